Background: an optimization exercise with open tools, aiming at small area and a short achievable clock period. Do not read the settings as production practice.
The RTL was checked by simulation tests, not by an equivalence proof against the original design.
The runs stand in the order in which they began. Some may have run side by side, so a run need not build on the results above it, and the first need not be the original design.
Some runs may be left out. An edit can pass the tests and still lose a function that they never use.
Power figures rest on the tool's default switching activity, not on a simulated workload.

`flow/design.v`:
```
package mips_pkg;
    typedef logic [31:0] word_t;       
    typedef logic [4:0]  reg_addr_t;   
    typedef logic [5:0]  alu_op_t;     
    localparam logic [5:0] OPC_RTYPE = 6'h00;
    localparam logic [5:0] OPC_ADDI  = 6'h08;
    localparam logic [5:0] OPC_SLTI  = 6'h0a;
    localparam logic [5:0] OPC_ANDI  = 6'h0c;
    localparam logic [5:0] OPC_ORI   = 6'h0d;
    localparam logic [5:0] OPC_SW    = 6'h2b;
    localparam alu_op_t FN_ADD = 6'h20;
    localparam alu_op_t FN_SUB = 6'h22;
    localparam alu_op_t FN_AND = 6'h24;
    localparam alu_op_t FN_OR  = 6'h25;
    localparam alu_op_t FN_XOR = 6'h26;
    localparam alu_op_t FN_NOR = 6'h27;
    localparam alu_op_t FN_SLT = 6'h2a;
endpackage
`timescale 1ns/1ps
module reg_file
    (
        input  logic               clk,
        input  logic               reset,
        input  mips_pkg::reg_addr_t rs_addr_i,
        input  mips_pkg::reg_addr_t rt_addr_i,
        input  logic               wr_en_i,
        input  mips_pkg::reg_addr_t wr_addr_i,
        input  mips_pkg::word_t     wr_data_i,
        output mips_pkg::word_t     rs_data_o,
        output mips_pkg::word_t     rt_data_o
    );
    mips_pkg::word_t regs [1:31];   
    logic            wr_act;
    assign wr_act = wr_en_i && (wr_addr_i != '0);
    always_ff @(posedge clk or posedge reset)
    begin
        if (reset)
        begin
            for (int i = 1; i < 32; i++)
                regs[i] <= '0;
        end
        else if (wr_act)
        begin
            regs[wr_addr_i] <= wr_data_i;
        end
    end
    always_comb
    begin
        if (rs_addr_i == '0)
            rs_data_o = '0;
        else if (wr_act && (wr_addr_i == rs_addr_i))
            rs_data_o = wr_data_i;
        else
            rs_data_o = regs[rs_addr_i];
    end
    always_comb
    begin
        if (rt_addr_i == '0)
            rt_data_o = '0;
        else if (wr_act && (wr_addr_i == rt_addr_i))
            rt_data_o = wr_data_i;
        else
            rt_data_o = regs[rt_addr_i];
    end
endmodule
`timescale 1ns/1ps
module issue_decode
    (
        input  logic                clk,
        input  logic                reset,
        input  logic                instr_valid_i,
        input  mips_pkg::word_t     instr_i,
        input  logic                wb_en_i,
        input  mips_pkg::reg_addr_t wb_addr_i,
        input  mips_pkg::word_t     wb_data_i,
        output logic                reg_wr_o,
        output logic                mem_wr_o,
        output mips_pkg::alu_op_t   alu_op_o,
        output logic                alu_src_o,
        output logic                reg_dst_o,
        output mips_pkg::reg_addr_t rs_o,
        output mips_pkg::reg_addr_t rt_o,
        output mips_pkg::reg_addr_t rd_o,
        output mips_pkg::word_t     r_data_p1_o,
        output mips_pkg::word_t     r_data_p2_o,
        output mips_pkg::word_t     sign_imm_o
    );
    logic [5:0]  opcode;
    logic [5:0]  funct;
    logic [15:0] imm;
    logic        known_alu;   
    logic        is_store;
    assign opcode     = instr_i[31:26];
    assign rs_o       = instr_i[25:21];
    assign rt_o       = instr_i[20:16];
    assign rd_o       = instr_i[15:11];
    assign funct      = instr_i[5:0];
    assign imm        = instr_i[15:0];
    assign sign_imm_o = {{16{imm[15]}}, imm};
    always_comb
    begin
        known_alu = 1'b0;
        is_store  = 1'b0;
        alu_op_o  = mips_pkg::FN_ADD;
        alu_src_o = 1'b1;   
        reg_dst_o = 1'b0;
        case (opcode)
            mips_pkg::OPC_RTYPE:
            begin
                alu_op_o  = funct;
                alu_src_o = 1'b0;
                reg_dst_o = 1'b1;
                case (funct)
                    mips_pkg::FN_ADD, mips_pkg::FN_SUB, mips_pkg::FN_AND,
                    mips_pkg::FN_OR, mips_pkg::FN_XOR, mips_pkg::FN_NOR,
                    mips_pkg::FN_SLT: known_alu = 1'b1;
                    default:          known_alu = 1'b0;
                endcase
            end
            mips_pkg::OPC_ADDI: known_alu = 1'b1;
            mips_pkg::OPC_ANDI:
            begin
                alu_op_o  = mips_pkg::FN_AND;
                known_alu = 1'b1;
            end
            mips_pkg::OPC_ORI:
            begin
                alu_op_o  = mips_pkg::FN_OR;
                known_alu = 1'b1;
            end
            mips_pkg::OPC_SLTI:
            begin
                alu_op_o  = mips_pkg::FN_SLT;
                known_alu = 1'b1;
            end
            mips_pkg::OPC_SW: is_store = 1'b1;   
            default: known_alu = 1'b0;
        endcase
    end
    assign reg_wr_o = instr_valid_i && known_alu;
    assign mem_wr_o = instr_valid_i && is_store;
    reg_file u_reg_file
    (
        .clk       (clk),
        .reset     (reset),
        .rs_addr_i (rs_o),
        .rt_addr_i (rt_o),
        .wr_en_i   (wb_en_i),
        .wr_addr_i (wb_addr_i),
        .wr_data_i (wb_data_i),
        .rs_data_o (r_data_p1_o),
        .rt_data_o (r_data_p2_o)
    );
endmodule
`timescale 1ns/1ps
module ex_pipe_reg
    (
        input  logic                clk,
        input  logic                reset,
        input  logic                clr_i,
        input  logic                reg_wr_i,
        input  logic                mem_wr_i,
        input  mips_pkg::alu_op_t   alu_op_i,
        input  logic                alu_src_i,
        input  logic                reg_dst_i,
        input  mips_pkg::reg_addr_t rs_i,
        input  mips_pkg::reg_addr_t rt_i,
        input  mips_pkg::reg_addr_t rd_i,
        input  mips_pkg::word_t     r_data_p1_i,
        input  mips_pkg::word_t     r_data_p2_i,
        input  mips_pkg::word_t     sign_imm_i,
        output logic                reg_wr_o,
        output logic                mem_wr_o,
        output mips_pkg::alu_op_t   alu_op_o,
        output logic                alu_src_o,
        output logic                reg_dst_o,
        output mips_pkg::reg_addr_t rs_o,
        output mips_pkg::reg_addr_t rt_o,
        output mips_pkg::reg_addr_t rd_o,
        output mips_pkg::word_t     r_data_p1_o,
        output mips_pkg::word_t     r_data_p2_o,
        output mips_pkg::word_t     sign_imm_o
    );
    always_ff @(posedge clk or posedge reset)
    begin
        if (reset)
        begin
            reg_wr_o    <= 1'b0;
            mem_wr_o    <= 1'b0;
            alu_op_o    <= '0;
            alu_src_o   <= 1'b0;
            reg_dst_o   <= 1'b0;
            rs_o        <= '0;
            rt_o        <= '0;
            rd_o        <= '0;
            r_data_p1_o <= '0;
            r_data_p2_o <= '0;
            sign_imm_o  <= '0;
        end
        else if (clr_i)
        begin
            reg_wr_o    <= 1'b0;
            mem_wr_o    <= 1'b0;
            alu_op_o    <= '0;
            alu_src_o   <= 1'b0;
            reg_dst_o   <= 1'b0;
            rs_o        <= '0;
            rt_o        <= '0;
            rd_o        <= '0;
            r_data_p1_o <= '0;
            r_data_p2_o <= '0;
            sign_imm_o  <= '0;
        end
        else
        begin
            reg_wr_o    <= reg_wr_i;
            mem_wr_o    <= mem_wr_i;
            alu_op_o    <= alu_op_i;
            alu_src_o   <= alu_src_i;
            reg_dst_o   <= reg_dst_i;
            rs_o        <= rs_i;
            rt_o        <= rt_i;
            rd_o        <= rd_i;
            r_data_p1_o <= r_data_p1_i;
            r_data_p2_o <= r_data_p2_i;
            sign_imm_o  <= sign_imm_i;
        end
    end
endmodule
`timescale 1ns/1ps
module execute_stage
    (
        input  logic                clk,
        input  logic                reset,
        input  logic                reg_wr_i,
        input  logic                mem_wr_i,
        input  mips_pkg::alu_op_t   alu_op_i,
        input  logic                alu_src_i,
        input  logic                reg_dst_i,
        input  mips_pkg::reg_addr_t rs_i,
        input  mips_pkg::reg_addr_t rt_i,
        input  mips_pkg::reg_addr_t rd_i,
        input  mips_pkg::word_t     r_data_p1_i,
        input  mips_pkg::word_t     r_data_p2_i,
        input  mips_pkg::word_t     sign_imm_i,
        output logic                wb_en_o,
        output mips_pkg::reg_addr_t wb_addr_o,
        output mips_pkg::word_t     wb_data_o,
        output logic                mem_wr_o,
        output mips_pkg::word_t     mem_addr_o,
        output mips_pkg::word_t     mem_wdata_o
    );
    logic                fwd_rs;
    logic                fwd_rt;
    mips_pkg::word_t     op_a;
    mips_pkg::word_t     op_rt;   
    mips_pkg::word_t     op_b;
    mips_pkg::word_t     alu_result;
    mips_pkg::reg_addr_t dest;
    assign fwd_rs = wb_en_o && (wb_addr_o != '0) && (wb_addr_o == rs_i);
    assign fwd_rt = wb_en_o && (wb_addr_o != '0) && (wb_addr_o == rt_i);
    assign op_a  = fwd_rs ? wb_data_o : r_data_p1_i;
    assign op_rt = fwd_rt ? wb_data_o : r_data_p2_i;
    assign op_b  = alu_src_i ? sign_imm_i : op_rt;
    always_comb
    begin
        case (alu_op_i)
            mips_pkg::FN_ADD: alu_result = op_a + op_b;
            mips_pkg::FN_SUB: alu_result = op_a - op_b;
            mips_pkg::FN_AND: alu_result = op_a & op_b;
            mips_pkg::FN_OR:  alu_result = op_a | op_b;
            mips_pkg::FN_XOR: alu_result = op_a ^ op_b;
            mips_pkg::FN_NOR: alu_result = ~(op_a | op_b);
            mips_pkg::FN_SLT: alu_result = {31'b0, $signed(op_a) < $signed(op_b)};
            default:          alu_result = '0;
        endcase
    end
    assign dest = reg_dst_i ? rd_i : rt_i;
    always_ff @(posedge clk or posedge reset)
    begin
        if (reset)
        begin
            wb_en_o  <= 1'b0;
            mem_wr_o <= 1'b0;
        end
        else
        begin
            wb_en_o  <= reg_wr_i && (dest != '0);   
            mem_wr_o <= mem_wr_i;
        end
    end
    always_ff @(posedge clk)
    begin
        wb_addr_o   <= dest;
        wb_data_o   <= alu_result;
        mem_addr_o  <= alu_result;   
        mem_wdata_o <= op_rt;
    end
endmodule
`timescale 1ns/1ps
module mips_issue_ex
    (
        input  logic                clk,
        input  logic                reset,
        input  logic                instr_valid_i,
        input  mips_pkg::word_t     instr_i,
        input  logic                flush_i,
        output logic                result_valid_o,
        output mips_pkg::reg_addr_t result_dest_o,
        output mips_pkg::word_t     result_o,
        output logic                mem_wr_o,
        output mips_pkg::word_t     mem_addr_o,
        output mips_pkg::word_t     mem_wdata_o
    );
    logic                id_reg_wr;
    logic                id_mem_wr;
    mips_pkg::alu_op_t   id_alu_op;
    logic                id_alu_src;
    logic                id_reg_dst;
    mips_pkg::reg_addr_t id_rs;
    mips_pkg::reg_addr_t id_rt;
    mips_pkg::reg_addr_t id_rd;
    mips_pkg::word_t     id_r_data_p1;
    mips_pkg::word_t     id_r_data_p2;
    mips_pkg::word_t     id_sign_imm;
    logic                ex_reg_wr;
    logic                ex_mem_wr;
    mips_pkg::alu_op_t   ex_alu_op;
    logic                ex_alu_src;
    logic                ex_reg_dst;
    mips_pkg::reg_addr_t ex_rs;
    mips_pkg::reg_addr_t ex_rt;
    mips_pkg::reg_addr_t ex_rd;
    mips_pkg::word_t     ex_r_data_p1;
    mips_pkg::word_t     ex_r_data_p2;
    mips_pkg::word_t     ex_sign_imm;
    issue_decode u_issue_decode
    (
        .clk           (clk),
        .reset         (reset),
        .instr_valid_i (instr_valid_i),
        .instr_i       (instr_i),
        .wb_en_i       (result_valid_o),   
        .wb_addr_i     (result_dest_o),
        .wb_data_i     (result_o),
        .reg_wr_o      (id_reg_wr),
        .mem_wr_o      (id_mem_wr),
        .alu_op_o      (id_alu_op),
        .alu_src_o     (id_alu_src),
        .reg_dst_o     (id_reg_dst),
        .rs_o          (id_rs),
        .rt_o          (id_rt),
        .rd_o          (id_rd),
        .r_data_p1_o   (id_r_data_p1),
        .r_data_p2_o   (id_r_data_p2),
        .sign_imm_o    (id_sign_imm)
    );
    ex_pipe_reg u_ex_pipe_reg
    (
        .clk         (clk),
        .reset       (reset),
        .clr_i       (flush_i),
        .reg_wr_i    (id_reg_wr),
        .mem_wr_i    (id_mem_wr),
        .alu_op_i    (id_alu_op),
        .alu_src_i   (id_alu_src),
        .reg_dst_i   (id_reg_dst),
        .rs_i        (id_rs),
        .rt_i        (id_rt),
        .rd_i        (id_rd),
        .r_data_p1_i (id_r_data_p1),
        .r_data_p2_i (id_r_data_p2),
        .sign_imm_i  (id_sign_imm),
        .reg_wr_o    (ex_reg_wr),
        .mem_wr_o    (ex_mem_wr),
        .alu_op_o    (ex_alu_op),
        .alu_src_o   (ex_alu_src),
        .reg_dst_o   (ex_reg_dst),
        .rs_o        (ex_rs),
        .rt_o        (ex_rt),
        .rd_o        (ex_rd),
        .r_data_p1_o (ex_r_data_p1),
        .r_data_p2_o (ex_r_data_p2),
        .sign_imm_o  (ex_sign_imm)
    );
    execute_stage u_execute_stage
    (
        .clk         (clk),
        .reset       (reset),
        .reg_wr_i    (ex_reg_wr),
        .mem_wr_i    (ex_mem_wr),
        .alu_op_i    (ex_alu_op),
        .alu_src_i   (ex_alu_src),
        .reg_dst_i   (ex_reg_dst),
        .rs_i        (ex_rs),
        .rt_i        (ex_rt),
        .rd_i        (ex_rd),
        .r_data_p1_i (ex_r_data_p1),
        .r_data_p2_i (ex_r_data_p2),
        .sign_imm_i  (ex_sign_imm),
        .wb_en_o     (result_valid_o),
        .wb_addr_o   (result_dest_o),
        .wb_data_o   (result_o),
        .mem_wr_o    (mem_wr_o),
        .mem_addr_o  (mem_addr_o),
        .mem_wdata_o (mem_wdata_o)
    );
endmodule
```
`flow/run.sh`:
```
#!/bin/bash
# synth_recipe.tcl (not shown) runs the flow's synth.tcl, then flattens the netlist and writes it again
# the make line also repeats each setting of config.mk as NAME=value (left out here)
make -C /OpenROAD-flow-scripts/flow DESIGN_CONFIG=/design/flow/config.mk WORK_HOME=/design/flow/orfs CLKGATE_MAP_FILE= SYNTH_SCRIPT=/design/flow/synth_recipe.tcl finish
```
`flow/config.mk`:
```
export PLATFORM = sky130hd
export DESIGN_NAME = mips_issue_ex
export DESIGN_NICKNAME = mips_issue_ex
export VERILOG_FILES = /design/flow/design.v
export SDC_FILE = /design/flow/constraint.sdc
export NUM_CORES = 4
export LEC_CHECK = 0
export CAP_MARGIN = 20
export CORE_MARGIN = 2
export CORE_UTILIZATION = 30
export PLACE_DENSITY = 0.5
export SLEW_MARGIN = 20
```
`flow/constraint.sdc`:
```
create_clock -name core_clock -period 5.5 [get_ports {clk}]
set_input_delay 1.1000 -clock core_clock [delete_from_list [all_inputs] [get_ports {clk}]]
set_output_delay 1.1000 -clock core_clock [all_outputs]
set_load 0.01 [all_outputs]
```
==> results of run 1 <==
==> power by group <==
group	total (mW)	internal (mW)	switching [mW]
logic	1.51	0.402	1.11
clock network	9.50	5.54	3.95
registers	8.69	8.62	0.0648
total	19.7	14.6	5.13
==> through the flow <==
stage | power, mW | utilization | area, um^2 | setup slack (ns)
floorplan | 9.584 | - | 60310 | -10.69
global placement | 10.31 | 0.3343 | 66810 | 0.4554
detailed placement | 10.31 | 0.3350 | 66950 | 0.4354
CTS | 19.72 | 0.3579 | 71520 | 0.4200
global route | 20.16 | 0.3581 | 71580 | 0.1587
finish | 19.70 | 0.3582 | 71590 | 0.3976
==> logic make-up (layout without fill, tap and decap cells) <==
kind of cell / after synthesis / in the layout
buf+inv: 634 / 856
fa+ha+maj: 115 / 115
compound gates: 1368 / 1368
xor+xnor: 42 / 42
flops: 1163 / 1163
mux: 1096 / 1096
simple gates: 1016 / 1016
other cells: 0 / 9
==> final cells by class <==
type                       instances  area, um^2
inverter                         112       426.7
clock buffer                     192        3959
timing repair buffer             500        4856
multi-input combinational       3637       29620
clock inverter                    52       615.6
tap                             2656        3323
fill                           19740      128300
antenna                            9       22.52
sequential                      1163       28760
==> routing by layer <==
metal | global-route usage | share of wire | vias to the layer above
met4 | 0.1624 | 0.067 | 20
met2 | 0.4393 | 0.42 | 4198
li1 | - | - | 20690
met5 | 0 | 0.00051 | -
met3 | 0.1019 | 0.13 | 1165
met1 | 0.3776 | 0.38 | 27130
==> placed cells by master, fill, tap and decap left out, drive strengths merged, types with 42 or more instances in the layout <==
master,synthesis,layout
nand2,201,201
inv,111,117
a222oi,55,55
nand4,127,127
buf,219,362
o21ai,79,79
a22oi,815,815
a21oi,229,229
nor3,82,82
nand3,75,75
dfrtp,1094,1094
dfxtp,69,69
mux2,1060,1060
nor2,325,325
ha,113,113
clkdlybuf4s50,0,138
nor4,42,42
clkbuf,303,192
==> worst max-delay path by stage <==
| stage | to | slack (ns) | cells past startpoint | startpoint |
|---|---|---|---|---|
| 3_3_place_gp | u_execute_stage.mem_addr_o[26] | 0.46 | 18 | u_execute_stage.wb_addr_o[3] |
| 3_5_place_dp | u_execute_stage.mem_addr_o[30] | 0.44 | 18 | u_execute_stage.wb_addr_o[3] |
| 5_1_grt | u_execute_stage.mem_addr_o[28] | 0.16 | 17 | u_execute_stage.wb_addr_o[2] |
| 6_report | u_execute_stage.mem_addr_o[30] | 0.40 | 18 | u_execute_stage.wb_addr_o[3] |
| 4_1_cts | u_execute_stage.mem_addr_o[26] | 0.42 | 18 | u_execute_stage.wb_addr_o[3] |
| 2_1_floorplan | u_ex_pipe_reg.alu_op_o[0] | -10.69 | 1 | reset |
==> critical path: cells and delay by family, from the launching register on <==
family                     cells  cell delay, ns
xor gates and xnor gates       1            0.18
muxes                          2            0.60
adders and majority gates      2            0.70
and+or+nand+nor                3            0.54
AOI/OAI and AO/OA              8            2.17
buffers and inverters          2            0.42
DFF                            1            0.33
==> impl_metrics.json, run 1 <==
{
  "outcome": "timing/DRC/antenna clean",
  "worst_pin_slew_ns": 1.285,
  "synth_comb_area_leader": "multiplexers",
  "cts_sinks": 1163,
  "start_kind": "flip-flop",
  "antenna_found_initial": 19,
  "reg2reg_depth": 18,
  "synth.most_common_cell": "dfrtp_1",
  "ys_seq_area_frac": 0.4768,
  "holdBufCountCts": 0,
  "rsz0062_at_grt": "no",
  "yosysUniqueCellTypes": 84,
  "dpl.cell_count": 8066,
  "finClkSkew_ns": 0.03590,
  "fin_crit_ns": 5.102,
  "syn_area_per_cell_um2": 11.10,
  "synthesis.area_mm2": 0.06031,
  "grt_first_pass_wirelength_um": 428700,
  "crit_type": "flip-flop to flip-flop",
  "cts_tree": "done",
  "r2r_end": "u_execute_stage.mem_addr_o[30]",
  "first_global_vias": 51530,
  "path_cells": "or2_1 > o41ai_4 > nor4_4 > buf_4 > mux2_2 > mux2_2 > ha_1 > fa_1 > nor2_1 > o311a_1 > o211a_1 > o21ai_0 > buf_4 > a21oi_1 > o21ai_0 > a22oi_1 > xor2_1 > o22ai_1",
  "synth_edf_count": 0,
  "insertion_delay_ns": 0.82,
  "fmax_mhz": 196.0,
  "wl_per_cell_um": 37.45,
  "start_util": 0.3018,
  "path_max_fanout": 15,
  "syn2layout_area_growth_pct": 18.70,
  "final-setup-viol-count": 0,
  "critical_path_required_ns": 6.16,
  "stdcell_count": 8321,
  "syn_nets": 5585,
  "yosysTopAreaCellShare": 0.4539,
  "max-clock-path-buffers": 3,
  "drive_gt1_frac": 0.3122,
  "fin_crit_sh": 0.9277,
  "yosys.area.top_type": "dfrtp_1",
  "die_y_um": 452.4,
  "synth_common_cells": "dfrtp_1 (1,094), mux2_2 (1,055), a22oi_1 (815)",
  "clk_pin_slew_ns": 0.06,
  "die-area_mm2": 0.2046,
  "io_pins": 139,
  "ant_nets": 0,
  "portBuffers": 138,
  "cts_resized": 0,
  "dieWidth_um": 452.4,
  "slew_viol_final": 0,
  "cts_max_level": 4,
  "via_per_inst": 6.393,
  "cpPeakStageDelay_ns": 0.57,
  "synth_ff_type": "dfrtp_1",
  "leakagePower_nw": 32.56,
  "largest_register_ffs": 992,
  "hold_viol": 0,
  "yosysWarnings": 5,
  "arrival_ns": 5.77,
  "synthCells": 5434,
  "synth-compound-area-share": 0.1624,
  "crit_slowest_cell": "o41ai_4",
  "std_cell_rows": 164,
  "gp_congestion": 0.9647,
  "synth_area_leaders": "dfrtp_1 (45%), mux2_2 (20%), a22oi_1 (10%), ha_1 (2.3%), dfxtp_1 (2.3%)",
  "synth_adder_area_share": 0.02411,
  "ys_async_sr_fraction": 0.9407,
  "largest_register": "u_issue_decode.u_reg_file.regs",
  "r2r_start": "u_execute_stage.wb_addr_o[3]",
  "drc": 0,
  "synth_xor_xnor_area_share": 0.006099,
  "grt_usage": 0.2965,
  "p_per_area_mw_per_mm2": 275.1,
  "drt-pass1-iter-count": 9,
  "postCtsSetupBuffers": 0,
  "gr-total-overflow": 0,
  "hp-class": "flip-flop to flip-flop",
  "core_area_mm2": 0.1999,
  "ff2ff_setup_slack_ns": 0.40,
  "vias": 53200,
  "muxShareOfSynthArea": 0.2039,
  "maxCapViolations": 0,
  "whs_ns": 0.3548,
  "wl_um": 311600,
  "min_from": "u_ex_pipe_reg.mem_wr_o",
  "grt_max_degree": 154,
  "cts_root_buf": "clkbuf_16",
  "holdPathEnd": "u_execute_stage.mem_wr_o",
  "ys_ff_latch": 1163,
  "final_nets": 5700,
  "hold_depth": 0,
  "peakVddDrop_v": 0.0003595,
  "synthSimpleGateAreaFrac": 0.08255,
  "hpwl_um": 196100,
  "first_iter_violations": 9072,
  "tns_ns": 0,
  "endpoint_kind": "flip-flop",
  "numCtsBuffers": 135,
  "max-slew-margin-rel": 0.1415
}
==> inputs of run 2 (changes only) <==
==> flow/design.v (replaced) <==
package mips_pkg;
    typedef logic [31:0] word_t;       
    typedef logic [4:0]  reg_addr_t;   
    typedef logic [5:0]  alu_op_t;     
    localparam logic [5:0] OPC_RTYPE = 6'h00;
    localparam logic [5:0] OPC_ADDI  = 6'h08;
    localparam logic [5:0] OPC_SLTI  = 6'h0a;
    localparam logic [5:0] OPC_ANDI  = 6'h0c;
    localparam logic [5:0] OPC_ORI   = 6'h0d;
    localparam logic [5:0] OPC_SW    = 6'h2b;
    localparam alu_op_t FN_ADD = 6'h20;
    localparam alu_op_t FN_SUB = 6'h22;
    localparam alu_op_t FN_AND = 6'h24;
    localparam alu_op_t FN_OR  = 6'h25;
    localparam alu_op_t FN_XOR = 6'h26;
    localparam alu_op_t FN_NOR = 6'h27;
    localparam alu_op_t FN_SLT = 6'h2a;
endpackage
`timescale 1ns/1ps
module mips_issue_ex
    (
        input  logic                clk,
        input  logic                reset,
        input  logic                instr_valid_i,
        input  mips_pkg::word_t     instr_i,
        input  logic                flush_i,
        output logic                result_valid_o,
        output mips_pkg::reg_addr_t result_dest_o,
        output mips_pkg::word_t     result_o,
        output logic                mem_wr_o,
        output mips_pkg::word_t     mem_addr_o,
        output mips_pkg::word_t     mem_wdata_o
    );
    logic [5:0]  opcode;
    logic [5:0]  funct;
    logic [4:0]  rs, rt, rd, dest;
    logic        is_r, r_ok, i_ok, is_sw, wr;
    logic        d_add, d_sub, d_and, d_or, d_xor, d_nor, d_slt;
    assign opcode = instr_i[31:26];
    assign funct  = instr_i[5:0];
    assign rs     = instr_i[25:21];
    assign rt     = instr_i[20:16];
    assign rd     = instr_i[15:11];
    assign is_r  = (opcode == mips_pkg::OPC_RTYPE);
    assign is_sw = (opcode == mips_pkg::OPC_SW);
    assign dest  = is_r ? rd : rt;
    always_comb
    begin
        d_add = 1'b0;
        d_sub = 1'b0;
        d_and = 1'b0;
        d_or  = 1'b0;
        d_xor = 1'b0;
        d_nor = 1'b0;
        d_slt = 1'b0;
        r_ok  = 1'b0;
        i_ok  = 1'b0;
        if (is_r)
        begin
            case (funct)
                mips_pkg::FN_ADD: begin d_add = 1'b1; r_ok = 1'b1; end
                mips_pkg::FN_SUB: begin d_sub = 1'b1; r_ok = 1'b1; end
                mips_pkg::FN_AND: begin d_and = 1'b1; r_ok = 1'b1; end
                mips_pkg::FN_OR:  begin d_or  = 1'b1; r_ok = 1'b1; end
                mips_pkg::FN_XOR: begin d_xor = 1'b1; r_ok = 1'b1; end
                mips_pkg::FN_NOR: begin d_nor = 1'b1; r_ok = 1'b1; end
                mips_pkg::FN_SLT: begin d_slt = 1'b1; r_ok = 1'b1; end
                default: ;
            endcase
        end
        else
        begin
            case (opcode)
                mips_pkg::OPC_ADDI: begin d_add = 1'b1; i_ok = 1'b1; end
                mips_pkg::OPC_SLTI: begin d_slt = 1'b1; i_ok = 1'b1; end
                mips_pkg::OPC_ANDI: begin d_and = 1'b1; i_ok = 1'b1; end
                mips_pkg::OPC_ORI:  begin d_or  = 1'b1; i_ok = 1'b1; end
                mips_pkg::OPC_SW:   d_add = 1'b1;
                default: ;
            endcase
        end
    end
    assign wr = (r_ok || i_ok) && (dest != '0);   
    mips_pkg::word_t rf [1:31];   
    mips_pkg::word_t rf_wd;
    logic            res_we;
    assign res_we = result_valid_o;   
    assign rf_wd  = result_o & {32{~reset}};
    for (genvar i = 1; i < 32; i++)
    begin : g_rf
        always_ff @(posedge clk)
            if (reset || (res_we && (result_dest_o == i)))
                rf[i] <= rf_wd;
    end
    mips_pkg::word_t rd_a, rd_b, op_a_d, op_b_d;
    logic            wt_a, wt_b;
    always_comb
    begin
        rd_a = '0;
        rd_b = '0;
        for (int i = 1; i < 32; i++)
        begin
            rd_a = rd_a | (rf[i] & {32{rs == i}});
            rd_b = rd_b | (rf[i] & {32{rt == i}});
        end
    end
    assign wt_a   = res_we && (result_dest_o == rs);
    assign wt_b   = res_we && (result_dest_o == rt);
    assign op_a_d = wt_a ? result_o : rd_a;
    assign op_b_d = wt_b ? result_o : rd_b;
    logic                ex_we, ex_st;
    logic                ex_fwd_a, ex_fwd_b, ex_imm;
    logic                ex_add, ex_sub, ex_and, ex_or, ex_xor, ex_nor, ex_slt;
    mips_pkg::reg_addr_t ex_dest;
    mips_pkg::word_t     ex_a, ex_b;
    logic [15:0]         ex_simm;
    logic                accept;
    assign accept = instr_valid_i && !flush_i;
    always_ff @(posedge clk or posedge reset)
    begin
        if (reset)
        begin
            ex_we <= 1'b0;
            ex_st <= 1'b0;
        end
        else
        begin
            ex_we <= accept && wr;
            ex_st <= accept && is_sw;
        end
    end
    always_ff @(posedge clk)
    begin
        ex_fwd_a <= ex_we && (ex_dest == rs);
        ex_fwd_b <= ex_we && (ex_dest == rt);
        ex_imm   <= !is_r;
        ex_add   <= d_add;
        ex_sub   <= d_sub;
        ex_and   <= d_and;
        ex_or    <= d_or;
        ex_xor   <= d_xor;
        ex_nor   <= d_nor;
        ex_slt   <= d_slt;
        ex_dest  <= dest;
        ex_a     <= op_a_d;
        ex_b     <= op_b_d;
        ex_simm  <= instr_i[15:0];
    end
    mips_pkg::word_t op_a, op_rt, op_b, sum, logic_r, alu;
    logic            inv_b, lt;
    assign op_a  = ex_fwd_a ? result_o : ex_a;
    assign op_rt = ex_fwd_b ? result_o : ex_b;   
    assign op_b  = ex_imm ? {{16{ex_simm[15]}}, ex_simm} : op_rt;
    assign inv_b = ex_sub || ex_slt;
    assign sum   = op_a + (op_b ^ {32{inv_b}}) + {31'b0, inv_b};
    assign lt    = (op_a[31] ^ op_b[31]) ? op_a[31] : sum[31];
    assign logic_r = ({32{ex_and}} & (op_a & op_b))
                   | ({32{ex_or}}  & (op_a | op_b))
                   | ({32{ex_xor}} & (op_a ^ op_b))
                   | ({32{ex_nor}} & ~(op_a | op_b));
    assign alu = logic_r
               | ({32{ex_add || ex_sub}} & sum)
               | {31'b0, ex_slt && lt};
    always_ff @(posedge clk or posedge reset)
    begin
        if (reset)
        begin
            result_valid_o <= 1'b0;
            mem_wr_o       <= 1'b0;
        end
        else
        begin
            result_valid_o <= ex_we;
            mem_wr_o       <= ex_st;
        end
    end
    always_ff @(posedge clk)
    begin
        result_dest_o <= ex_dest;
        result_o      <= alu;
        mem_wdata_o   <= op_rt;
    end
    assign mem_addr_o = result_o;   
endmodule
==> impl_metrics.json, run 2 <==
{
  "outcome": "timing/DRC/antenna clean",
  "drc": 0,
  "gr-total-overflow": 0,
  "cts_max_level": 3,
  "syn_nets": 3800,
  "first_iter_violations": 9937,
  "synthCells": 3669,
  "synth_edf_count": 992,
  "first_global_vias": 39800,
  "numCtsBuffers": 120,
  "cts_tree": "done",
  "path_cells": "buf_4 > mux2_2 > mux2i_1 > xor2_1 > ha_1 > a21oi_1 > o21ai_0 > a21o_1 > a21oi_1 > a21oi_4 > a31oi_1 > or4_1 > nand3_1",
  "dpl.cell_count": 5983,
  "endpoint_kind": "flip-flop",
  "critical_path_required_ns": 6.22,
  "peakVddDrop_v": 0.0002635,
  "postCtsSetupBuffers": 0,
  "largest_register": "rf",
  "insertion_delay_ns": 0.79,
  "arrival_ns": 5.10,
  "hold_depth": 0,
  "rsz0062_at_grt": "no",
  "yosys.area.top_type": "edfxtp_1",
  "critPathMostFrequentCell": "a21oi_1",
  "vias": 42570,
  "cts_resized": 0,
  "synth_ff_type": "edfxtp_1",
  "final-setup-viol-count": 0,
  "io_pins": 139,
  "fin_crit_sh": 0.7957,
  "finClkSkew_ns": 0.04968,
  "max-clock-path-buffers": 3,
  "ys_ff_latch": 1160,
  "synthesis.area_mm2": 0.05069,
  "gp_congestion": 1.005,
  "grt_usage": 0.2965,
  "hp-class": "flip-flop to flip-flop",
  "layout_commonest_cell": "edfxtp_1",
  "cts_sinks": 1160,
  "die-area_mm2": 0.1723,
  "fin_area_mm2": 0.06094,
  "ant_nets": 0,
  "grt_first_pass_wirelength_um": 352700,
  "holdBufCountCts": 0,
  "leakagePower_nw": 21.40,
  "syn_area_per_cell_um2": 13.82,
  "yosysWarnings": 2,
  "start_util": 0.3028,
  "hold_viol": 0,
  "synth_area_leaders": "edfxtp_1 (59%), dfxtp_1 (6.5%), a22oi_1 (6.3%), a221oi_1 (4.6%), a22o_1 (4.1%)",
  "fin_ws_ns": 1.124,
  "power_mw": 21.31,
  "maxCapViolations": 0,
  "fmax_mhz": 228.5,
  "clk_pin_slew_ns": 0.06,
  "ys_async_sr_fraction": 0.003448,
  "reg2reg_depth": 13,
  "synth_common_cells": "edfxtp_1 (992), a22oi_1 (427), a221oi_1 (265)",
  "via_per_inst": 6.839,
  "max-slew-margin-rel": 0.1432,
  "syn2layout_area_growth_pct": 20.22,
  "core_area_mm2": 0.1674,
  "cts_root_buf": "clkbuf_16",
  "ys_seq_area_frac": 0.6544,
  "wl_per_cell_um": 42.60,
  "whs_ns": 0.3502,
  "fin_util": 0.3640,
  "pre_cts_ws_ns": 1.054,
  "yosysTopAreaCellShare": 0.5877,
  "largest_register_ffs": 992,
  "dpl-instance-area_mm2": 0.05661,
  "slew_viol_final": 0,
  "std_cell_rows": 150,
  "worst_pin_slew_ns": 1.282,
  "p_per_area_mw_per_mm2": 349.6,
  "drive_gt1_frac": 0.1636,
  "drt-pass1-iter-count": 13,
  "dieWidth_um": 415.0,
  "stdcell_count": 6224,
  "yosysUniqueCellTypes": 73,
  "antenna_found_initial": 15,
  "synth.most_common_cell": "edfxtp_1",
  "crit_type": "flip-flop to flip-flop",
  "crit_slowest_cell": "o21ai_0",
  "grt_max_degree": 37,
  "wl_um": 265100,
  "ff2ff_setup_slack_ns": 1.12,
  "hpwl_um": 160800,
  "fin_crit_ns": 4.376,
  "tns_ns": 0,
  "final_cell_mix": "edfxtp_1 (992), a22oi_1 (427), a221oi_1 (265), buf_4 (244), a22o_1 (237)",
  "start_kind": "flip-flop",
  "path_max_fanout": 10,
  "fillers": 15880,
  "cpPeakStageDelay_ns": 0.77,
  "final_nets": 4036,
  "portBuffers": 138,
  "die_y_um": 415.0
}
==> run 2: changes by cell type after synthesis, sizes merged, moves of 91 or more <==
cell | before | now
clkbuf | 303 | 212
dfrtp | 1094 | 4
mux2 | 1060 | 59
a22o | 15 | 237
a22oi | 815 | 427
buf | 219 | 79
nand2 | 201 | 70
nor2 | 325 | 158
a221oi | 23 | 266
dfxtp | 69 | 164
a21oi | 229 | 96
edfxtp | 0 | 992
==> run 2: worst paths after layout <==
| kind | from | to |
|---|---|---|
| min | ex_st | mem_wr_o |
| max | ex_fwd_b | result_o[27] |
| min reg2reg | ex_st | mem_wr_o |
| max in group asynchronous | reset | ex_we |
| min in group asynchronous | reset | result_valid_o |
| max reg2reg | ex_fwd_b | result_o[27] |
==> run 2: critical path, delay by kind of cell, from the launching register on <==
family | cells | cell delay, ns
AOI/OAI and AO/OA | 6 | 1.72
xor gates and xnor gates | 1 | 0.14
adders and majority gates | 1 | 0.46
buffers and inverters | 1 | 0.24
DFF | 1 | 0.47
muxes | 2 | 0.73
and+or+nand+nor | 2 | 0.56
==> run 2: cell type report <==
| class | instances | area [um^2] | share of cell area |
|---|---|---|---|
| Antenna cell | 9 | 22.52 | 0.0003696 |
| Timing Repair Buffer | 405 | 3690 | 0.06055 |
| Clock inverter | 82 | 1005 | 0.01649 |
| Tap cell | 2204 | 2758 | 0.04525 |
| Inverter | 78 | 294.0 | 0.004825 |
| Sequential cell | 1160 | 33180 | 0.5444 |
| Clock buffer | 146 | 3142 | 0.05156 |
| Multi-Input combinational cell | 2140 | 16850 | 0.2765 |
==> run 2: logic make-up (layout without fill, tap and decap cells) <==
group                    count (synthesis)  count (layout)  share of synthesized area
other                                    0               9                          0
XOR/XNOR                                74              74                    0.01279
adder cells (fa/ha/maj)                 95              95                    0.02360
multiplexers                           114             114                    0.02412
AO/OA/AOI/OAI                         1228            1228                     0.1915
AND/OR/NAND/NOR                        629             629                    0.06332
flip-flops                            1160            1160                     0.6544
buffers and inverters                  369             711                    0.03026
==> run 2: layer usage <==
metal	wire, um	global-route usage	up-vias
met5	16	0.001111	-
met4	19600	0.1688	4
met3	41960	0.1187	1293
met2	109200	0.4314	4657
met1	94330	0.3721	20900
li1	-	-	15710
==> run 2: where the power goes <==
part	internal, mW	switching, mW	leakage, nW
clock network	4.99	3.75	2.01
registers	10.0	0.431	11.7
logic	0.656	1.45	7.74
==> inputs of run 3 (changes only) <==
--- a/flow/design.v
+++ b/flow/design.v
@@ -93,6 +93,5 @@
                 rf[i] <= rf_wd;
     end
-    mips_pkg::word_t rd_a, rd_b, op_a_d, op_b_d;
-    logic            wt_a, wt_b;
+    mips_pkg::word_t rd_a, rd_b;
     always_comb
     begin
@@ -105,10 +104,5 @@
         end
     end
-    assign wt_a   = res_we && (result_dest_o == rs);
-    assign wt_b   = res_we && (result_dest_o == rt);
-    assign op_a_d = wt_a ? result_o : rd_a;
-    assign op_b_d = wt_b ? result_o : rd_b;
     logic                ex_we, ex_st;
-    logic                ex_fwd_a, ex_fwd_b, ex_imm;
     logic                ex_add, ex_sub, ex_and, ex_or, ex_xor, ex_nor, ex_slt;
     mips_pkg::reg_addr_t ex_dest;
@@ -116,5 +110,13 @@
     logic [15:0]         ex_simm;
     logic                accept;
+    logic                fa1, fa2, fb1, fb2;
+    logic                sa_res, sa_prev, sa_reg;
+    logic                st_res, st_prev, st_reg;
+    logic                sb_res, sb_prev, sb_reg, sb_imm;
     assign accept = instr_valid_i && !flush_i;
+    assign fa1 = ex_we && (ex_dest == rs);
+    assign fb1 = ex_we && (ex_dest == rt);
+    assign fa2 = !fa1 && res_we && (result_dest_o == rs);
+    assign fb2 = !fb1 && res_we && (result_dest_o == rt);
     always_ff @(posedge clk or posedge reset)
     begin
@@ -132,24 +134,40 @@
     always_ff @(posedge clk)
     begin
-        ex_fwd_a <= ex_we && (ex_dest == rs);
-        ex_fwd_b <= ex_we && (ex_dest == rt);
-        ex_imm   <= !is_r;
-        ex_add   <= d_add;
-        ex_sub   <= d_sub;
-        ex_and   <= d_and;
-        ex_or    <= d_or;
-        ex_xor   <= d_xor;
-        ex_nor   <= d_nor;
-        ex_slt   <= d_slt;
-        ex_dest  <= dest;
-        ex_a     <= op_a_d;
-        ex_b     <= op_b_d;
-        ex_simm  <= instr_i[15:0];
-    end
-    mips_pkg::word_t op_a, op_rt, op_b, sum, logic_r, alu;
+        sa_res  <= fa1;
+        sa_prev <= fa2;
+        sa_reg  <= !fa1 && !fa2;
+        st_res  <= fb1;
+        st_prev <= fb2;
+        st_reg  <= !fb1 && !fb2;
+        sb_res  <= fb1 && is_r;
+        sb_prev <= fb2 && is_r;
+        sb_reg  <= !fb1 && !fb2 && is_r;
+        sb_imm  <= !is_r;
+        ex_add  <= d_add;
+        ex_sub  <= d_sub;
+        ex_and  <= d_and;
+        ex_or   <= d_or;
+        ex_xor  <= d_xor;
+        ex_nor  <= d_nor;
+        ex_slt  <= d_slt;
+        ex_dest <= dest;
+        ex_a    <= rd_a;
+        ex_b    <= rd_b;
+        ex_simm <= instr_i[15:0];
+    end
+    mips_pkg::word_t prev_q;   
+    mips_pkg::word_t op_a, op_rt, op_b, sum, logic_r, alu, simm;
     logic            inv_b, lt;
-    assign op_a  = ex_fwd_a ? result_o : ex_a;
-    assign op_rt = ex_fwd_b ? result_o : ex_b;   
-    assign op_b  = ex_imm ? {{16{ex_simm[15]}}, ex_simm} : op_rt;
+    assign simm  = {{16{ex_simm[15]}}, ex_simm};
+    assign op_a  = ({32{sa_res}}  & result_o)
+                 | ({32{sa_prev}} & prev_q)
+                 | ({32{sa_reg}}  & ex_a);
+    assign op_rt = ({32{st_res}}  & result_o)
+                 | ({32{st_prev}} & prev_q)
+                 | ({32{st_reg}}  & ex_b);   
+    assign op_b  = ({32{sb_res}}  & result_o)
+                 | ({32{sb_prev}} & prev_q)
+                 | ({32{sb_reg}}  & ex_b)
+                 | ({32{sb_imm}}  & simm);
     assign inv_b = ex_sub || ex_slt;
     assign sum   = op_a + (op_b ^ {32{inv_b}}) + {31'b0, inv_b};
@@ -179,4 +197,5 @@
         result_dest_o <= ex_dest;
         result_o      <= alu;
+        prev_q        <= result_o;
         mem_wdata_o   <= op_rt;
     end
--- a/flow/config.mk
+++ b/flow/config.mk
@@ -8,5 +8,7 @@
 export CAP_MARGIN = 20
 export CORE_MARGIN = 2
-export CORE_UTILIZATION = 30
-export PLACE_DENSITY = 0.5
+export CORE_UTILIZATION = 55
+export CTS_BUF_LIST = sky130_fd_sc_hd__clkbuf_8
+export PLACE_DENSITY = 0.7
+export SETUP_SLACK_MARGIN = 2.8
 export SLEW_MARGIN = 20
==> impl_metrics.json, run 3 <==
{
  "hpwl_um": 133200,
  "endpoint_kind": "flip-flop",
  "syn_nets": 3824,
  "wl_per_cell_um": 43.06,
  "fin_ws_ns": 2.029,
  "grt_usage": 0.4921,
  "synthesis.area_mm2": 0.05121,
  "ys_async_sr_fraction": 0.003336,
  "finClkSkew_ns": 0.07843,
  "ant_nets": 0,
  "slew_viol_final": 0,
  "largest_register_ffs": 992,
  "vias": 45680,
  "numCtsBuffers": 186,
  "yosysTopAreaCellShare": 0.5817,
  "ys_ff_latch": 1199,
  "dieWidth_um": 309.1,
  "gr-total-overflow": 0,
  "leakagePower_nw": 23.72,
  "ys_seq_area_frac": 0.6630,
  "worst_pin_slew_ns": 1.320,
  "synth_area_leaders": "edfxtp_1 (58%), a22oi_1 (9.5%), dfxtp_1 (7.9%), a221oi_1 (3.1%), a22o_1 (2.6%)",
  "whs_ns": 0.2055,
  "synth_ff_type": "edfxtp_1",
  "wl_um": 241300,
  "synth_common_cells": "edfxtp_1 (992), a22oi_1 (645), clkbuf_1 (240)",
  "antenna_found_initial": 14,
  "layout_commonest_cell": "edfxtp_1",
  "yosysWarnings": 2,
  "syn2layout_area_growth_pct": 22.60,
  "grt_first_pass_wirelength_um": 321500,
  "synthCells": 3693,
  "cts_max_level": 4,
  "critical_path_required_ns": 6.24,
  "final_nets": 4314,
  "holdBufCountCts": 0,
  "start_util": 0.5570,
  "cts_sinks": 1199,
  "crit_slowest_cell": "a222oi_1",
  "grt_max_degree": 33,
  "gp_congestion": 1.004,
  "dpl.cell_count": 4971,
  "die-area_mm2": 0.09557,
  "pre_cts_ws_ns": 1.027,
  "first_global_vias": 41960,
  "path_cells": "a222oi_1 > a21bo_2 > and2_4 > fa_2 > a211oi_2 > o21bai_1 > a21oi_2 > o41ai_4 > buf_4 > a311o_1 > a21oi_2 > xor2_1 > o21ai_0",
  "via_per_inst": 8.151,
  "die_y_um": 309.1,
  "rsz0062_at_grt": "yes",
  "std_cell_rows": 111,
  "synth.most_common_cell": "edfxtp_1",
  "largest_register": "rf",
  "core_area_mm2": 0.09194,
  "fin_crit_ns": 3.471,
  "cts_root_buf": "clkbuf_8",
  "insertion_delay_ns": 0.92,
  "maxCapViolations": 0,
  "syn_area_per_cell_um2": 13.87,
  "stdcell_count": 5604,
  "tns_ns": 0,
  "synth_edf_count": 992,
  "power_mw": 21.08,
  "peakVddDrop_v": 0.0003490,
  "drt-pass1-iter-count": 14,
  "yosys.area.top_type": "edfxtp_1",
  "final_cell_mix": "edfxtp_1 (992), a22oi_1 (639), buf_4 (371), clkbuf_8 (204), a221oi_1 (177)",
  "critPathMostFrequentCell": "a21oi_2",
  "cts_tree": "done",
  "clk_pin_slew_ns": 0.07,
  "fin_crit_sh": 0.6310,
  "drc": 0,
  "drive_gt1_frac": 0.2539,
  "io_pins": 139,
  "hold_viol": 0,
  "path_max_fanout": 3,
  "arrival_ns": 4.22,
  "cpPeakStageDelay_ns": 0.46,
  "start_kind": "flip-flop",
  "final-setup-viol-count": 0,
  "crit_type": "flip-flop to flip-flop",
  "first_iter_violations": 12600,
  "fmax_mhz": 288.1,
  "yosysUniqueCellTypes": 63,
  "outcome": "timing/DRC/antenna clean",
  "p_per_area_mw_per_mm2": 335.7,
  "max-slew-margin-rel": 0.1180,
  "portBuffers": 138,
  "max-clock-path-buffers": 3,
  "hp-class": "input pin to asynchronous set/reset pin"
}
run 3: final timing paths:
check | slack [ns] | end | depth (start not counted) | startpoint
min in group core_clock | 0.35 | mem_wr_o | 0 | ex_st
setup reg to reg | 2.03 | result_o[24] | 13 | result_o[0]
max in group asynchronous | 4.24 | result_valid_o | 3 | reset
hold / removal | 0.21 | ex_st | 2 | reset
hold reg to reg | 0.35 | mem_wr_o | 0 | ex_st
setup / recovery | 2.03 | result_o[24] | 13 | result_o[0]
run 3: per-stage QoR:
step                      instance area [um^2]  utilization
after detailed placement                 55570       0.6045
after floorplan                          51790            -
final                                    62790       0.6829
after global placement                   55540       0.6041
after global routing                     62750       0.6825
after CTS                                61860       0.6729
run 3: area by class of cell:
type / count / area, um^2
repair buffers: 594 / 5318
multi-input cells: 2092 / 17440
diodes: 17 / 42.54
fillers: 6314 / 29150
inverters: 110 / 415.4
clock inverters: 145 / 1090
well taps: 1243 / 1555
clock buffers: 204 / 2808
flip-flops and latches: 1199 / 34120
run 3: power breakdown:
part	leakage, nW	switching (mW)	internal [mW]
clock	2.23	3.71	4.20
combinational	9.50	1.48	0.874
sequential	12.0	0.472	10.3
run 3: worst max-delay path: cells and delay by family (launching register included):
kind | cells | cell delay [ns]
simple gates | 1 | 0.16
compound gates | 9 | 2.09
xor+xnor | 1 | 0.17
fa+ha+maj | 1 | 0.36
buf+inv | 1 | 0.19
flops | 1 | 0.36
run 3: what timing repair did:
item / 4_1_cts / 5_1_grt
setup buffers: 220 / 43
pin swaps: 84 / 71
gates cloned: 2 / 1
resized for setup: 361 / 182
endpoints found under the setup margin: 718 / 389
hold endpoints to repair: 0 / 0
run 3: layer usage:
layer  wire [um]  track usage
met4       24330       0.3470
met2       93230       0.6672
met1       73910       0.5814
met5         447      0.02376
met3       49360       0.2831
run 3: cell families (layout without fill, tap and decap cells):
group,Yosys count,after routing,share of synthesized area
simple gates,624,626,0.06496
xor+xnor,76,76,0.01300
other cells,0,17,0
buf+inv,404,1053,0.03230
mux,38,38,0.008234
compound gates,1257,1257,0.1952
flops,1199,1199,0.6630
fa+ha+maj,95,95,0.02336
==> inputs of run 4 (changes only) <==
--- a/flow/design.v
+++ b/flow/design.v
@@ -105,18 +105,35 @@
     end
     logic                ex_we, ex_st;
-    logic                ex_add, ex_sub, ex_and, ex_or, ex_xor, ex_nor, ex_slt;
+    logic                ex_inv, ex_arith, ex_and, ex_or, ex_xor, ex_nor, ex_slt;
     mips_pkg::reg_addr_t ex_dest;
-    mips_pkg::word_t     ex_a, ex_b;
-    logic [15:0]         ex_simm;
-    logic                accept;
-    logic                fa1, fa2, fb1, fb2;
-    logic                sa_res, sa_prev, sa_reg;
-    logic                st_res, st_prev, st_reg;
-    logic                sb_res, sb_prev, sb_reg, sb_imm;
-    assign accept = instr_valid_i && !flush_i;
-    assign fa1 = ex_we && (ex_dest == rs);
-    assign fb1 = ex_we && (ex_dest == rt);
-    assign fa2 = !fa1 && res_we && (result_dest_o == rs);
-    assign fb2 = !fb1 && res_we && (result_dest_o == rt);
+    mips_pkg::word_t     ex_a, ex_b, ex_s;
+    logic                accept, inv, use_imm;
+    logic                fxa, fxb, fwa, fwb;
+    mips_pkg::word_t     alu, alu0, alu1, sel, simm;
+    assign accept  = instr_valid_i && !flush_i;
+    assign inv     = d_sub || d_slt;
+    assign use_imm = !is_r;
+    assign simm    = {{16{instr_i[15]}}, instr_i[15:0]};
+    assign fxa = ex_we && (ex_dest == rs);
+    assign fxb = ex_we && (ex_dest == rt);
+    assign fwa = res_we && (result_dest_o == rs);
+    assign fwb = res_we && (result_dest_o == rt);
+    mips_pkg::word_t oth_a, oth_t, src_a, src_t, src_b;
+    mips_pkg::word_t a0, a1, t0, t1, b0, b1;
+    assign oth_a = fwa ? result_o : rd_a;
+    assign oth_t = fwb ? result_o : rd_b;
+    assign a0 = fxa ? alu0 : oth_a;
+    assign a1 = fxa ? alu1 : oth_a;
+    assign t0 = fxb ? alu0 : oth_t;
+    assign t1 = fxb ? alu1 : oth_t;
+    assign b0 = (use_imm ? simm : t0) ^ {32{inv}};
+    assign b1 = (use_imm ? simm : t1) ^ {32{inv}};
+    for (genvar i = 0; i < 32; i++)
+    begin : g_src
+        assign src_a[i] = sel[i] ? a1[i] : a0[i];
+        assign src_t[i] = sel[i] ? t1[i] : t0[i];
+        assign src_b[i] = sel[i] ? b1[i] : b0[i];
+        assign alu[i]   = sel[i] ? alu1[i] : alu0[i];
+    end
     always_ff @(posedge clk or posedge reset)
     begin
@@ -134,50 +151,52 @@
     always_ff @(posedge clk)
     begin
-        sa_res  <= fa1;
-        sa_prev <= fa2;
-        sa_reg  <= !fa1 && !fa2;
-        st_res  <= fb1;
-        st_prev <= fb2;
-        st_reg  <= !fb1 && !fb2;
-        sb_res  <= fb1 && is_r;
-        sb_prev <= fb2 && is_r;
-        sb_reg  <= !fb1 && !fb2 && is_r;
-        sb_imm  <= !is_r;
-        ex_add  <= d_add;
-        ex_sub  <= d_sub;
-        ex_and  <= d_and;
-        ex_or   <= d_or;
-        ex_xor  <= d_xor;
-        ex_nor  <= d_nor;
-        ex_slt  <= d_slt;
-        ex_dest <= dest;
-        ex_a    <= rd_a;
-        ex_b    <= rd_b;
-        ex_simm <= instr_i[15:0];
-    end
-    mips_pkg::word_t prev_q;   
-    mips_pkg::word_t op_a, op_rt, op_b, sum, logic_r, alu, simm;
-    logic            inv_b, lt;
-    assign simm  = {{16{ex_simm[15]}}, ex_simm};
-    assign op_a  = ({32{sa_res}}  & result_o)
-                 | ({32{sa_prev}} & prev_q)
-                 | ({32{sa_reg}}  & ex_a);
-    assign op_rt = ({32{st_res}}  & result_o)
-                 | ({32{st_prev}} & prev_q)
-                 | ({32{st_reg}}  & ex_b);   
-    assign op_b  = ({32{sb_res}}  & result_o)
-                 | ({32{sb_prev}} & prev_q)
-                 | ({32{sb_reg}}  & ex_b)
-                 | ({32{sb_imm}}  & simm);
-    assign inv_b = ex_sub || ex_slt;
-    assign sum   = op_a + (op_b ^ {32{inv_b}}) + {31'b0, inv_b};
-    assign lt    = (op_a[31] ^ op_b[31]) ? op_a[31] : sum[31];
-    assign logic_r = ({32{ex_and}} & (op_a & op_b))
-                   | ({32{ex_or}}  & (op_a | op_b))
-                   | ({32{ex_xor}} & (op_a ^ op_b))
-                   | ({32{ex_nor}} & ~(op_a | op_b));
-    assign alu = logic_r
-               | ({32{ex_add || ex_sub}} & sum)
-               | {31'b0, ex_slt && lt};
+        ex_inv   <= inv;
+        ex_arith <= d_add || d_sub;
+        ex_and   <= d_and;
+        ex_or    <= d_or;
+        ex_xor   <= d_xor;
+        ex_nor   <= d_nor;
+        ex_slt   <= d_slt;
+        ex_dest  <= dest;
+        ex_a     <= src_a;
+        ex_b     <= src_b;
+        ex_s     <= src_t;
+    end
+    mips_pkg::word_t logic_r;
+    logic [31:0] kg [0:5];
+    logic [31:0] kp [0:5];
+    logic [31:0] hp, cy;
+    assign hp    = ex_a ^ ex_b;
+    assign kg[0] = (ex_a & ex_b) | {31'b0, hp[0] & ex_inv};
+    assign kp[0] = hp;
+    for (genvar l = 0; l < 5; l++)
+    begin : g_ks
+        for (genvar i = 0; i < 32; i++)
+        begin : g_bit
+            if (i >= (1 << l))
+            begin : g_op
+                assign kg[l+1][i] = kg[l][i] | (kp[l][i] & kg[l][i - (1 << l)]);
+                assign kp[l+1][i] = kp[l][i] & kp[l][i - (1 << l)];
+            end
+            else
+            begin : g_pass
+                assign kg[l+1][i] = kg[l][i];
+                assign kp[l+1][i] = kp[l][i];
+            end
+        end
+    end
+    assign cy  = {kg[5][30:0], ex_inv};
+    assign logic_r = ({32{ex_and}} & (ex_a & ex_b))
+                   | ({32{ex_or}}  & (ex_a | ex_b))
+                   | ({32{ex_xor}} & (ex_a ^ ex_b))
+                   | ({32{ex_nor}} & ~(ex_a | ex_b));
+    logic same_sign, lt0, lt1, early0;
+    assign same_sign = (ex_a[31] != ex_b[31]);
+    assign lt0       = same_sign ? hp[31] : ex_a[31];
+    assign lt1       = same_sign ? !hp[31] : ex_a[31];
+    assign early0    = ex_arith ? (hp[0] ^ ex_inv) : logic_r[0];
+    assign sel  = {cy[31:1], cy[31]};
+    assign alu0 = {(ex_arith ? hp[31:1] : logic_r[31:1]), (ex_slt ? lt0 : early0)};
+    assign alu1 = {(ex_arith ? ~hp[31:1] : logic_r[31:1]), (ex_slt ? lt1 : early0)};
     always_ff @(posedge clk or posedge reset)
     begin
@@ -197,6 +216,5 @@
         result_dest_o <= ex_dest;
         result_o      <= alu;
-        prev_q        <= result_o;
-        mem_wdata_o   <= op_rt;
+        mem_wdata_o   <= ex_s;
     end
     assign mem_addr_o = result_o;   
--- a/flow/config.mk
+++ b/flow/config.mk
@@ -8,7 +8,6 @@
 export CAP_MARGIN = 20
 export CORE_MARGIN = 2
-export CORE_UTILIZATION = 55
-export CTS_BUF_LIST = sky130_fd_sc_hd__clkbuf_8
-export PLACE_DENSITY = 0.7
-export SETUP_SLACK_MARGIN = 2.8
+export CORE_UTILIZATION = 45
+export PLACE_DENSITY = 0.6
+export SETUP_SLACK_MARGIN = 2.4
 export SLEW_MARGIN = 20
==> impl_metrics.json, run 4 <==
{
  "synth_ff_type": "edfxtp_1",
  "synthesis.area_mm2": 0.05203,
  "first_global_vias": 42740,
  "ys_seq_area_frac": 0.6426,
  "yosysTopAreaCellShare": 0.5725,
  "final-setup-viol-count": 0,
  "largest_register_ffs": 992,
  "synth_common_cells": "edfxtp_1 (992), a22oi_1 (784), nand2_1 (421)",
  "drive_gt1_frac": 0.2049,
  "arrival_ns": 3.80,
  "max-slew-margin-rel": 0.1966,
  "hpwl_um": 156200,
  "ys_async_sr_fraction": 0.003410,
  "std_cell_rows": 124,
  "die-area_mm2": 0.1184,
  "portBuffers": 138,
  "fin_crit_sh": 0.5744,
  "final_cell_mix": "edfxtp_1 (992), a22oi_1 (783), nand2_1 (403), buf_4 (337), dfxtp_1 (157)",
  "hold_viol": 0,
  "hp-class": "flip-flop to flip-flop",
  "die_y_um": 344.0,
  "largest_register": "rf",
  "syn2layout_area_growth_pct": 23.38,
  "synth.most_common_cell": "edfxtp_1",
  "critical_path_required_ns": 6.14,
  "numCtsBuffers": 117,
  "yosysWarnings": 4,
  "syn_nets": 4235,
  "start_util": 0.4544,
  "endpoint_kind": "flip-flop",
  "insertion_delay_ns": 0.78,
  "syn_area_per_cell_um2": 12.59,
  "path_cells": "buf_4 > nand3_1 > nor2_4 > buf_4 > buf_6 > a22oi_1 > and4_1 > nand4_1 > nor3_4 > buf_4 > o22ai_1 > o21ai_1 > xnor2_1",
  "layout_commonest_cell": "edfxtp_1",
  "first_iter_violations": 10690,
  "gp_congestion": 1.025,
  "final_nets": 4611,
  "rsz0062_at_grt": "yes",
  "yosys.area.top_type": "edfxtp_1",
  "fillers": 9329,
  "worst_pin_slew_ns": 1.205,
  "comb_power_share": 0.115,
  "yosysUniqueCellTypes": 95,
  "cts_tree": "done",
  "wl_um": 269000,
  "synth_edf_count": 992,
  "antenna_found_initial": 20,
  "start_kind": "input pin",
  "power_switching_mw": 5.726,
  "p_clk_frac": 0.395,
  "internal_power_mw": 15.67,
  "p_sw_frac": 0.2676,
  "ant_nets": 0,
  "gr-total-overflow": 0,
  "critPathMostFrequentCell": "buf_4",
  "max-clock-path-buffers": 3,
  "outcome": "timing/DRC/antenna clean",
  "leakagePower_nw": 24.17,
  "tns_ns": 0,
  "cts_max_level": 3,
  "core_area_mm2": 0.1145,
  "dieWidth_um": 344.0,
  "io_pins": 139,
  "crit_type": "input pin to flip-flop",
  "grt_usage": 0.4432,
  "vias": 46240,
  "maxCapViolations": 0,
  "via_per_inst": 7.530,
  "finClkSkew_ns": 0.03691,
  "drc": 0,
  "fmax_mhz": 316.5,
  "fin_crit_ns": 3.159,
  "synth_area_leaders": "edfxtp_1 (57%), a22oi_1 (11%), dfxtp_1 (6.8%), nand2_1 (3.0%), ha_1 (1.5%)",
  "p_per_area_mw_per_mm2": 333.3,
  "cpPeakStageDelay_ns": 0.66,
  "wl_per_cell_um": 43.81,
  "cts_root_buf": "clkbuf_16",
  "peakVddDrop_v": 0.0002711,
  "synthCells": 4134,
  "ys_ff_latch": 1173,
  "slew_viol_final": 0,
  "whs_ns": 0.3262,
  "path_max_fanout": 13,
  "clk_pin_slew_ns": 0.06,
  "drt-pass1-iter-count": 10,
  "crit_slowest_cell": "nor2_4",
  "cts_sinks": 1173,
  "grt_max_degree": 65,
  "holdBufCountCts": 0,
  "grt_first_pass_wirelength_um": 356100,
  "p_seq_frac": 0.490
}
## run 4: changes by cell type after synthesis, moves of 83 or more
| cell | delta |
|---|---|
| a22oi_1 | +139 |
| buf_2 | +99 |
| nand2_1 | +339 |
| a222oi_1 | -83 |
| a221oi_1 | -117 |
| clkbuf_1 | -96 |
## run 4: power by group through the flow
stage	sequential [mW]	clock, mW	combinational (mW)
2_1_floorplan	10.5	0	1.02
3_5_place_dp	10.6	0	2.07
3_3_place_gp	10.6	0	2.06
4_1_cts	10.5	8.39	2.24
6_report	10.5	8.45	2.45
5_1_grt	10.5	8.76	2.48
## run 4: final cells by class
cell class	count	area, um^2	area share
flip-flops and latches	1173	33460	0.5213
clock buffers	139	3104	0.04836
well taps	1512	1892	0.02947
diodes	17	42.54	0.0006627
inverters	93	349.1	0.005438
repair buffers	578	5851	0.09114
clock inverters	82	920.9	0.01434
multi-input cells	2547	18570	0.2893
## run 4: path summary, 6_finish.rpt
check | startpoint | to | slack, ns | depth (start not counted)
min in group asynchronous | reset | result_valid_o | 1.11 | 3
hold reg to reg | ex_s[20] | mem_wdata_o[20] | 0.33 | 0
setup reg to reg | ex_a[22] | ex_b[30] | 2.46 | 11
hold / removal | ex_s[20] | mem_wdata_o[20] | 0.33 | 0
max in group asynchronous | reset | result_valid_o | 4.09 | 3
setup / recovery | instr_i[20] | ex_b[21] | 2.34 | 13
## run 4: metrics by stage
stage | instances | utilization | cell area [um^2] | worst slack, ns | power (mW)
2_1_floorplan | 4134 | - | 52120 | 1.635 | 11.52
3_3_place_gp | 5709 | 0.4976 | 56980 | 0.4562 | 12.71
3_5_place_dp | 5709 | 0.4976 | 56980 | 0.3583 | 12.70
4_1_cts | 6103 | 0.5557 | 63630 | 2.398 | 21.09
5_1_grt | 6127 | 0.5604 | 64160 | 2.312 | 21.74
6_report | 6141 | 0.5607 | 64200 | 2.341 | 21.39
## run 4: repair_timing
action,in CTS,in global routing
gates resized for setup,211,75
cloned,4,1
setup buffers,169,20
pin swaps,75,29
setup endpoints to repair,172,94
## run 4: critical path: cells and delay by family
kind | cells | cell delay, ns
buf+inv | 4 | 0.69
compound gates | 3 | 0.32
xor+xnor | 1 | 0.17
simple gates | 5 | 1.48
## run 4: cells by family after synthesis
logic type	Yosys count	share of synthesized area
buf+inv	416	0.03593
compound gates	1312	0.1888
fa+ha+maj	65	0.01578
flops	1173	0.6426
simple gates	1054	0.09660
mux	45	0.008777
xor+xnor	69	0.01162
## run 4: per-layer routing
layer  wire, um  global-route usage
met2     108700              0.6276
met5        524             0.01723
met4      27470              0.3385
met3      46960              0.2189
met1      85370              0.5120
==> inputs of run 5 (changes only) <==
--- a/flow/config.mk
+++ b/flow/config.mk
@@ -9,4 +9,6 @@
 export CORE_MARGIN = 2
 export CORE_UTILIZATION = 45
+export CTS_CLUSTER_DIAMETER = 80
+export CTS_CLUSTER_SIZE = 24
 export PLACE_DENSITY = 0.6
 export SETUP_SLACK_MARGIN = 2.4
==> impl_metrics.json, run 5 <==
{
  "fin_crit_ns": 3.220,
  "drt-pass1-iter-count": 14,
  "start_kind": "input pin",
  "cpPeakStageDelay_ns": 0.62,
  "outcome": "timing/DRC/antenna clean",
  "power_switching_mw": 5.066,
  "critPathMostFrequentCell": "o21ai_0",
  "endpoint_kind": "flip-flop",
  "numCtsBuffers": 58,
  "yosys.area.top_type": "edfxtp_1",
  "p_clk_frac": 0.285,
  "grt_first_pass_wirelength_um": 354100,
  "ys_async_sr_fraction": 0.003410,
  "maxCapViolations": 0,
  "insertion_delay_ns": 0.76,
  "r2r_start": "result_dest_o[0]",
  "synth_edf_count": 992,
  "max-slew-margin-rel": 0.1936,
  "largest_register_ffs": 992,
  "ant_nets": 0,
  "fin_crit_sh": 0.5855,
  "arrival_ns": 3.85,
  "whs_ns": 0.3327,
  "grt_max_degree": 65,
  "slew_viol_final": 0,
  "wl_um": 269600,
  "path_cells": "clkdlybuf4s15_2 > or3b_4 > nor2_4 > buf_4 > clkbuf_16 > a22oi_1 > nand2_1 > nor4_1 > nand3_2 > o21ai_0 > o21ai_0",
  "worst_pin_slew_ns": 1.210,
  "die-area_mm2": 0.1184,
  "io_pins": 139,
  "final-setup-viol-count": 0,
  "max-clock-path-buffers": 3,
  "finClkSkew_ns": 0.03465,
  "leakagePower_nw": 23.18,
  "wl_per_cell_um": 44.81,
  "layout_commonest_cell": "edfxtp_1",
  "syn2layout_area_growth_pct": 19.71,
  "pre_cts_ws_ns": 0.3583,
  "ys_ff_latch": 1173,
  "std_cell_rows": 124,
  "crit_slowest_cell": "nor4_1",
  "min_from": "ex_s[20]",
  "first_global_vias": 41900,
  "core_area_mm2": 0.1145,
  "r2r_end": "rf[3][2]",
  "stdcell_count": 6015,
  "synth.most_common_cell": "edfxtp_1",
  "vias": 45830,
  "p_sw_frac": 0.2794,
  "tns_ns": 0,
  "gr-total-overflow": 0,
  "dpl.cell_count": 5709,
  "p_seq_frac": 0.577,
  "cts_max_level": 2,
  "hold_depth": 0,
  "final_cell_mix": "edfxtp_1 (992), a22oi_1 (779), nand2_1 (402), buf_4 (331), dfxtp_1 (157)",
  "synth_area_leaders": "edfxtp_1 (57%), a22oi_1 (11%), dfxtp_1 (6.8%), nand2_1 (3.0%), ha_1 (1.5%)",
  "largest_register": "rf",
  "cts_tree": "done",
  "synthCells": 4134,
  "fin_area_mm2": 0.06228,
  "cts_sinks": 1173,
  "clk_pin_slew_ns": 0.10,
  "rsz0062_at_grt": "yes",
  "final_nets": 4555,
  "holdPathEnd": "mem_wdata_o[20]",
  "portBuffers": 138,
  "dpl-instance-area_mm2": 0.05698,
  "hpwl_um": 156200,
  "grt_usage": 0.4404,
  "syn_area_per_cell_um2": 12.59,
  "drive_gt1_frac": 0.1917,
  "fmax_mhz": 310.5,
  "worst-path-buf-inv": 3,
  "comb_power_share": 0.138,
  "fin_ws_ns": 2.280,
  "synth_common_cells": "edfxtp_1 (992), a22oi_1 (784), nand2_1 (421)",
  "dieWidth_um": 344.0,
  "drc": 0,
  "synthesis.area_mm2": 0.05203,
  "antenna_found_initial": 22,
  "reg2reg_depth": 4,
  "first_iter_violations": 10390,
  "internal_power_mw": 13.07,
  "cp-startpoint": "instr_i[25]",
  "start_util": 0.4544,
  "power_mw": 18.13,
  "hold_viol": 0,
  "ff2ff_setup_slack_ns": 2.44,
  "crit_family": "simple AND/OR/NAND/NOR gates",
  "cts_root_buf": "clkbuf_16",
  "yosysWarnings": 4,
  "via_per_inst": 7.619,
  "p_per_area_mw_per_mm2": 291.1,
  "ys_seq_area_frac": 0.6426,
  "syn_nets": 4235,
  "path_max_fanout": 16,
  "gp_congestion": 1.025,
  "critical_path_required_ns": 6.13,
  "synth_ff_type": "edfxtp_1",
  "die_y_um": 344.0,
  "fin_util": 0.5440,
  "yosysUniqueCellTypes": 95,
  "yosysTopAreaCellShare": 0.5725,
  "peakVddDrop_v": 0.0002806,
  "crit_type": "input pin to flip-flop",
  "hp-class": "flip-flop to flip-flop"
}
-- run 5: worst max-delay path by stage --
| stage | slack (ns) | end | cells after the start |
|---|---|---|---|
| floorplan | 1.63 | rf[28][0] | 3 |
| global placement | 0.46 | ex_b[16] | 12 |
| detailed placement | 0.36 | ex_b[16] | 12 |
| CTS | 2.41 | ex_a[19] | 12 |
| global route | 2.35 | ex_a[14] | 11 |
| finish | 2.28 | ex_a[14] | 11 |
-- run 5: kinds of logic (layout without fill, tap and decap cells) --
group	after synthesis	after routing	share of synthesized area
DFF	1173	1173	0.6426
and+or+nand+nor	1054	1056	0.09660
adders and majority gates	65	65	0.01578
AOI/OAI and AO/OA	1312	1312	0.1888
other	0	16	0
buffers and inverters	416	767	0.03593
muxes	45	45	0.008777
xor gates and xnor gates	69	69	0.01162
-- run 5: what timing repair did --
action,4_1_cts,5_1_grt
hold buffers,0,0
pin swaps,73,46
endpoints found under the setup margin,171,60
gates resized for setup,216,105
setup buffers,161,29
gates cloned,5,2
-- run 5: power by group through the flow --
stage | combinational [mW] | clock, mW | sequential (mW)
floorplan | 1.02 | 0 | 10.5
global placement | 2.06 | 0 | 10.6
detailed placement | 2.07 | 0 | 10.6
CTS | 2.25 | 5.10 | 10.4
global route | 2.53 | 5.39 | 10.5
finish | 2.50 | 5.16 | 10.5
-- run 5: layout make-up --
type,count,area (um^2)
Antenna cell,16,40.04
Clock buffer,78,1590
Clock inverter,15,173.9
Fill cell,9435,52220
Inverter,93,349.1
Multi-Input combinational cell,2547,18770
Sequential cell,1173,33470
Tap cell,1512,1892
Timing Repair Buffer,581,6000
-- run 5: routing by layer --
metal	global-route usage	vias up	routed length, um
met3	0.2119	1736	47610
met1	0.5134	21890	84920
met2	0.6230	5199	107700
met5	0.005208	-	331
li1	-	16980	-
met4	0.3386	24	29000
==> inputs of run 6 (changes only) <==
--- a/flow/config.mk
+++ b/flow/config.mk
@@ -8,8 +8,8 @@
 export CAP_MARGIN = 20
 export CORE_MARGIN = 2
-export CORE_UTILIZATION = 45
-export CTS_CLUSTER_DIAMETER = 80
-export CTS_CLUSTER_SIZE = 24
-export PLACE_DENSITY = 0.6
-export SETUP_SLACK_MARGIN = 2.4
+export CORE_UTILIZATION = 50
+export CTS_CLUSTER_DIAMETER = 90
+export CTS_CLUSTER_SIZE = 26
+export PLACE_DENSITY = 0.65
+export SETUP_SLACK_MARGIN = 2.5
 export SLEW_MARGIN = 20
==> impl_metrics.json, run 6 <==
{
  "outcome": "timing/DRC/antenna clean",
  "ys_ff_latch": 1173,
  "ant_nets": 0,
  "synthesis.area_mm2": 0.05203,
  "yosysUniqueCellTypes": 95,
  "antenna_found_initial": 17,
  "synth_common_cells": "edfxtp_1 (992), a22oi_1 (784), nand2_1 (421)",
  "dieWidth_um": 326.6,
  "synth.most_common_cell": "edfxtp_1",
  "maxCapViolations": 0,
  "final-setup-viol-count": 0,
  "synthCells": 4134,
  "crit_type": "input pin to flip-flop",
  "ys_async_sr_fraction": 0.003410,
  "synth_edf_count": 992,
  "numCtsBuffers": 52,
  "endpoint_kind": "flip-flop",
  "fmax_mhz": 317.4,
  "core_area_mm2": 0.1033,
  "yosys.area.top_type": "edfxtp_1",
  "die-area_mm2": 0.1067,
  "synth_ff_type": "edfxtp_1",
  "use_met3": 0.2470,
  "drive_gt1_frac": 0.2118,
  "drt-pass1-iter-count": 14,
  "peakVddDrop_v": 0.0002610,
  "groute.layer.met2.usage": 0.6614,
  "p_per_area_mw_per_mm2": 282.2,
  "vias": 46720,
  "critical_path_required_ns": 5.90,
  "max-slew-margin-rel": 0.2142,
  "syn_nets": 4235,
  "hpwl_um": 151400,
  "holdBufCountCts": 0,
  "rsz0062_at_grt": "yes",
  "ys_seq_area_frac": 0.6426,
  "syn_area_per_cell_um2": 12.59,
  "layout_commonest_cell": "edfxtp_1",
  "io_pins": 139,
  "crit_slowest_cell": "a21o_2",
  "max-clock-path-buffers": 3,
  "hp-class": "flip-flop to flip-flop",
  "path_cells": "buf_2 > buf_4 > buf_4 > a21o_2 > buf_12",
  "tns_ns": 0,
  "largest_register_ffs": 992,
  "first_iter_violations": 12070,
  "synth_area_leaders": "edfxtp_1 (57%), a22oi_1 (11%), dfxtp_1 (6.8%), nand2_1 (3.0%), ha_1 (1.5%)",
  "std_cell_rows": 118,
  "leakagePower_nw": 23.48,
  "cpPeakStageDelay_ns": 0.81,
  "syn2layout_area_growth_pct": 20.85,
  "busiest_layer": "met2",
  "final_nets": 4611,
  "power_mw": 17.75,
  "start_kind": "input pin",
  "met1_usage": 0.5686,
  "clk_pin_slew_ns": 0.09,
  "critPathMostFrequentCell": "buf_4",
  "cts_tree": "done",
  "via_per_inst": 7.883,
  "cts_sinks": 1173,
  "min_from": "ex_s[3]",
  "hold_viol": 0,
  "worst_pin_slew_ns": 1.179,
  "start_util": 0.5034,
  "grt_first_pass_wirelength_um": 354100,
  "insertion_delay_ns": 0.73,
  "gr-total-overflow": 0,
  "yosysTopAreaCellShare": 0.5725,
  "first_global_vias": 42540,
  "wl_um": 268700,
  "cp-startpoint": "reset",
  "cts_root_buf": "clkbuf_16",
  "finClkSkew_ns": 0.03199,
  "fin_crit_ns": 3.151,
  "fin_util": 0.6084,
  "path_max_fanout": 20,
  "slew_viol_final": 0,
  "r2r_start": "ex_a[0]",
  "fin_crit_sh": 0.5728,
  "whs_ns": 0.3352,
  "wl_per_cell_um": 45.34,
  "largest_register": "rf",
  "die_y_um": 326.6,
  "drc": 0,
  "portBuffers": 138,
  "grt_usage": 0.4860,
  "gp_congestion": 0.9930,
  "arrival_ns": 3.55,
  "yosysWarnings": 4,
  "grt_max_degree": 45,
  "cts_max_level": 2,
  "final_cell_mix": "edfxtp_1 (992), a22oi_1 (776), nand2_1 (402), buf_4 (359), dfxtp_1 (145)"
}
run 6: cell counts after synthesis:
No cell type changed its count.
run 6: logic make-up (layout without fill, tap and decap cells):
family / count (synthesis) / after routing / share of synthesized area
AOI/OAI and AO/OA: 1312 / 1312 / 0.1888
buffers and inverters: 416 / 808 / 0.03593
muxes: 45 / 45 / 0.008777
DFF: 1173 / 1173 / 0.6426
other: 0 / 14 / 0
xor gates and xnor gates: 69 / 69 / 0.01162
and+or+nand+nor: 1054 / 1061 / 0.09660
adders and majority gates: 65 / 65 / 0.01578
run 6: area by class of cell:
cell class	instances	area [um^2]
Clock buffer	67	1379
Clock inverter	10	111.4
Timing Repair Buffer	638	6655
Multi-Input combinational cell	2552	19120
Inverter	93	349.1
Antenna cell	14	35.03
Tap cell	1380	1727
Fill cell	8023	40470
Sequential cell	1173	33500
run 6: what timing repair did:
item	in CTS	in global routing
resized for setup	269	180
endpoints found under the hold margin	0	0
setup endpoints to repair	284	142
pin swaps	94	85
setup buffers	191	59
gates cloned	9	4
run 6: worst max-delay path: cells and delay by family:
kind	cells	cell delay, ns
buffers and inverters	4	1.45
AOI/OAI and AO/OA	1	0.81
run 6: power breakdown:
| group | switching (mW) | internal, mW |
|---|---|---|
| Sequential | 0.350 | 10.1 |
| Clock | 2.84 | 1.84 |
| Combinational | 1.74 | 0.865 |
run 6: worst paths after layout:
path | slack (ns) | cells after the start | to
hold reg to reg | 0.34 | 0 | mem_wdata_o[3]
min in group asynchronous | 1.27 | 3 | ex_st
max in group asynchronous | 3.95 | 3 | result_valid_o
setup / recovery | 2.35 | 5 | rf[3][30]
hold / removal | 0.34 | 0 | mem_wdata_o[3]
setup reg to reg | 2.46 | 10 | ex_b[30]
run 6: layer usage:
layer | share of wire | up-vias
met5 | 0.0020 | -
met4 | 0.12 | 18
met3 | 0.18 | 1947
met2 | 0.39 | 5679
met1 | 0.31 | 22010
li1 | - | 17070
run 6: per-stage QoR:
step	setup slack [ns]	std cells	instance area, um^2
after floorplan	1.635	4134	52270
after global placement	0.5969	5571	56810
after detailed placement	0.5644	5572	56840
after CTS	2.410	5849	61380
after global routing	2.362	5914	62850
final	2.349	5927	62880
==> inputs of run 7 (changes only) <==
--- a/flow/config.mk
+++ b/flow/config.mk
@@ -8,8 +8,8 @@
 export CAP_MARGIN = 20
 export CORE_MARGIN = 2
-export CORE_UTILIZATION = 50
-export CTS_CLUSTER_DIAMETER = 90
-export CTS_CLUSTER_SIZE = 26
-export PLACE_DENSITY = 0.65
+export CORE_UTILIZATION = 45
+export CTS_CLUSTER_DIAMETER = 70
+export CTS_CLUSTER_SIZE = 20
+export PLACE_DENSITY = 0.6
 export SETUP_SLACK_MARGIN = 2.5
 export SLEW_MARGIN = 20
==> impl_metrics.json, run 7 <==
{
  "outcome": "timing/DRC/antenna clean",
  "gp_congestion": 1.013,
  "finClkSkew_ns": 0.04132,
  "ys_seq_area_frac": 0.6426,
  "synth.most_common_cell": "edfxtp_1",
  "drt-pass1-iter-count": 13,
  "critical_path_required_ns": 6.14,
  "start_kind": "input pin",
  "layout_commonest_cell": "edfxtp_1",
  "pre_cts_ws_ns": 0.6466,
  "wl_per_cell_um": 45.00,
  "fin_area_mm2": 0.06456,
  "start_util": 0.4544,
  "whs_ns": 0.3254,
  "power_mw": 19.25,
  "ys_ff_latch": 1173,
  "antenna_found_initial": 17,
  "worst_pin_slew_ns": 1.197,
  "hp-class": "flip-flop to flip-flop",
  "final_nets": 4661,
  "largest_register": "rf",
  "fillers": 9150,
  "vias": 47180,
  "syn2layout_area_growth_pct": 24.07,
  "fmax_mhz": 323.4,
  "numCtsBuffers": 76,
  "fin_ws_ns": 2.407,
  "dieWidth_um": 344.0,
  "synth_area_leaders": "edfxtp_1 (57%), a22oi_1 (11%), dfxtp_1 (6.8%), nand2_1 (3.0%), ha_1 (1.5%)",
  "ys_async_sr_fraction": 0.003410,
  "hold_viol": 0,
  "yosys.area.top_type": "edfxtp_1",
  "grt_usage": 0.4520,
  "insertion_delay_ns": 0.74,
  "drc": 0,
  "fin_crit_sh": 0.5623,
  "die_y_um": 344.0,
  "syn_nets": 4235,
  "cts_root_buf": "clkbuf_16",
  "synthCells": 4134,
  "endpoint_kind": "flip-flop",
  "cpPeakStageDelay_ns": 0.71,
  "std_cell_rows": 124,
  "path_max_fanout": 26,
  "fin_crit_ns": 3.093,
  "cts_max_level": 3,
  "arrival_ns": 3.73,
  "synth_ff_type": "edfxtp_1",
  "final-setup-viol-count": 0,
  "grt_max_degree": 60,
  "yosysUniqueCellTypes": 95,
  "rsz0062_at_grt": "yes",
  "slew_viol_final": 0,
  "final_cell_mix": "edfxtp_1 (992), a22oi_1 (777), nand2_1 (401), buf_4 (361), dfxtp_1 (139)",
  "maxCapViolations": 0,
  "dpl-instance-area_mm2": 0.05719,
  "peakVddDrop_v": 0.0002181,
  "synth_edf_count": 992,
  "via_per_inst": 7.679,
  "synth_common_cells": "edfxtp_1 (992), a22oi_1 (784), nand2_1 (421)",
  "grt_first_pass_wirelength_um": 361800,
  "io_pins": 139,
  "synthesis.area_mm2": 0.05203,
  "p_per_area_mw_per_mm2": 298.2,
  "core_area_mm2": 0.1145,
  "crit_family": "simple AND/OR/NAND/NOR gates",
  "crit_slowest_cell": "nor4_2",
  "first_iter_violations": 10820,
  "syn_area_per_cell_um2": 12.59,
  "hpwl_um": 156500,
  "clk_pin_slew_ns": 0.09,
  "yosysWarnings": 4,
  "largest_register_ffs": 992,
  "die-area_mm2": 0.1184,
  "max-clock-path-buffers": 3,
  "leakagePower_nw": 24.18,
  "yosysTopAreaCellShare": 0.5725,
  "drive_gt1_frac": 0.2258,
  "max-slew-margin-rel": 0.2017,
  "worst-path-buf-inv": 2,
  "cts_sinks": 1173,
  "tns_ns": 0,
  "first_global_vias": 43100,
  "cts_tree": "done",
  "path_cells": "clkdlybuf4s15_2 > xor2_1 > nor4_2 > and3_4 > buf_4 > nand2_1 > o21ai_0",
  "gr-total-overflow": 0,
  "ant_nets": 0,
  "crit_type": "input pin to flip-flop",
  "wl_um": 276500,
  "portBuffers": 138
}
-- run 7: power by group --
part           switching, mW  internal [mW]  total, mW
Clock                   3.27           2.86       6.13
Sequential             0.368           10.1       10.5
Combinational           1.74          0.899       2.64
Total                   5.38           13.9       19.2
-- run 7: per-stage QoR --
step / utilization / std cells
finish: 0.5638 / 6144
global route: 0.5634 / 6127
CTS: 0.5523 / 6069
detailed placement: 0.4995 / 5703
global placement: 0.4977 / 5695
floorplan: - / 4134
-- run 7: logic make-up after synthesis --
group                    synth area share
flip-flops                         0.6426
XOR/XNOR                          0.01162
multiplexers                     0.008777
buffers and inverters             0.03593
adder cells (fa/ha/maj)           0.01578
AND/OR/NAND/NOR                   0.09660
AO/OA/AOI/OAI                      0.1888
-- run 7: what timing repair did --
| action | in CTS | in global routing |
|---|---|---|
| hold buffers | 0 | 0 |
| setup buffers | 226 | 51 |
| hold endpoints to repair | 0 | 0 |
| gates cloned | 12 | 2 |
| pin swaps | 105 | 84 |
| gates resized for setup | 278 | 169 |
| setup endpoints to repair | 390 | 120 |
-- run 7: worst paths after layout --
path | from | endpoint | slack [ns] | depth (start not counted)
worst max register to register | ex_a[5] | ex_a[14] | 2.48 | 10
max in group asynchronous | reset | result_valid_o | 4.36 | 2
worst max-delay path | instr_i[22] | ex_a[2] | 2.41 | 7
min in group asynchronous | reset | ex_we | 0.64 | 2
worst min register to register | ex_s[20] | mem_wdata_o[20] | 0.33 | 0
worst min-delay path | ex_s[20] | mem_wdata_o[20] | 0.33 | 0
-- run 7: layout make-up --
cell class / count / area, um^2 / share of cell area
Multi-Input combinational cell: 2549 / 19130 / 0.2963
Inverter: 93 / 351.6 / 0.005446
Antenna cell: 22 / 55.05 / 0.0008528
Timing Repair Buffer: 667 / 7212 / 0.1117
Sequential cell: 1173 / 33520 / 0.5193
Clock inverter: 27 / 366.6 / 0.005679
Tap cell: 1512 / 1892 / 0.02931
Clock buffer: 101 / 2027 / 0.03140
-- run 7: routing by layer --
layer	vias to the layer above	global-route usage	part of all wire
met4	22	0.3687	0.11
met5	-	0.02764	0.0024
met1	22490	0.5149	0.31
met2	5636	0.6266	0.40
met3	1791	0.2363	0.18
li1	17240	-	-

-- afterwards: timing with drivers on the ports --
No port has a modelled driver above. Below, the same layouts with a new extraction and two added sets of constraints.
Step 1: set_driving_cell puts a clkbuf_16 on clk and a buf_2 on each other input, an assumption about the parent block.
Step 2 times the ports against the registers' clock, not the clock port: input delays grow and output delays shrink by t, the midpoint of the rising clock arrivals with the driver on.
Three values: ideal ports, drivers, drivers and shift; two values: the first two.
run | t (ns) | setup WS [ns] | worst setup path after step 2 | latest minus earliest clock arrival (ns) | cell pins on the clock port's net
run 1 | 0.887 | 0.398 / 0.398 / -0.020 | input to register | 0.041 / 0.041 | 1
run 2 | 0.849 | 1.124 / 1.124 / 0.643 | input to register | 0.052 / 0.053 | 1
run 3 | 0.949 | 2.029 / 2.029 / 1.519 | input to register | 0.081 / 0.081 | 1
run 4 | 0.834 | 2.341 / 2.281 / 1.556 | input to register | 0.048 / 0.047 | 1
run 5 | 0.820 | 2.280 / 2.317 / 1.501 | input to register | 0.041 / 0.041 | 1
run 6 | 0.786 | 2.349 / 2.392 / 1.615 | input to register | 0.036 / 0.036 | 1
run 7 | 0.797 | 2.407 / 2.412 / 1.657 | input to register | 0.051 / 0.051 | 1
Met with ideal ports but missed after step 2: setup timing in run 1. The setup slack of run 4, which loses most, moves by -0.060 ns with the drivers and by -0.785 ns with both steps.
